From an optimization exercise on the open Yosys and OpenROAD flow, aimed at small area; shortcuts taken in it are not production practice.
Function was checked by simulation only, so behaviour that the tests miss may differ from the original.
Runs are listed by start time; runs that overlapped did not see each other's results, and the first one shown may already differ from the original design.
Not every run is shown, and edits may drop behaviour that the tests do not exercise.
Power figures rest on the tool's default switching activity, not on a simulated workload.

<file path="flow/constraint.sdc">
create_clock -name core_clock -period 8.0 [get_ports {clk}]
set_input_delay 1.6000 -clock core_clock [delete_from_list [all_inputs] [get_ports {clk}]]
set_output_delay 1.6000 -clock core_clock [all_outputs]
set_load 0.01 [all_outputs]
</file>
<file path="flow/run.sh">
#!/bin/bash
# synth_recipe.tcl (not shown) runs the flow's synth.tcl, then flattens the netlist and writes it again
# the make line also repeats each setting of config.mk as NAME=value (left out here)
make -C /OpenROAD-flow-scripts/flow DESIGN_CONFIG=/design/flow/config.mk WORK_HOME=/design/flow/orfs CLKGATE_MAP_FILE= SYNTH_SCRIPT=/design/flow/synth_recipe.tcl finish
</file>
<file path="flow/design.v">
module mips_regfile_mp #(
   parameter int NUM_REGS     = 32,
   parameter int DATA_WIDTH   = 32,
   parameter int NUM_RD_PORTS = 2,
   parameter int ZERO_REG_EN  = 1,
   parameter int BYPASS_EN    = 1,
   parameter logic [DATA_WIDTH-1:0] RESET_VALUE = '0,
   localparam int AW = $clog2(NUM_REGS)
) (
   input  logic                               clk,
   input  logic                               rst,
   input  logic [NUM_RD_PORTS*AW-1:0]         rd_addr,
   output logic [NUM_RD_PORTS*DATA_WIDTH-1:0] rd_data,
   output logic [NUM_RD_PORTS-1:0]            rd_busy,
   input  logic                               wr_en,
   input  logic [AW-1:0]                      wr_addr,
   input  logic [DATA_WIDTH-1:0]              wr_data,
   input  logic                               busy_set,
   input  logic [AW-1:0]                      busy_addr,
   output logic [NUM_REGS-1:0]                busy
);
   localparam logic [AW:0] DEPTH = (AW+1)'(NUM_REGS);
   logic [DATA_WIDTH-1:0] regs [NUM_REGS];
   logic wr_in_range;
   logic wr_is_zero;
   logic wr_ok;
   logic bs_in_range;
   logic bs_is_zero;
   logic bs_ok;
   always_comb begin
      wr_in_range = ({1'b0, wr_addr} < DEPTH);
      wr_is_zero  = (ZERO_REG_EN != 0) && (wr_addr == '0);
      wr_ok       = wr_en && wr_in_range && !wr_is_zero;
      bs_in_range = ({1'b0, busy_addr} < DEPTH);
      bs_is_zero  = (ZERO_REG_EN != 0) && (busy_addr == '0);
      bs_ok       = busy_set && bs_in_range && !bs_is_zero;
   end
   always_ff @(posedge clk) begin
      for (int r = 0; r < NUM_REGS; r++) begin
         if (rst) begin
            regs[r] <= RESET_VALUE;
         end else if (wr_ok && (wr_addr == AW'(r))) begin
            regs[r] <= wr_data;
         end
      end
   end
   always_ff @(posedge clk) begin
      for (int r = 0; r < NUM_REGS; r++) begin
         if (rst) begin
            busy[r] <= 1'b0;
         end else if (bs_ok && (busy_addr == AW'(r))) begin
            busy[r] <= 1'b1;
         end else if (wr_ok && (wr_addr == AW'(r))) begin
            busy[r] <= 1'b0;
         end
      end
   end
   genvar p;
   generate
      for (p = 0; p < NUM_RD_PORTS; p++) begin : g_rd_port
         logic [AW-1:0]         ra;
         logic                  ra_valid;
         logic [DATA_WIDTH-1:0] port_data;
         logic                  port_busy;
         assign ra = rd_addr[p*AW +: AW];
         always_comb begin
            ra_valid  = ({1'b0, ra} < DEPTH) && !((ZERO_REG_EN != 0) && (ra == '0));
            port_data = '0;
            port_busy = 1'b0;
            if (ra_valid) begin
               for (int r = 0; r < NUM_REGS; r++) begin
                  if (ra == AW'(r)) begin
                     port_data = regs[r];
                     port_busy = busy[r];
                  end
               end
               if ((BYPASS_EN != 0) && wr_ok && (wr_addr == ra)) begin
                  port_data = wr_data;
                  port_busy = 1'b0;
               end
            end
         end
         assign rd_data[p*DATA_WIDTH +: DATA_WIDTH] = port_data;
         assign rd_busy[p]                          = port_busy;
      end
   endgenerate
endmodule
</file>
<file path="flow/config.mk">
export PLATFORM = sky130hd
export DESIGN_NAME = mips_regfile_mp
export DESIGN_NICKNAME = mips_regfile_mp
export VERILOG_FILES = /design/flow/design.v
export SDC_FILE = /design/flow/constraint.sdc
export NUM_CORES = 4
export LEC_CHECK = 0
export CAP_MARGIN = 20
export CORE_MARGIN = 2
export CORE_UTILIZATION = 30
export PLACE_DENSITY = 0.5
export SETUP_SLACK_MARGIN = 0.4
export SLEW_MARGIN = 20
</file>
==> results of run 1 <==
per-layer routing:
metal  track usage  part of all wire  up-vias
met5       0.00265           0.00088        -
met2         0.594              0.38     6203
met3         0.191              0.15     1555
met1         0.590              0.39    33000
met4         0.265             0.073       50
li1              -                 -    26400
flip-flops by register name, summed over array words and instances (netlist names):
| signal | flops |
|---|---|
| busy | 32 |
| regs | 1024 |
synth_stat cells, drive strengths merged (95+ instances only):
cell type	number	share of area
nand2	2303	0.16
a21oi	1261	0.12
dfxtp	1056	0.39
clkbuf	562	0.040
a22oi	431	0.060
nor2	301	0.022
o21ai	248	0.023
buf	174	0.016
nand3	109	0.010
a221oi	100	0.016
mux2i	95	0.018
final cells by class:
type,instances,share of cell area
Timing Repair Buffer,617,0.0828
Clock inverter,51,0.0128
Clock buffer,195,0.0609
Antenna cell,25,0.000971
Sequential cell,1056,0.328
Multi-Input combinational cell,5672,0.468
Inverter,12,0.000699
Tap cell,2355,0.0457
worst min-delay path: cells and delay by family (launching register included):
kind             cells  cell delay [ns]
AO/OA/AOI/OAI        1             0.06
flip-flops           1             0.31
AND/OR/NAND/NOR      1             0.05
power by group through the flow:
stage	Sequential [mW]	Combinational [mW]	Clock (mW)
finish	5.36	1.37	6.74
global route	5.35	1.34	6.92
CTS	5.35	1.28	6.71
detailed placement	5.46	1.27	0
global placement	5.46	1.27	0
floorplan	5.44	0.552	0
stage by stage:
stage	utilization	setup WS, ns	power [mW]	area (um2)	hold WS [ns]
after floorplan	-	2.76	5.99	53600	0.436
after global placement	0.334	0.453	6.74	59500	0.446
after detailed placement	0.334	0.290	6.74	59500	0.453
after CTS	0.361	0.563	13.3	64300	0.461
after global routing	0.362	0.409	13.6	64400	0.484
final	0.362	0.331	13.5	64400	0.464
what timing repair did:
item                                    in CTS  in global routing
hold endpoints to repair                     0                  0
gates resized for setup                      1                  0
setup buffers                                8                  0
endpoints found under the setup margin       1                  0
kinds of logic after synthesis:
group,share of synthesized area
and+or+nand+nor,0.235
muxes,0.0285
xor gates and xnor gates,0.00163
buffers and inverters,0.0564
AOI/OAI and AO/OA,0.284
DFF,0.395
worst min path at each step:
stage | end | slack (ns) | cells after the start
2_1_floorplan | regs[1][12] | 0.44 | 2
3_3_place_gp | regs[1][12] | 0.45 | 2
3_5_place_dp | regs[1][8] | 0.45 | 2
4_1_cts | regs[1][8] | 0.46 | 2
5_1_grt | regs[3][0] | 0.48 | 2
6_report | regs[1][8] | 0.46 | 2
==> reports/summary.log, run 1 <==
[global_route] Congestion Overflow GR 0
[setup_path] CP delay by family, top buffers and inverters
[synth] number of enable flip-flop cells after synthesis 0
[power_and_ir_drop] peak supply drop 182 uV
[cts] clock latency at the later pin of the worst-skew pair 0.82 ns
[synth] Synth Register Bits 1,056
[cts] root buffer cell clkbuf_16
[power_and_ir_drop] power density of the placed cells 209 mW/mm2
[sta] worst clock skew on the final layout 0 ns
[floorplan] Top-Level Pins 154
[global_route] initial antenna violation count 60
[sta] Setup TNS Final 0 ns
[global_route] maximum number of pins on one net before global-route repair 209
[setup_path] data arrival time at the worst-slack endpoint 6.07 ns
[setup_path] FF-to-FF path depth 2
[layout] most common cell after layout, fill and taps aside nand2_1
[synth] Unique masters post-synth 82
[worst_hold_path] Min-Delay Startpoint regs[1][8]
[setup_path] biggest fanout along the worst timing path 18
[power_and_ir_drop] logic gate share of total power 0.102
[setup_path] critical-path cell list buf_2, buf_4, nand3_1, buf_4, nor2_2, buf_4, a21oi_1, nand3_1, nor2_1, a21oi_1, nor3_1, nor2_1, buf_4, clkdlybuf4s50_1
[power_and_ir_drop] switch share 0.289
[global_route] vias in the first global route 58,700
[layout] fill cell count 18,800
[sta] number of failing hold endpoints at the final stage 0
[cts] TritonCTS sink count 1,056
[setup_path] worst reg2reg path startpoint regs[10][12]
[status] run status timing/DRC/antenna clean
[layout] share of final-layout standard cells stronger than drive strength 1 0.115
[setup_path] Crit. Startpoint rd_addr[9]
[global_route] global-route wire length before repair 554 mm
[setup_path] endpoint of the worst register-to-register path regs[10][12]
[cts] clock transition time at the flip-flop clock pins of the worst setup and hold paths 0.06 ns
[drt] initial drt markers 13,800
[setup_path] Worst EP required 6.40 ns
[synth] most frequently used flop master after synthesis dfxtp_1
[synth] mean cell area of the mapped netlist 7.17 um2
[layout] multi-input logic area 0.0301 mm2
[floorplan] row cnt 155
[floorplan] Die Footprint 0.182 mm2
[synth] yosys synthesis warning count 2
[drt] total number of vias 67,200
[floorplan] initial cell density of the core 0.301
[cts] H-Tree Depth 4
[setup_path] classification of the worst setup path in -> out
[sta] transition at the pin with the smallest max-transition slack 1.33 ns
[setup_path] number of buffer and inverter instances along the worst setup path 6
[setup_path] cell count along the critical path 14
[drt] detailed-route vias per instance 6.73
[cts] CTS tree done
[sta] max frequency 0.130 GHz
[sta] max_slew headroom 0.108
[layout] most frequent cells in the layout nand2_1 (2,286), a21oi_1 (1,261), dfxtp_1 (1,056), a22oi_1 (431), buf_4 (431)
[layout] synthesis-to-layout area growth 20.3%
[floorplan] CORE AREA 0.178 mm2
[worst_hold_path] min-delay worst type reg -> reg
[power_and_ir_drop] share of power burned in registers 0.398
[floorplan] vertical die dimension 427 um
[synth] async set or reset register ratio after synthesis 0
[synth] gate count after technology mapping 7,476
[placement] DPL Wire Length 288 mm
[setup_path] CP max stage delay 0.62 ns
[setup_path] register-to-register path setup slack 6.84 ns
[synth] post-synthesis sequential area ratio 0.395
[drt] routed length per placed instance 42.4 um
[placement] Port-buffer cells 153
[setup_path] Crit. End Element output pin
[drt] post-route DRC violation count 0
[power_and_ir_drop] reported net switching power 3.89 mW
[power_and_ir_drop] Internal Dissipation 9.58 mW
[job] Max Cap Violations 0
[setup_path] cell with the biggest individual delay on the critical path nor2_1
[layout] final-stage net count 7,551
[sta] unrepaired setup endpoints after global routing no
[setup_path] type of origin of the critical path primary input
[cts] number of hold buffers added after CTS 0
[placement] count of placed standard cells including taps 9,703
[sta] final setup violation count 0
[sta] final critical-path required period 7.67 ns
[power_and_ir_drop] total leakage power 21.1 nW
[cts] CTS Buf Count 136
[sta] post-route clock period utilization 0.959
[floorplan] Chip Width 427 um
[cts] maximum number of buffers from clock root to sink 3
[drt] antenna viol nets, final 0
[global_route] overall global routing resource usage 0.447
[drt] Post-Route WL 423 mm
[setup_path] Critical Path Most Common Cell buf_4
[synth] Mapped Area 0.0536 mm2
[placement] GP Congestion 1.07
[setup_path] Worst Setup EP rd_data[35]
[power_and_ir_drop] fraction of power consumed by the clock network 0.500
[layout] total area of sequential cells 0.0211 mm2
[sta] max-slew violations 0
[layout] Finished Layout Cells 9,983
[drt] iteration count of the initial detailed-routing pass 10
==> run 2: changes to the inputs <==
==> flow/design.v (replaced) <==
module mips_regfile_mp #(
   parameter int NUM_REGS     = 32,
   parameter int DATA_WIDTH   = 32,
   parameter int NUM_RD_PORTS = 2,
   parameter int ZERO_REG_EN  = 1,
   parameter int BYPASS_EN    = 1,
   parameter logic [DATA_WIDTH-1:0] RESET_VALUE = '0,
   localparam int AW = $clog2(NUM_REGS)
) (
   input  logic                               clk,
   input  logic                               rst,
   input  logic [NUM_RD_PORTS*AW-1:0]         rd_addr,
   output logic [NUM_RD_PORTS*DATA_WIDTH-1:0] rd_data,
   output logic [NUM_RD_PORTS-1:0]            rd_busy,
   input  logic                               wr_en,
   input  logic [AW-1:0]                      wr_addr,
   input  logic [DATA_WIDTH-1:0]              wr_data,
   input  logic                               busy_set,
   input  logic [AW-1:0]                      busy_addr,
   output logic [NUM_REGS-1:0]                busy
);
   localparam int NR = 32;   
   localparam int DW = 32;   
   localparam int NG = 11;   
   logic [DW-1:0] regs [1:NR-1];
   logic [DW-1:0] regs_d [1:NR-1];
   logic [NR-1:1] bsy;
   logic [NR-1:1] bsy_d;
   logic [3:0] nwa, nba;
   logic [7:0] nwb, nbb;
   logic [NR-1:1] wdec, load, hold, bset;
   genvar i, j, r, b, p, g;
   generate
      for (i = 0; i < 4; i++) begin : g_pre_lo
         rf_nand2 u_nwa (.y(nwa[i]), .a(wr_addr[0]   ^ !i[0]), .b(wr_addr[1]   ^ !i[1]));
         rf_nand2 u_nba (.y(nba[i]), .a(busy_addr[0] ^ !i[0]), .b(busy_addr[1] ^ !i[1]));
      end
      for (j = 0; j < 8; j++) begin : g_pre_hi
         rf_nand4 u_nwb (.y(nwb[j]), .a(wr_en),
                         .b(wr_addr[2] ^ !j[0]), .c(wr_addr[3] ^ !j[1]), .d(wr_addr[4] ^ !j[2]));
         rf_nand4 u_nbb (.y(nbb[j]), .a(busy_set),
                         .b(busy_addr[2] ^ !j[0]), .c(busy_addr[3] ^ !j[1]), .d(busy_addr[4] ^ !j[2]));
      end
      for (r = 1; r < NR; r++) begin : g_dec
         rf_nor2 u_wdec (.y(wdec[r]), .a(nwa[r%4]), .b(nwb[r/4]));
         rf_nor3 u_load (.y(load[r]), .a(nwa[r%4]), .b(nwb[r/4]), .c(rst));
         rf_nor2 u_hold (.y(hold[r]), .a(wdec[r]),  .b(rst));
         rf_nor3 u_bset (.y(bset[r]), .a(nba[r%4]), .b(nbb[r/4]), .c(rst));
      end
      for (r = 1; r < NR; r++) begin : g_reg
         for (b = 0; b < DW; b++) begin : g_bit
            rf_a22o u_d (.y(regs_d[r][b]), .a1(load[r]), .a2(wr_data[b]),
                                           .b1(hold[r]), .b2(regs[r][b]));
         end
         rf_a21o u_bd (.y(bsy_d[r]), .a1(hold[r]), .a2(bsy[r]), .b1(bset[r]));
      end
   endgenerate
   always_ff @(posedge clk) begin
      for (int k = 1; k < NR; k++) begin
         regs[k] <= regs_d[k];
         bsy[k]  <= bsy_d[k];
      end
   end
   assign busy = {bsy, 1'b0};
   logic wr_nz;
   assign wr_nz = wr_en && (wr_addr != '0);
   generate
      for (p = 0; p < NUM_RD_PORTS; p++) begin : g_rd_port
         logic [AW-1:0] ra;
         logic [3:0]    na;
         logic [7:0]    nb;
         logic [NR-1:0] sel;    
         logic          byp;
         logic [DW:0]   leg_d [NR];   
         assign ra = rd_addr[p*AW +: AW];
         for (i = 0; i < 4; i++) begin : g_pa
            rf_nand2 u_na (.y(na[i]), .a(ra[0] ^ !i[0]), .b(ra[1] ^ !i[1]));
         end
         for (j = 0; j < 8; j++) begin : g_pb
            rf_nand3 u_nb (.y(nb[j]), .a(ra[2] ^ !j[0]), .b(ra[3] ^ !j[1]), .c(ra[4] ^ !j[2]));
         end
         for (r = 1; r < NR; r++) begin : g_sel
            rf_nor3 u_sel (.y(sel[r]), .a(na[r%4]), .b(nb[r/4]), .c(wdec[r]));
         end
         assign byp    = wr_nz && (ra == wr_addr);
         assign sel[0] = byp;
         for (r = 0; r < NR; r++) begin : g_leg
            if (r == 0) begin : g_byp
               assign leg_d[r] = {1'b0, wr_data};
            end else begin : g_reg
               assign leg_d[r] = {bsy[r], regs[r]};
            end
         end
         for (b = 0; b <= DW; b++) begin : g_bit
            logic [NG-1:0] n;
            logic [2:0]    o;
            for (g = 0; g < NG - 1; g++) begin : g_grp
               rf_a222oi u_aoi (.y(n[g]),
                                .a1(sel[3*g]),   .a2(leg_d[3*g][b]),
                                .b1(sel[3*g+1]), .b2(leg_d[3*g+1][b]),
                                .c1(sel[3*g+2]), .c2(leg_d[3*g+2][b]));
            end
            rf_a22oi u_aoi_last (.y(n[NG-1]),
                                 .a1(sel[30]), .a2(leg_d[30][b]),
                                 .b1(sel[31]), .b2(leg_d[31][b]));
            rf_nand4 u_n0 (.y(o[0]), .a(n[0]), .b(n[1]), .c(n[2]),  .d(n[3]));
            rf_nand4 u_n1 (.y(o[1]), .a(n[4]), .b(n[5]), .c(n[6]),  .d(n[7]));
            rf_nand3 u_n2 (.y(o[2]), .a(n[8]), .b(n[9]), .c(n[10]));
            if (b < DW) begin : g_data
               rf_or3 u_o (.y(rd_data[p*DW + b]), .a(o[0]), .b(o[1]), .c(o[2]));
            end else begin : g_busy
               rf_or3 u_o (.y(rd_busy[p]), .a(o[0]), .b(o[1]), .c(o[2]));
            end
         end
      end
   endgenerate
endmodule
module rf_nand2 (output logic y, input logic a, b);
   assign y = !(a && b);
endmodule
module rf_nand3 (output logic y, input logic a, b, c);
   assign y = !(a && b && c);
endmodule
module rf_nand4 (output logic y, input logic a, b, c, d);
   assign y = !(a && b && c && d);
endmodule
module rf_nor2 (output logic y, input logic a, b);
   assign y = !(a || b);
endmodule
module rf_nor3 (output logic y, input logic a, b, c);
   assign y = !(a || b || c);
endmodule
module rf_or3 (output logic y, input logic a, b, c);
   assign y = a || b || c;
endmodule
module rf_a21o (output logic y, input logic a1, a2, b1);
   assign y = (a1 && a2) || b1;
endmodule
module rf_a22o (output logic y, input logic a1, a2, b1, b2);
   assign y = (a1 && a2) || (b1 && b2);
endmodule
module rf_a22oi (output logic y, input logic a1, a2, b1, b2);
   assign y = !((a1 && a2) || (b1 && b2));
endmodule
module rf_a222oi (output logic y, input logic a1, a2, b1, b2, c1, c2);
   assign y = !((a1 && a2) || (b1 && b2) || (c1 && c2));
endmodule
--- a/flow/config.mk
+++ b/flow/config.mk
@@ -13 +13,2 @@
 export SLEW_MARGIN = 20
+export SYNTH_HIERARCHICAL = 1
==> reports/summary.log, run 2 <==
[status] run status timing/DRC/antenna clean [unchanged]
[global_route] global-route wire length before repair 306 mm [was 554 mm]
[sta] number of failing hold endpoints at the final stage 0 [unchanged]
[power_and_ir_drop] reported net switching power 2.88 mW [was 3.89 mW]
[layout] largest register by flop count regs [unchanged]
[sta] max frequency 0.132 GHz [was 0.130 GHz]
[layout] most frequent cells in the layout dfxtp_1 (1,023), a22o_1 (992), a222oi_1 (660), buf_4 (194) [was nand2_1 (2,286), a21oi_1 (1,261), dfxtp_1 (1,056), a22oi_1 (431), buf_4 (431)]
[power_and_ir_drop] switch share 0.254 [was 0.289]
[layout] share of final-layout standard cells stronger than drive strength 1 0.162 [was 0.115]
[synth] gate count after technology mapping 3,339 [was 7,476]
[synth] async set or reset register ratio after synthesis 0 [unchanged]
[sta] final critical-path required period 7.56 ns [was 7.67 ns]
[cts] CTS Buf Count 110 [was 136]
[floorplan] Chip Width 372 um [was 427 um]
[sta] Setup TNS Final 0 ns [unchanged]
[drt] Post-Route WL 223 mm [was 423 mm]
[drt] detailed-route vias per instance 7.35 [was 6.73]
[setup_path] classification of the worst setup path in -> out [unchanged]
[cts] root buffer cell clkbuf_16 [unchanged]
[layout] Largest regs regs (992), bsy (31) [was regs (1024), busy (32)]
[setup_path] type of origin of the critical path primary input [unchanged]
[synth] yosys synthesis warning count 14 [was 2]
[global_route] maximum number of pins on one net before global-route repair 94 [was 209]
[global_route] overall global routing resource usage 0.309 [was 0.447]
[placement] Port-buffer cells 152 [was 153]
[synth] Yosys top cell by area dfxtp_1 [unchanged]
[drt] post-route DRC violation count 0 [unchanged]
[synth] most frequently used flop master after synthesis dfxtp_1 [unchanged]
[layout] final-stage net count 3,843 [was 7,551]
[synth] post-synthesis sequential area ratio 0.505 [was 0.395]
[sta] transition at the pin with the smallest max-transition slack 1.18 ns [was 1.33 ns]
[drt] total number of vias 41,600 [was 67,200]
[setup_path] biggest fanout along the worst timing path 19 [was 18]
[power_and_ir_drop] power density of the placed cells 224 mW/mm2 [was 209 mW/mm2]
[setup_path] Worst EP required 6.40 ns [about the same]
[cts] clock transition time at the flip-flop clock pins of the worst setup and hold paths 0.06 ns [about the same]
[placement] worst slack after detailed placement 0.574 ns [was 0.290 ns]
[synth] number of enable flip-flop cells after synthesis 0 [unchanged]
[sta] worst clock skew on the final layout 0 ns [unchanged]
[floorplan] initial cell density of the core 0.303 [was 0.301]
[cts] H-Tree Depth 3 [was 4]
[floorplan] Die Footprint 0.138 mm2 [was 0.182 mm2]
[synth] share of Yosys cell area claimed by the top area cell type 0.505 [was 0.395]
[power_and_ir_drop] peak supply drop 164 uV [was 182 uV]
[setup_path] data arrival time at the worst-slack endpoint 5.96 ns [was 6.07 ns]
[synth] count leader, synth dfxtp_1 [was nand2_1]
[layout] max reg flops 992 [was 1,024]
[floorplan] CORE AREA 0.134 mm2 [was 0.178 mm2]
[drt] antenna viol nets, final 0 [unchanged]
[synth] Unique masters post-synth 19 [was 82]
[sta] max-slew violations 0 [unchanged]
[layout] most common cell after layout, fill and taps aside dfxtp_1 [was nand2_1]
[job] Max Cap Violations 0 [unchanged]
[layout] synthesis-to-layout area growth 24.8% [was 20.3%]
[cts] TritonCTS sink count 1,023 [was 1,056]
[synth] Synth area leaders dfxtp_1 (50%), a22o_1 (21%), a222oi_1 (16%) [was dfxtp_1 (39%), nand2_1 (16%), a21oi_1 (12%)]
[placement] GP Congestion 0.893 [was 1.07]
[setup_path] Crit. End Element output pin [unchanged]
[placement] DPL Wire Length 134 mm [was 288 mm]
[sta] final setup violation count 0 [unchanged]
[synth] synth cell count leaders dfxtp_1 (1,023), a22o_1 (992), a222oi_1 (660) [was nand2_1 (2,303), a21oi_1 (1,261), dfxtp_1 (1,056)]
[sta] unrepaired setup endpoints after global routing yes [was no]
[cts] number of hold buffers added after CTS 0 [unchanged]
[layout] fill cell count 12,900 [was 18,800]
[sta] worst path setup slack after routing 0.443 ns [was 0.331 ns]
[synth] Synth Register Bits 1,023 [was 1,056]
[drt] iteration count of the initial detailed-routing pass 13 [was 10]
[power_and_ir_drop] logic gate share of total power 0.062 [was 0.102]
[synth] Mapped Area 0.0406 mm2 [was 0.0536 mm2]
[cts] maximum number of buffers from clock root to sink 3 [unchanged]
[drt] initial drt markers 9,742 [was 13,800]
[power_and_ir_drop] total leakage power 18.2 nW [was 21.1 nW]
[sta] max_slew headroom 0.211 [was 0.108]
[cts] clock latency at the later pin of the worst-skew pair 0.72 ns [was 0.82 ns]
[power_and_ir_drop] share of power burned in registers 0.455 [was 0.398]
[cts] Post-CTS Setup Inserts 0 [was 8]
[power_and_ir_drop] fraction of power consumed by the clock network 0.483 [was 0.500]
[floorplan] vertical die dimension 372 um [was 427 um]
[drt] routed length per placed instance 39.4 um [was 42.4 um]
[floorplan] Top-Level Pins 154 [unchanged]
[floorplan] row cnt 134 [was 155]
[global_route] initial antenna violation count 19 [was 60]
[power_and_ir_drop] Internal Dissipation 8.48 mW [was 9.58 mW]
[cts] CTS tree done [unchanged]
[global_route] vias in the first global route 38,600 [was 58,700]
[worst_hold_path] min-delay worst type reg -> reg [unchanged]
[sta] post-route clock period utilization 0.945 [was 0.959]
[global_route] Congestion Overflow GR 0 [unchanged]
[synth] mean cell area of the mapped netlist 12.1 um2 [was 7.17 um2]
run 2: cell families (layout without fill, tap and decap cells):
logic type / Yosys count / in the layout / synth area share
DFF: 1023 / 1023 / 0.505
xor gates and xnor gates: 10 / 10 / 0.00216
buffers and inverters: 52 / 591 / 0.00777
and+or+nand+nor: 504 / 504 / 0.0819
other: 1 / 9 / 0.0000925
AOI/OAI and AO/OA: 1749 / 1749 / 0.403
run 2: power groups by stage:
stage | clock network (mW) | registers (mW) | logic, mW
after global routing | 5.70 | 5.17 | 0.704
final | 5.48 | 5.17 | 0.708
after floorplan | 0 | 5.27 | 0.199
after global placement | 0 | 5.28 | 0.665
after detailed placement | 0 | 5.28 | 0.672
after CTS | 5.49 | 5.17 | 0.673
run 2: what timing repair did:
| action | in CTS | in global routing |
|---|---|---|
| resized for setup | 0 | 2 |
| setup endpoints to repair | 0 | 3 |
| endpoints found under the hold margin | 0 | 0 |
run 2: worst paths after layout:
path / start / endpoint / slack (ns) / cells after the start
setup / recovery: wr_addr[3] / rd_data[34] / 0.44 / 10
hold / removal: regs[7][10] / regs[7][10] / 0.49 / 1
setup reg to reg: bsy[12] / bsy[12] / 6.97 / 1
hold reg to reg: regs[7][10] / regs[7][10] / 0.49 / 1
run 2: area by class of cell:
class	instances	area, um2	share of cell area
Antenna cell	6	15.0	0.000297
Clock buffer	155	3180	0.0629
Clock inverter	50	658	0.0130
Inverter	20	75.1	0.00148
Multi-Input combinational cell	2266	20600	0.407
Sequential cell	1023	20500	0.405
Tap cell	1768	2210	0.0437
Timing Repair Buffer	366	3380	0.0667
run 2: critical path: stages:
cell,delay (ns)
clkdlybuf4s50_1,0.57
inv_1,0.19
nand4_1,0.50
nor2_1,0.63
nor3_4,0.23
buf_4,0.33
a222oi_1,0.50
nand4_1,0.37
or3_1,0.50
clkdlybuf4s50_1,0.50
run 2: modules after synthesis, one instance, submodules excluded:
| module | times used | cells inside | cell area, um2 |
|---|---|---|---|
| mips_regfile_mp | 1 | 1092 | 20900 |
| rf_a21o | 31 | 1 | 7.51 |
| rf_a222oi | 660 | 1 | 10.0 |
| rf_a22o | 992 | 1 | 8.76 |
| rf_a22oi | 66 | 1 | 12.5 |
| rf_nand2 | 16 | 1 | 3.75 |
| rf_nand3 | 82 | 1 | 5.00 |
| rf_nand4 | 148 | 1 | 6.26 |
| rf_nor2 | 62 | 1 | 3.75 |
| rf_nor3 | 124 | 1 | 10.0 |
| rf_or3 | 66 | 1 | 6.26 |
run 2: per-stage QoR:
step / std cells / hold WS [ns] / area (um2) / power [mW] / util
after floorplan: 3341 / 0.460 / 40600 / 5.47 / -
after global placement: 5434 / 0.472 / 46600 / 5.94 / 0.348
after detailed placement: 5441 / 0.477 / 46700 / 5.95 / 0.349
after CTS: 5646 / 0.496 / 50500 / 11.3 / 0.378
after global routing: 5650 / 0.508 / 50600 / 11.6 / 0.378
final: 5654 / 0.494 / 50600 / 11.4 / 0.378
run 2: metal layers:
layer,GRT usage,part of all wire,routed length [um],vias up
met5,0.0122,0.0015,330,-
met4,0.174,0.063,14100,16
met3,0.104,0.14,31600,672
met2,0.427,0.40,89300,3720
met1,0.415,0.39,87600,20700
li1,-,-,-,16500
==> run 3: changes to the inputs <==
==> flow/design.v (replaced) <==
module mips_regfile_mp #(
   parameter int NUM_REGS     = 32,
   parameter int DATA_WIDTH   = 32,
   parameter int NUM_RD_PORTS = 2,
   parameter int ZERO_REG_EN  = 1,
   parameter int BYPASS_EN    = 1,
   parameter logic [DATA_WIDTH-1:0] RESET_VALUE = '0,
   localparam int AW = $clog2(NUM_REGS)
) (
   input  logic                               clk,
   input  logic                               rst,
   input  logic [NUM_RD_PORTS*AW-1:0]         rd_addr,
   output logic [NUM_RD_PORTS*DATA_WIDTH-1:0] rd_data,
   output logic [NUM_RD_PORTS-1:0]            rd_busy,
   input  logic                               wr_en,
   input  logic [AW-1:0]                      wr_addr,
   input  logic [DATA_WIDTH-1:0]              wr_data,
   input  logic                               busy_set,
   input  logic [AW-1:0]                      busy_addr,
   output logic [NUM_REGS-1:0]                busy
);
   localparam int NR = 32;   
   localparam int DW = 32;   
   logic [DW-1:0] regs   [1:NR-1];
   logic [DW-1:0] regs_d [1:NR-1];
   logic [NR-1:1] bsy;
   logic [3:0]    wa, nwa, nba;   
   logic [7:0]    wb, nwbl, nbbl;
   logic          nrst;
   logic [NR-1:1] nwdec;  
   logic [NR-1:1] load;   
   logic [NR-1:1] hold;   
   logic [NR-1:1] bset;   
   always_comb begin
      nrst = !rst;
      for (int i = 0; i < 4; i++) begin
         wa[i]  = (wr_addr[1:0] == 2'(i));
         nwa[i] = !wa[i];
         nba[i] = !(busy_addr[1:0] == 2'(i));
      end
      for (int j = 0; j < 8; j++) begin
         wb[j]   = wr_en && (wr_addr[4:2] == 3'(j));
         nwbl[j] = !(wr_en && nrst && (wr_addr[4:2] == 3'(j)));
         nbbl[j] = !(busy_set && nrst && (busy_addr[4:2] == 3'(j)));
      end
   end
   genvar r, b, p, g;
   generate
      for (r = 1; r < NR; r++) begin : g_dec
         rf_nand2 u_nwdec (.y(nwdec[r]), .a(wa[r%4]),  .b(wb[r/4]));
         rf_and2  u_hold  (.y(hold[r]),  .a(nwdec[r]), .b(nrst));
         rf_nor2  u_load  (.y(load[r]),  .a(nwa[r%4]), .b(nwbl[r/4]));
         rf_nor2  u_bset  (.y(bset[r]),  .a(nba[r%4]), .b(nbbl[r/4]));
      end
   endgenerate
   generate
      for (r = 1; r < NR; r++) begin : g_reg
         for (b = 0; b < DW; b++) begin : g_bit
            rf_a22o u_d (.y(regs_d[r][b]), .a1(load[r]), .a2(wr_data[b]),
                                           .b1(hold[r]), .b2(regs[r][b]));
         end
      end
   endgenerate
   logic [NR-1:1] bsy_d;
   generate
      for (r = 1; r < NR; r++) begin : g_bsy
         rf_a21o u_bd (.y(bsy_d[r]), .a1(hold[r]), .a2(bsy[r]), .b1(bset[r]));
      end
   endgenerate
   always_ff @(posedge clk) begin
      for (int k = 1; k < NR; k++) begin
         regs[k] <= regs_d[k];
         bsy[k]  <= bsy_d[k];
      end
   end
   assign busy = {bsy, 1'b0};
   generate
      for (p = 0; p < NUM_RD_PORTS; p++) begin : g_rd_port
         logic [AW-1:0] ra;
         logic [NR-1:1] sel;
         logic          byp;
         assign ra = rd_addr[p*AW +: AW];
         logic [3:0] pa;
         logic [7:0] pb;
         always_comb begin
            for (int i = 0; i < 4; i++) pa[i] = (ra[1:0] == 2'(i));
            for (int j = 0; j < 8; j++) pb[j] = (ra[4:2] == 3'(j));
         end
         for (r = 1; r < NR; r++) begin : g_sel
            rf_and3 u_sel (.y(sel[r]), .a(pa[r%4]), .b(pb[r/4]), .c(nwdec[r]));
         end
         assign byp = wr_en && (wr_addr != '0) && (ra == wr_addr);
         for (b = 0; b < DW; b++) begin : g_bit
            logic [11:0] n;
            logic [2:0]  o;
            for (g = 0; g < 10; g++) begin : g_grp
               rf_a222oi u_aoi (.y(n[g]),
                                .a1(sel[3*g+1]), .a2(regs[3*g+1][b]),
                                .b1(sel[3*g+2]), .b2(regs[3*g+2][b]),
                                .c1(sel[3*g+3]), .c2(regs[3*g+3][b]));
            end
            rf_nand2 u_l31 (.y(n[10]), .a(sel[31]), .b(regs[31][b]));
            rf_nand2 u_lbp (.y(n[11]), .a(byp),     .b(wr_data[b]));
            rf_nand4 u_n0 (.y(o[0]), .a(n[0]), .b(n[1]), .c(n[2]),  .d(n[3]));
            rf_nand4 u_n1 (.y(o[1]), .a(n[4]), .b(n[5]), .c(n[6]),  .d(n[7]));
            rf_nand4 u_n2 (.y(o[2]), .a(n[8]), .b(n[9]), .c(n[10]), .d(n[11]));
            rf_or3   u_o  (.y(rd_data[p*DW + b]), .a(o[0]), .b(o[1]), .c(o[2]));
         end
         begin : g_busy
            logic [10:0] n;
            logic [2:0]  o;
            for (g = 0; g < 10; g++) begin : g_grp
               rf_a222oi u_aoi (.y(n[g]),
                                .a1(sel[3*g+1]), .a2(bsy[3*g+1]),
                                .b1(sel[3*g+2]), .b2(bsy[3*g+2]),
                                .c1(sel[3*g+3]), .c2(bsy[3*g+3]));
            end
            rf_nand2 u_l31 (.y(n[10]), .a(sel[31]), .b(bsy[31]));
            rf_nand4 u_n0 (.y(o[0]), .a(n[0]), .b(n[1]), .c(n[2]), .d(n[3]));
            rf_nand4 u_n1 (.y(o[1]), .a(n[4]), .b(n[5]), .c(n[6]), .d(n[7]));
            rf_nand3 u_n2 (.y(o[2]), .a(n[8]), .b(n[9]), .c(n[10]));
            rf_or3   u_o  (.y(rd_busy[p]), .a(o[0]), .b(o[1]), .c(o[2]));
         end
      end
   endgenerate
endmodule
module rf_nand2 (output logic y, input logic a, b);
   assign y = !(a && b);
endmodule
module rf_nand3 (output logic y, input logic a, b, c);
   assign y = !(a && b && c);
endmodule
module rf_nand4 (output logic y, input logic a, b, c, d);
   assign y = !(a && b && c && d);
endmodule
module rf_nor2 (output logic y, input logic a, b);
   assign y = !(a || b);
endmodule
module rf_and2 (output logic y, input logic a, b);
   assign y = a && b;
endmodule
module rf_and3 (output logic y, input logic a, b, c);
   assign y = a && b && c;
endmodule
module rf_a21o (output logic y, input logic a1, a2, b1);
   assign y = (a1 && a2) || b1;
endmodule
module rf_or3 (output logic y, input logic a, b, c);
   assign y = a || b || c;
endmodule
module rf_a22o (output logic y, input logic a1, a2, b1, b2);
   assign y = (a1 && a2) || (b1 && b2);
endmodule
module rf_a222oi (output logic y, input logic a1, a2, b1, b2, c1, c2);
   assign y = !((a1 && a2) || (b1 && b2) || (c1 && c2));
endmodule
==> flow/flow/run.sh (new file) <==
#!/bin/bash
# Own layout flow: the standard flow (standard.sh, unchanged synthesis) with
# the smallest buffer on the ports and clock tree synthesis without dummy loads.
set -euo pipefail
cd "$(dirname "$0")/.."
bash standard.sh \
  "CTS_ARGS=-sink_clustering_enable -repair_clock_nets -dont_use_dummy_load" \
  "BUFFER_PORTS_ARGS=-buffer_cell sky130_fd_sc_hd__buf_1" \
  finish > flow_make.log 2>&1
==> flow/standard.sh (new file) <==
#!/bin/bash
# synth_recipe.tcl (not shown) runs the flow's synth.tcl, then flattens the netlist and writes it again
# the make line also repeats each setting of config.mk as NAME=value (left out here)
make -C /OpenROAD-flow-scripts/flow DESIGN_CONFIG=/design/flow/config.mk WORK_HOME=/design/flow/orfs CLKGATE_MAP_FILE= SYNTH_SCRIPT=/design/flow/synth_recipe.tcl "${@:-finish}"
--- a/flow/config.mk
+++ b/flow/config.mk
@@ -9,4 +9,4 @@
 export CORE_MARGIN = 2
-export CORE_UTILIZATION = 30
-export PLACE_DENSITY = 0.5
+export CORE_UTILIZATION = 40
+export PLACE_DENSITY = 0.6
 export SETUP_SLACK_MARGIN = 0.4
removed: flow/run.sh
==> reports/summary.log, run 3 <==
[drt] detailed-route vias per instance 8.04 [was 7.35]
[worst_hold_path] count of cells along the worst hold path 1 [unchanged]
[cts] total of cells resized after clock tree synthesis 0 [unchanged]
[sta] transition at the pin with the smallest max-transition slack 1.30 ns [was 1.18 ns]
[setup_path] CP delay by family, top simple AND/OR/NAND/NOR gates [unchanged]
[cts] number of hold buffers added after CTS 0 [unchanged]
[cts] TritonCTS sink count 1,023 [unchanged]
[placement] instance area after placement 0.0428 mm2 [was 0.0467 mm2]
[worst_hold_path] Min-Delay Startpoint regs[29][24] [was regs[7][10]]
[cts] root buffer cell clkbuf_16 [unchanged]
[setup_path] Crit. Startpoint wr_addr[1] [was wr_addr[3]]
[drt] Post-Route WL 195 mm [was 223 mm]
[synth] async set or reset register ratio after synthesis 0 [unchanged]
[power_and_ir_drop] Internal Dissipation 7.51 mW [was 8.48 mW]
[sta] final critical-path required period 7.04 ns [was 7.56 ns]
[placement] Port-buffer cells 152 [unchanged]
[drt] initial drt markers 9,839 [was 9,742]
[worst_hold_path] min-delay worst type reg -> reg [unchanged]
[sta] Setup TNS Final 0 ns [unchanged]
[layout] fill cell count 9,028 [was 12,900]
[layout] max reg flops 992 [unchanged]
[cts] clock transition time at the flip-flop clock pins of the worst setup and hold paths 0.06 ns [about the same]
[setup_path] Critical Path Most Common Cell buf_1
[power_and_ir_drop] share of power burned in registers 0.519 [was 0.455]
[sta] post-route worst hold slack 0.495 ns [was 0.494 ns]
[floorplan] Chip Width 319 um [was 372 um]
[synth] Synth Register Bits 1,023 [unchanged]
[cts] H-Tree Depth 3 [unchanged]
[synth] count leader, synth dfxtp_1 [unchanged]
[synth] Unique masters post-synth 29 [was 19]
[global_route] maximum number of pins on one net before global-route repair 34 [was 94]
[setup_path] worst reg2reg path startpoint bsy[17] [was bsy[12]]
[power_and_ir_drop] total leakage power 16.5 nW [was 18.2 nW]
[synth] Yosys top cell by area dfxtp_1 [unchanged]
[global_route] initial antenna violation count 8 [was 19]
[floorplan] row cnt 115 [was 134]
[power_and_ir_drop] reported net switching power 2.46 mW [was 2.88 mW]
[cts] CTS tree done [unchanged]
[power_and_ir_drop] switch share 0.247 [was 0.254]
[drt] total number of vias 40,200 [was 41,600]
[layout] share of final-layout standard cells stronger than drive strength 1 0.0907 [was 0.162]
[cts] Post-CTS Setup Inserts 0 [unchanged]
[cts] maximum number of buffers from clock root to sink 3 [unchanged]
[synth] Synth area leaders dfxtp_1 (52%), a22o_1 (22%), a222oi_1 (17%) [was dfxtp_1 (50%), a22o_1 (21%), a222oi_1 (16%)]
[floorplan] vertical die dimension 319 um [was 372 um]
[floorplan] CORE AREA 0.0983 mm2 [was 0.134 mm2]
[synth] most frequently used flop master after synthesis dfxtp_1 [unchanged]
[status] run status timing/DRC/antenna clean [unchanged]
[setup_path] cell with the biggest individual delay on the critical path nand4_1 [was nor2_1]
[cts] clock latency at the later pin of the worst-skew pair 0.64 ns [was 0.72 ns]
[synth] number of enable flip-flop cells after synthesis 0 [unchanged]
[global_route] vias in the first global route 37,300 [was 38,600]
[synth] mean cell area of the mapped netlist 11.7 um2 [was 12.1 um2]
[synth] Mapped Area 0.0397 mm2 [was 0.0406 mm2]
[power_and_ir_drop] logic gate share of total power 0.056 [was 0.062]
[sta] max frequency 0.142 GHz [was 0.132 GHz]
[setup_path] type of origin of the critical path primary input [unchanged]
[setup_path] Worst EP required 6.40 ns [about the same]
[setup_path] CP max stage delay 0.63 ns [about the same]
[placement] GP Congestion 0.933 [was 0.893]
[setup_path] data arrival time at the worst-slack endpoint 5.44 ns [was 5.96 ns]
[synth] synth cell count leaders dfxtp_1 (1,023), a22o_1 (992), a222oi_1 (660) [unchanged]
[setup_path] classification of the worst setup path in -> out [unchanged]
[global_route] global-route wire length before repair 271 mm [was 306 mm]
[drt] antenna viol nets, final 0 [unchanged]
[setup_path] FF-to-FF path depth 1 [unchanged]
[layout] synthesis-to-layout area growth 14.8% [was 24.8%]
[sta] max_slew headroom 0.134 [was 0.211]
[synth] share of Yosys cell area claimed by the top area cell type 0.516 [was 0.505]
[sta] number of failing hold endpoints at the final stage 0 [unchanged]
[drt] routed length per placed instance 39.0 um [was 39.4 um]
[sta] final setup violation count 0 [unchanged]
[layout] final-stage net count 3,774 [was 3,843]
[synth] post-synthesis sequential area ratio 0.516 [was 0.505]
[layout] most frequent cells in the layout dfxtp_1 (1,023), a22o_1 (992), a222oi_1 (660), nand4_1 (198), nand2_1 (178) [was dfxtp_1 (1,023), a22o_1 (992), a222oi_1 (660), buf_4 (194)]
[setup_path] critical-path cell list buf_1, or2b_1, inv_1, nand2_1, and3_2, a222oi_1, nand4_1, or3_1, buf_1 [was clkdlybuf4s50_1, inv_1, nand4_1, nor2_1, nor3_4, buf_4, a222oi_1, nand4_1, or3_1, clkdlybuf4s50_1]
[global_route] overall global routing resource usage 0.361 [was 0.309]
[layout] largest register by flop count regs [unchanged]
[power_and_ir_drop] peak supply drop 159 uV [was 164 uV]
[global_route] Congestion Overflow GR 0 [unchanged]
[layout] Largest regs regs (992), bsy (31) [unchanged]
[placement] DPL Wire Length 109 mm [was 134 mm]
[setup_path] cell count along the critical path 9 [was 10]
[layout] Final Instance Area 0.0455 mm2 [was 0.0506 mm2]
[power_and_ir_drop] fraction of power consumed by the clock network 0.426 [was 0.483]
[floorplan] Top-Level Pins 154 [unchanged]
[sta] max-slew violations 0 [unchanged]
[floorplan] initial cell density of the core 0.404 [was 0.303]
[setup_path] number of buffer and inverter instances along the worst setup path 3 [was 4]
[cts] CTS Buf Count 105 [was 110]
[synth] yosys synthesis warning count 10 [was 14]
[layout] utilization after layout 0.463 [was 0.378]
[drt] iteration count of the initial detailed-routing pass 14 [was 13]
[drt] post-route DRC violation count 0 [unchanged]
[synth] gate count after technology mapping 3,388 [was 3,339]
[setup_path] biggest fanout along the worst timing path 33 [was 19]
[sta] worst clock skew on the final layout 0 ns [unchanged]
[power_and_ir_drop] power density of the placed cells 219 mW/mm2 [was 224 mW/mm2]
[sta] post-route clock period utilization 0.879 [was 0.945]
[sta] unrepaired setup endpoints after global routing no [was yes]
[floorplan] Die Footprint 0.102 mm2 [was 0.138 mm2]
[layout] most common cell after layout, fill and taps aside dfxtp_1 [unchanged]
[job] Max Cap Violations 0 [unchanged]
[setup_path] Crit. End Element output pin [unchanged]
[run 3: power groups by stage]
stage / logic (mW) / registers (mW) / clock network (mW)
3_5_place_dp: 0.516 / 5.28 / 0
2_1_floorplan: 0.185 / 5.27 / 0
5_1_grt: 0.547 / 5.17 / 4.43
3_3_place_gp: 0.514 / 5.28 / 0
6_report: 0.555 / 5.17 / 4.24
4_1_cts: 0.517 / 5.17 / 4.24
[run 3: area by class of cell]
class	count	area (um2)	share of cell area
Antenna cell	5	12.5	0.000275
Clock buffer	105	2630	0.0577
Inverter	5	18.8	0.000412
Multi-Input combinational cell	2351	19500	0.428
Sequential cell	1023	20500	0.450
Tap cell	1287	1610	0.0354
Timing Repair Buffer	232	1290	0.0284
[run 3: metrics by stage]
step	std cells	setup WS (ns)	power, mW
2_1_floorplan	3388	1.69	5.45
3_3_place_gp	4892	1.26	5.79
3_5_place_dp	4896	1.25	5.79
4_1_cts	5001	1.25	9.92
5_1_grt	5003	0.897	10.1
6_report	5008	0.964	9.96
[run 3: logic make-up (layout without fill, tap and decap cells)]
kind of cell | after synthesis | after routing | share of synthesized area
simple gates | 657 | 657 | 0.0881
xor+xnor | 10 | 10 | 0.00221
other cells | 1 | 6 | 0.0000946
buf+inv | 14 | 342 | 0.00155
compound gates | 1683 | 1683 | 0.392
flops | 1023 | 1023 | 0.516
[run 3: per-layer routing]
metal | vias up | part of all wire | global-route usage
met3 | 759 | 0.16 | 0.131
met2 | 3813 | 0.40 | 0.504
met5 | - | 0.00098 | 0.0132
li1 | 16100 | - | -
met4 | 9 | 0.070 | 0.219
met1 | 19500 | 0.37 | 0.471
[run 3: path summary, 6_finish.rpt]
kind	endpoint	slack [ns]
setup / recovery	rd_data[33]	0.96
hold / removal	regs[29][24]	0.50
setup reg to reg	bsy[17]	7.26
hold reg to reg	regs[29][24]	0.50
[run 3: modules after synthesis, one instance, submodules excluded]
module,times used,cell area [um2]
mips_regfile_mp,1,21100
rf_a222oi,660,10.0
rf_a22o,992,8.76
rf_a21o,31,7.51
rf_and2,31,6.26
rf_and3,62,6.26
rf_nand4,196,6.26
rf_or3,66,6.26
rf_nand3,2,5.00
rf_nand2,161,3.75
rf_nor2,62,3.75
==> run 4: changes to the inputs <==
==> flow/flow/run.sh (replaced) <==
#!/bin/bash
# Own layout flow: the standard flow (standard.sh, unchanged synthesis) with
# the smallest buffer on the ports and clock tree synthesis without dummy loads
# and with larger sink clusters.
set -euo pipefail
cd "$(dirname "$0")/.."
bash standard.sh \
  "CTS_ARGS=-sink_clustering_enable -repair_clock_nets -dont_use_dummy_load -sink_clustering_size 24 -sink_clustering_max_diameter 120" \
  "BUFFER_PORTS_ARGS=-buffer_cell sky130_fd_sc_hd__buf_1" \
  finish > flow_make.log 2>&1
==> reports/summary.log, run 4 <==
[setup_path] worst reg2reg path startpoint bsy[17] [unchanged]
[global_route] overall global routing resource usage 0.358 [was 0.361]
[layout] utilization after layout 0.449 [was 0.463]
[synth] async set or reset register ratio after synthesis 0 [unchanged]
[layout] Final Instance Area 0.0441 mm2 [was 0.0455 mm2]
[setup_path] Worst EP required 6.40 ns [about the same]
[job] Max Cap Violations 0 [unchanged]
[setup_path] Crit. End Element output pin [unchanged]
[layout] synthesis-to-layout area growth 11.2% [was 14.8%]
[placement] Port-buffer cells 152 [unchanged]
[synth] number of enable flip-flop cells after synthesis 0 [unchanged]
[layout] Largest regs regs (992), bsy (31) [unchanged]
[sta] max_slew headroom 0.137 [was 0.134]
[power_and_ir_drop] power density of the placed cells 192 mW/mm2 [was 219 mW/mm2]
[synth] Yosys top cell by area dfxtp_1 [unchanged]
[setup_path] register-to-register path setup slack 7.27 ns [was 7.26 ns]
[synth] mean cell area of the mapped netlist 11.7 um2 [unchanged]
[floorplan] CORE AREA 0.0983 mm2 [unchanged]
[placement] instance area after placement 0.0428 mm2 [unchanged]
[synth] Unique masters post-synth 29 [unchanged]
[cts] total of cells resized after clock tree synthesis 0 [unchanged]
[sta] number of failing hold endpoints at the final stage 0 [unchanged]
[cts] root buffer cell clkbuf_16 [unchanged]
[cts] clock transition time at the flip-flop clock pins of the worst setup and hold paths 0.08 ns [was 0.06 ns]
[drt] detailed-route vias per instance 8.06 [was 8.04]
[power_and_ir_drop] peak supply drop 150 uV [was 159 uV]
[sta] Setup TNS Final 0 ns [unchanged]
[sta] final critical-path required period 7.05 ns [was 7.04 ns]
[drt] total number of vias 39,900 [was 40,200]
[layout] max reg flops 992 [unchanged]
[power_and_ir_drop] total leakage power 15.8 nW [was 16.5 nW]
[synth] share of Yosys cell area claimed by the top area cell type 0.516 [unchanged]
[synth] Synth area leaders dfxtp_1 (52%), a22o_1 (22%), a222oi_1 (17%) [unchanged]
[drt] iteration count of the initial detailed-routing pass 15 [was 14]
[global_route] maximum number of pins on one net before global-route repair 34 [unchanged]
[sta] unrepaired setup endpoints after global routing no [unchanged]
[drt] Post-Route WL 195 mm [about the same]
[drt] initial drt markers 10,200 [was 9,839]
[cts] Post-CTS Setup Inserts 0 [unchanged]
[synth] gate count after technology mapping 3,388 [unchanged]
[sta] transition at the pin with the smallest max-transition slack 1.29 ns [was 1.30 ns]
[cts] TritonCTS sink count 1,023 [unchanged]
[worst_hold_path] Min-Delay Startpoint regs[26][27] [was regs[29][24]]
[layout] most common cell after layout, fill and taps aside dfxtp_1 [unchanged]
[floorplan] Die Footprint 0.102 mm2 [unchanged]
[global_route] global-route wire length before repair 269 mm [was 271 mm]
[placement] GP Congestion 0.933 [unchanged]
[global_route] initial antenna violation count 4 [was 8]
[sta] final setup violation count 0 [unchanged]
[setup_path] endpoint of the worst register-to-register path bsy[17] [unchanged]
[synth] most frequently used flop master after synthesis dfxtp_1 [unchanged]
[setup_path] FF-to-FF path depth 1 [unchanged]
[layout] fill cell count 9,179 [was 9,028]
[power_and_ir_drop] Total Power 8.49 mW [was 9.96 mW]
[drt] antenna viol nets, final 0 [unchanged]
[sta] max-slew violations 0 [unchanged]
[drt] post-route DRC violation count 0 [unchanged]
[worst_hold_path] count of cells along the worst hold path 1 [unchanged]
[cts] H-Tree Depth 2 [was 3]
[worst_hold_path] min-delay worst type reg -> reg [unchanged]
[sta] max frequency 0.142 GHz [about the same]
[layout] largest register by flop count regs [unchanged]
[layout] final-stage net count 3,718 [was 3,774]
[setup_path] type of origin of the critical path primary input [unchanged]
[synth] Synth Register Bits 1,023 [unchanged]
[setup_path] biggest fanout along the worst timing path 33 [unchanged]
[setup_path] data arrival time at the worst-slack endpoint 5.45 ns [was 5.44 ns]
[sta] post-route clock period utilization 0.881 [was 0.879]
[setup_path] classification of the worst setup path in -> out [unchanged]
[worst_hold_path] worst hold endpoint regs[26][27] [was regs[29][24]]
[cts] number of hold buffers added after CTS 0 [unchanged]
[global_route] Congestion Overflow GR 0 [unchanged]
[floorplan] Top-Level Pins 154 [unchanged]
[sta] worst clock skew on the final layout 0 ns [unchanged]
[placement] DPL Wire Length 109 mm [unchanged]
[floorplan] initial cell density of the core 0.404 [unchanged]
[cts] CTS tree done [unchanged]
[synth] yosys synthesis warning count 10 [unchanged]
[floorplan] row cnt 115 [unchanged]
[synth] Mapped Area 0.0397 mm2 [unchanged]
[floorplan] Chip Width 319 um [unchanged]
[cts] CTS Buf Count 48 [was 105]
[synth] count leader, synth dfxtp_1 [unchanged]
[global_route] vias in the first global route 36,700 [was 37,300]
[cts] clock latency at the later pin of the worst-skew pair 0.64 ns [about the same]
[drt] routed length per placed instance 39.3 um [was 39.0 um]
[synth] synth cell count leaders dfxtp_1 (1,023), a22o_1 (992), a222oi_1 (660) [unchanged]
[synth] post-synthesis sequential area ratio 0.516 [unchanged]
[layout] share of final-layout standard cells stronger than drive strength 1 0.0768 [was 0.0907]
[status] run status timing/DRC/antenna clean [unchanged]
[floorplan] vertical die dimension 319 um [unchanged]
[layout] most frequent cells in the layout dfxtp_1 (1,023), a22o_1 (992), a222oi_1 (660), nand4_1 (198), nand2_1 (178) [unchanged]
[cts] maximum number of buffers from clock root to sink 3 [unchanged]
## run 4: cell types whose count changed in the layout (fill, tap and decap cells not counted), sizes merged
| cell | change |
|---|---|
| diode | -4 |
| buf | +1 |
| clkbuf | -57 |
## run 4: where the power goes
group	leakage (nW)	switching, mW	internal (mW)
Combinational	6.94	0.468	0.0881
Clock	0.592	1.69	1.08
Sequential	8.25	0.0330	5.13
Total	15.8	2.20	6.29
## run 4: worst max-delay path by stage
stage / to / startpoint / cells after the start
6_report: rd_data[49] / wr_addr[1] / 9
3_5_place_dp: rd_data[10] / wr_addr[1] / 9
3_3_place_gp: rd_data[17] / wr_addr[1] / 9
4_1_cts: rd_data[10] / wr_addr[1] / 9
2_1_floorplan: rd_data[32] / rd_addr[8] / 7
5_1_grt: rd_data[59] / wr_addr[1] / 9
## run 4: cell type report
type                            instances  area, um2  area share
Tap cell                             1287       1610      0.0365
Antenna cell                            1       2.50   0.0000567
Multi-Input combinational cell       2351      19500       0.442
Timing Repair Buffer                  233       1310      0.0297
Sequential cell                      1023      20500       0.464
Inverter                                5       18.8    0.000426
Clock buffer                           48       1200      0.0272
## run 4: logic make-up (layout without fill, tap and decap cells)
logic type | Yosys count | after routing | share of synthesized area
other | 1 | 2 | 0.0000946
AND/OR/NAND/NOR | 657 | 657 | 0.0881
XOR/XNOR | 10 | 10 | 0.00221
flip-flops | 1023 | 1023 | 0.516
AO/OA/AOI/OAI | 1683 | 1683 | 0.392
buffers and inverters | 14 | 286 | 0.00155
## run 4: metal layers
metal | GRT usage | wire length, um | vias to the layer above
met5 | 0.00520 | 78 | -
met4 | 0.217 | 13800 | 4
met3 | 0.123 | 30000 | 717
met2 | 0.499 | 77600 | 3711
met1 | 0.473 | 73200 | 19500
li1 | - | - | 16000
## run 4: critical path: stages
cell	delay [ns]
buf_1	0.26
or2b_1	0.56
inv_1	0.43
nand2_1	0.14
and3_2	0.58
a222oi_1	0.52
nand4_1	0.56
or3_1	0.61
buf_1	0.16
## run 4: per-module statistics from Yosys (local to each module, per instance)
module	flip-flops and latches	area, um2	copies in the design
mips_regfile_mp	1023	21100	1
rf_a222oi	0	10.0	660
rf_a22o	0	8.76	992
rf_a21o	0	7.51	31
rf_and2	0	6.26	31
rf_and3	0	6.26	62
rf_nand4	0	6.26	196
rf_or3	0	6.26	66
rf_nand3	0	5.00	2
rf_nand2	0	3.75	161
rf_nor2	0	3.75	62
## run 4: through the flow
step,cells,hold WS (ns),setup WS [ns]
2_1_floorplan,3388,0.460,1.69
3_3_place_gp,4892,0.473,1.26
3_5_place_dp,4896,0.477,1.25
4_1_cts,4944,0.503,1.25
5_1_grt,4947,0.514,0.972
6_report,4948,0.500,0.949
==> run 5: changes to the inputs <==
==> flow/flow/run.sh (replaced) <==
#!/bin/bash
# Own layout flow: the standard flow (standard.sh, unchanged synthesis) with
# the smallest buffer on the ports and clock tree synthesis without dummy loads,
# with smaller sink clusters driven by clkbuf_8.
set -euo pipefail
cd "$(dirname "$0")/.."
CTS="-sink_clustering_enable -repair_clock_nets -dont_use_dummy_load"
CTS="$CTS -sink_clustering_size 16 -sink_clustering_max_diameter 80"
CTS="$CTS -buf_list {sky130_fd_sc_hd__clkbuf_8 sky130_fd_sc_hd__clkbuf_16}"
CTS="$CTS -sink_clustering_buffer sky130_fd_sc_hd__clkbuf_8"
bash standard.sh \
  "CTS_ARGS=$CTS" \
  "BUFFER_PORTS_ARGS=-buffer_cell sky130_fd_sc_hd__buf_1" \
  finish > flow_make.log 2>&1
==> reports/summary.log, run 5 <==
[sta] number of failing hold endpoints at the final stage 0 [unchanged]
[worst_hold_path] count of cells along the worst hold path 1 [unchanged]
[floorplan] vertical die dimension 319 um [unchanged]
[global_route] overall global routing resource usage 0.360 [was 0.358]
[layout] share of final-layout standard cells stronger than drive strength 1 0.0833 [was 0.0768]
[floorplan] Top-Level Pins 154 [unchanged]
[synth] most frequently used flop master after synthesis dfxtp_1 [unchanged]
[global_route] initial antenna violation count 7 [was 4]
[drt] total number of vias 40,100 [was 39,900]
[synth] Synth area leaders dfxtp_1 (52%), a22o_1 (22%), a222oi_1 (17%) [unchanged]
[floorplan] Chip Width 319 um [unchanged]
[layout] Largest regs regs (992), bsy (31) [unchanged]
[placement] GP Congestion 0.933 [unchanged]
[cts] total of cells resized after clock tree synthesis 0 [unchanged]
[floorplan] initial cell density of the core 0.404 [unchanged]
[synth] number of enable flip-flop cells after synthesis 0 [unchanged]
[sta] Setup TNS Final 0 ns [unchanged]
[setup_path] type of origin of the critical path primary input [unchanged]
[placement] Port-buffer cells 152 [unchanged]
[cts] clock latency at the later pin of the worst-skew pair 0.61 ns [was 0.64 ns]
[floorplan] Die Footprint 0.102 mm2 [unchanged]
[cts] root buffer cell clkbuf_16 [unchanged]
[setup_path] Worst EP required 6.40 ns [about the same]
[cts] TritonCTS sink count 1,023 [unchanged]
[synth] count leader, synth dfxtp_1 [unchanged]
[synth] synth cell count leaders dfxtp_1 (1,023), a22o_1 (992), a222oi_1 (660) [unchanged]
[sta] unrepaired setup endpoints after global routing no [unchanged]
[setup_path] FF-to-FF path depth 1 [unchanged]
[drt] post-route DRC violation count 0 [unchanged]
[layout] largest register by flop count regs [unchanged]
[layout] final-stage net count 3,744 [was 3,718]
[layout] most frequent cells in the layout dfxtp_1 (1,023), a22o_1 (992), a222oi_1 (660), nand4_1 (198), nand2_1 (178) [unchanged]
[cts] CTS Buf Count 74 [was 48]
[drt] antenna viol nets, final 0 [unchanged]
[setup_path] worst reg2reg path startpoint bsy[17] [unchanged]
[layout] synthesis-to-layout area growth 11.1% [was 11.2%]
[global_route] Congestion Overflow GR 0 [unchanged]
[global_route] vias in the first global route 36,900 [was 36,700]
[synth] Mapped Area 0.0397 mm2 [unchanged]
[sta] max_slew headroom 0.145 [was 0.137]
[placement] DPL Wire Length 109 mm [unchanged]
[global_route] global-route wire length before repair 270 mm [was 269 mm]
[drt] iteration count of the initial detailed-routing pass 13 [was 15]
[sta] max frequency 0.142 GHz [about the same]
[cts] clock transition time at the flip-flop clock pins of the worst setup and hold paths 0.06 ns [was 0.08 ns]
[worst_hold_path] Min-Delay Startpoint regs[22][10] [was regs[26][27]]
[floorplan] CORE AREA 0.0983 mm2 [unchanged]
[power_and_ir_drop] total leakage power 15.8 nW [about the same]
[worst_hold_path] worst hold endpoint regs[22][10] [was regs[26][27]]
[status] run status timing/DRC/antenna clean [unchanged]
[cts] maximum number of buffers from clock root to sink 3 [unchanged]
[synth] async set or reset register ratio after synthesis 0 [unchanged]
[worst_hold_path] min-delay worst type reg -> reg [unchanged]
[setup_path] biggest fanout along the worst timing path 33 [unchanged]
[sta] final setup violation count 0 [unchanged]
[floorplan] row cnt 115 [unchanged]
[synth] share of Yosys cell area claimed by the top area cell type 0.516 [unchanged]
[synth] gate count after technology mapping 3,388 [unchanged]
[sta] transition at the pin with the smallest max-transition slack 1.28 ns [was 1.29 ns]
[setup_path] data arrival time at the worst-slack endpoint 5.45 ns [about the same]
[job] Max Cap Violations 0 [unchanged]
[power_and_ir_drop] Total Power 8.39 mW [was 8.49 mW]
[sta] worst clock skew on the final layout 0 ns [unchanged]
[cts] CTS tree done [unchanged]
[synth] yosys synthesis warning count 10 [unchanged]
[drt] detailed-route vias per instance 8.05 [was 8.06]
[drt] initial drt markers 9,590 [was 10,200]
[sta] post-route clock period utilization 0.881 [about the same]
[setup_path] classification of the worst setup path in -> out [unchanged]
[synth] Unique masters post-synth 29 [unchanged]
[setup_path] register-to-register path setup slack 7.25 ns [was 7.27 ns]
[layout] max reg flops 992 [unchanged]
[cts] number of hold buffers added after CTS 0 [unchanged]
[sta] max-slew violations 0 [unchanged]
[layout] most common cell after layout, fill and taps aside dfxtp_1 [unchanged]
[global_route] maximum number of pins on one net before global-route repair 34 [unchanged]
[power_and_ir_drop] peak supply drop 115 uV [was 150 uV]
[synth] Yosys top cell by area dfxtp_1 [unchanged]
[synth] mean cell area of the mapped netlist 11.7 um2 [unchanged]
[cts] Post-CTS Setup Inserts 0 [unchanged]
[sta] final critical-path required period 7.05 ns [about the same]
[synth] Synth Register Bits 1,023 [unchanged]
[synth] post-synthesis sequential area ratio 0.516 [unchanged]
[setup_path] Crit. End Element output pin [unchanged]
[drt] Post-Route WL 195 mm [about the same]
[setup_path] endpoint of the worst register-to-register path bsy[17] [unchanged]
[cts] H-Tree Depth 3 [was 2]
[setup_path] Crit. Startpoint wr_addr[1] [unchanged]
[power_and_ir_drop] power density of the placed cells 190 mW/mm2 [was 192 mW/mm2]
[drt] routed length per placed instance 39.2 um [was 39.3 um]
-- run 5: cells by family (layout without fill, tap and decap cells) --
kind of cell           Yosys count  after routing  share of synthesized area
AO/OA/AOI/OAI                 1683           1683                      0.392
buffers and inverters           14            312                    0.00155
AND/OR/NAND/NOR                657            657                     0.0881
flip-flops                    1023           1023                      0.516
XOR/XNOR                        10             10                    0.00221
other                            1              8                  0.0000946
-- run 5: worst max path at each step --
stage | endpoint | slack, ns | depth (start not counted)
after floorplan | rd_data[32] | 1.69 | 7
after global placement | rd_data[17] | 1.26 | 9
after detailed placement | rd_data[10] | 1.25 | 9
after CTS | rd_data[10] | 1.25 | 9
after global routing | rd_data[59] | 0.91 | 9
final | rd_data[49] | 0.95 | 9
-- run 5: layer usage --
layer / vias to the layer above / track usage / part of all wire
met1: 19400 / 0.472 / 0.38
met2: 3823 / 0.499 / 0.40
met3: 764 / 0.129 / 0.15
met5: - / 0.00520 / 0.00047
li1: 16100 / - / -
met4: 6 / 0.224 / 0.072
-- run 5: through the flow --
| step | cell area (um2) | instances | util | hold slack, ns | setup WS (ns) |
|---|---|---|---|---|---|
| after global routing | 44000 | 4973 | 0.448 | 0.515 | 0.909 |
| after floorplan | 39700 | 3388 | - | 0.460 | 1.69 |
| after CTS | 44000 | 4970 | 0.447 | 0.502 | 1.25 |
| final | 44000 | 4980 | 0.448 | 0.504 | 0.949 |
| after detailed placement | 42800 | 4896 | 0.436 | 0.477 | 1.25 |
| after global placement | 42700 | 4892 | 0.435 | 0.473 | 1.26 |
-- run 5: area by class of cell --
type                    count  area [um2]
diodes                      7        17.5
clock buffers              74        1120
fillers                  9182       54200
inverters                   5        18.8
multi-input cells        2351       19500
flip-flops and latches   1023       20500
well taps                1287        1610
repair buffers            233        1310
-- run 5: per-module statistics from Yosys (local to each module, per instance), excerpt --
module     times used  cell area (um2)
rf_a222oi         660             10.0
rf_a22o           992             8.76
rf_a21o            31             7.51
rf_and2            31             6.26
rf_nand4          196             6.26
rf_nand3            2             5.00
rf_nor2            62             3.75
rf_nand2          161             3.75
-- run 5: power breakdown --
group          switching (mW)  leakage (nW)  internal (mW)
Combinational           0.469          6.94         0.0882
Sequential             0.0332          8.25           5.13
Clock                    1.73         0.578          0.942
Total                    2.23          15.8           6.16
-- run 5: critical path: stages --
cell	delay, ns
buf_1	0.27
or2b_1	0.56
inv_1	0.42
nand2_1	0.12
and3_2	0.61
a222oi_1	0.54
nand4_1	0.54
or3_1	0.61
buf_1	0.16
==> run 6: changes to the inputs <==
==> flow/flow/run.sh (replaced) <==
#!/bin/bash
# Own layout flow: the standard flow (standard.sh, unchanged synthesis) with
# the smallest buffer on the ports and clock tree synthesis without dummy loads
# and with larger sink clusters.
set -euo pipefail
cd "$(dirname "$0")/.."
bash standard.sh \
  "CTS_ARGS=-sink_clustering_enable -repair_clock_nets -dont_use_dummy_load -sink_clustering_size 24 -sink_clustering_max_diameter 120" \
  "BUFFER_PORTS_ARGS=-buffer_cell sky130_fd_sc_hd__buf_1" \
  finish > flow_make.log 2>&1
--- a/flow/config.mk
+++ b/flow/config.mk
@@ -9,4 +9,4 @@
 export CORE_MARGIN = 2
-export CORE_UTILIZATION = 40
-export PLACE_DENSITY = 0.6
+export CORE_UTILIZATION = 46
+export PLACE_DENSITY = 0.66
 export SETUP_SLACK_MARGIN = 0.4
==> reports/summary.log, run 6 <==
[status] run status timing/DRC/antenna clean [unchanged]
[global_route] initial antenna violation count 12 [was 7]
[floorplan] vertical die dimension 298 um [was 319 um]
[cts] clock latency at the later pin of the worst-skew pair 0.63 ns [was 0.61 ns]
[synth] async set or reset register ratio after synthesis 0 [unchanged]
[sta] final critical-path required period 7.07 ns [was 7.05 ns]
[worst_hold_path] min-delay worst type reg -> reg [unchanged]
[synth] gate count after technology mapping 3,388 [unchanged]
[sta] post-route clock period utilization 0.884 [was 0.881]
[drt] initial drt markers 10,500 [was 9,590]
[sta] max frequency 0.141 GHz [was 0.142 GHz]
[floorplan] row cnt 107 [was 115]
[global_route] overall global routing resource usage 0.401 [was 0.360]
[setup_path] register-to-register path setup slack 7.28 ns [was 7.25 ns]
[cts] total of cells resized after clock tree synthesis 0 [unchanged]
[synth] mean cell area of the mapped netlist 11.7 um2 [unchanged]
[layout] largest register by flop count regs [unchanged]
[global_route] maximum number of pins on one net before global-route repair 34 [unchanged]
[placement] DPL Wire Length 102 mm [was 109 mm]
[drt] detailed-route vias per instance 8.44 [was 8.05]
[cts] clock transition time at the flip-flop clock pins of the worst setup and hold paths 0.09 ns [was 0.06 ns]
[setup_path] Crit. End Element output pin [unchanged]
[sta] transition at the pin with the smallest max-transition slack 1.33 ns [was 1.28 ns]
[setup_path] critical-path cell list buf_1, or2b_1, inv_1, nand2_1, and3_2, a222oi_1, nand4_1, or3_1, buf_1 [unchanged]
[setup_path] biggest fanout along the worst timing path 33 [unchanged]
[placement] GP Congestion 0.975 [was 0.933]
[layout] most common cell after layout, fill and taps aside dfxtp_1 [unchanged]
[drt] Post-Route WL 190 mm [was 195 mm]
[setup_path] CP max stage delay 0.97 ns [was 0.61 ns]
[layout] max reg flops 992 [unchanged]
[cts] root buffer cell clkbuf_16 [unchanged]
[setup_path] classification of the worst setup path in -> out [unchanged]
[synth] Synth area leaders dfxtp_1 (52%), a22o_1 (22%), a222oi_1 (17%) [unchanged]
[synth] Unique masters post-synth 29 [unchanged]
[floorplan] Die Footprint 0.0886 mm2 [was 0.102 mm2]
[sta] worst clock skew on the final layout 0 ns [unchanged]
[layout] Largest regs regs (992), bsy (31) [unchanged]
[synth] synth cell count leaders dfxtp_1 (1,023), a22o_1 (992), a222oi_1 (660) [unchanged]
[setup_path] cell with the biggest individual delay on the critical path a222oi_1 [was and3_2]
[cts] CTS Buf Count 48 [was 74]
[layout] final-stage net count 3,694 [was 3,744]
[sta] max-slew violations 0 [unchanged]
[layout] synthesis-to-layout area growth 10.3% [was 11.1%]
[synth] Synth Register Bits 1,023 [unchanged]
[power_and_ir_drop] power density of the placed cells 193 mW/mm2 [was 190 mW/mm2]
[cts] TritonCTS sink count 1,023 [unchanged]
[power_and_ir_drop] total leakage power 15.6 nW [was 15.8 nW]
[floorplan] CORE AREA 0.0853 mm2 [was 0.0983 mm2]
[drt] total number of vias 40,300 [was 40,100]
[synth] post-synthesis sequential area ratio 0.516 [unchanged]
[setup_path] Worst EP required 6.40 ns [about the same]
[cts] maximum number of buffers from clock root to sink 3 [unchanged]
[layout] Final Instance Area 0.0438 mm2 [was 0.0440 mm2]
[global_route] vias in the first global route 37,600 [was 36,900]
[job] Max Cap Violations 0 [unchanged]
[layout] total area of sequential cells 0.0205 mm2 [unchanged]
[drt] routed length per placed instance 39.7 um [was 39.2 um]
[floorplan] Chip Width 298 um [was 319 um]
[setup_path] type of origin of the critical path primary input [unchanged]
[synth] number of enable flip-flop cells after synthesis 0 [unchanged]
[drt] antenna viol nets, final 0 [unchanged]
[layout] fill cell count 7,663 [was 9,182]
[layout] most frequent cells in the layout dfxtp_1 (1,023), a22o_1 (992), a222oi_1 (660), nand4_1 (198), nand2_1 (178) [unchanged]
[cts] number of hold buffers added after CTS 0 [unchanged]
[drt] post-route DRC violation count 0 [unchanged]
[floorplan] Top-Level Pins 154 [unchanged]
[sta] Setup TNS Final 0 ns [unchanged]
[cts] H-Tree Depth 2 [was 3]
[setup_path] Critical Path Most Common Cell buf_1 [unchanged]
[synth] Mapped Area 0.0397 mm2 [unchanged]
[placement] instance area after placement 0.0424 mm2 [was 0.0428 mm2]
[synth] Yosys top cell by area dfxtp_1 [unchanged]
[floorplan] initial cell density of the core 0.465 [was 0.404]
[power_and_ir_drop] peak supply drop 162 uV [was 115 uV]
[cts] CTS tree done [unchanged]
[global_route] Congestion Overflow GR 0 [unchanged]
[sta] max_slew headroom 0.115 [was 0.145]
[synth] share of Yosys cell area claimed by the top area cell type 0.516 [unchanged]
[synth] yosys synthesis warning count 10 [unchanged]
[sta] final setup violation count 0 [unchanged]
[global_route] global-route wire length before repair 265 mm [was 270 mm]
[layout] share of final-layout standard cells stronger than drive strength 1 0.0682 [was 0.0833]
[sta] number of failing hold endpoints at the final stage 0 [unchanged]
[layout] multi-input logic area 0.0195 mm2 [about the same]
[placement] Port-buffer cells 152 [unchanged]
[setup_path] data arrival time at the worst-slack endpoint 5.47 ns [was 5.45 ns]
[cts] Post-CTS Setup Inserts 0 [unchanged]
[sta] unrepaired setup endpoints after global routing no [unchanged]
[synth] most frequently used flop master after synthesis dfxtp_1 [unchanged]
[drt] iteration count of the initial detailed-routing pass 17 [was 13]
[synth] count leader, synth dfxtp_1 [unchanged]
-- run 6: changes by cell type in the layout (fill, tap and decap cells not counted), sizes merged --
cell,change
clkbuf,-35
buf,-15
diode,-4
-- run 6: worst paths after layout --
| path | start | end | cells after the start |
|---|---|---|---|
| max | wr_addr[0] | rd_busy[1] | 9 |
| min | regs[26][0] | regs[26][0] | 1 |
| min reg2reg | regs[26][0] | regs[26][0] | 1 |
| max reg2reg | bsy[3] | bsy[3] | 1 |
-- run 6: worst max-delay path, delay by kind of cell --
kind | cells | cell delay (ns)
compound gates | 1 | 0.97
buf+inv | 3 | 0.79
simple gates | 5 | 2.10
-- run 6: through the flow --
step | setup WS, ns | utilization | total power [mW] | hold WS (ns) | std cells
5_1_grt | 1.05 | 0.513 | 8.60 | 0.513 | 4782
4_1_cts | 1.31 | 0.512 | 8.40 | 0.503 | 4776
3_3_place_gp | 1.35 | 0.497 | 5.78 | 0.472 | 4725
3_5_place_dp | 1.32 | 0.498 | 5.78 | 0.478 | 4728
2_1_floorplan | 1.69 | - | 5.45 | 0.460 | 3388
6_report | 0.929 | 0.513 | 8.45 | 0.504 | 4783
-- run 6: routing by layer --
layer,GRT usage,vias up,share of wire
met2,0.534,4164,0.38
li1,-,16000,-
met4,0.276,14,0.078
met3,0.159,913,0.17
met1,0.524,19300,0.36
met5,0.0195,-,0.0016
-- run 6: cell type report --
type                            count  area share
Antenna cell                        3    0.000172
Clock buffer                       48      0.0275
Inverter                            5    0.000429
Multi-Input combinational cell   2351       0.445
Timing Repair Buffer              209      0.0257
Sequential cell                  1023       0.468
Tap cell                         1144      0.0327
-- run 6: per-module statistics from Yosys (local to each module, per instance), excerpt --
module	area, um2	times used	flops+latches	cells inside
rf_nand3	5.00	2	0	1
rf_nand2	3.75	161	0	1
rf_and3	6.26	62	0	1
rf_nand4	6.26	196	0	1
mips_regfile_mp	21100	1	1023	1125
rf_a21o	7.51	31	0	1
rf_a222oi	10.0	660	0	1
-- run 6: cell families after synthesis --
logic type	synth area share
other cells	0.0000946
flops	0.516
compound gates	0.392
xor+xnor	0.00221
buf+inv	0.00155
simple gates	0.0881
-- run 6: power by group --
group	switching [mW]	total [mW]	internal, mW
registers	0.0325	5.16	5.13
clock network	1.66	2.74	1.08
logic	0.465	0.550	0.0843
total	2.16	8.45	6.29
==> run 7: changes to the inputs <==
--- a/flow/config.mk
+++ b/flow/config.mk
@@ -7,3 +7,3 @@
 export LEC_CHECK = 0
-export CAP_MARGIN = 20
+export CAP_MARGIN = 8
 export CORE_MARGIN = 2
@@ -12,3 +12,3 @@
 export SETUP_SLACK_MARGIN = 0.4
-export SLEW_MARGIN = 20
+export SLEW_MARGIN = 8
 export SYNTH_HIERARCHICAL = 1
==> reports/summary.log, run 7 <==
[setup_path] Crit. End Element output pin [unchanged]
[sta] post-route clock period utilization 0.883 [was 0.884]
[drt] iteration count of the initial detailed-routing pass 17 [unchanged]
[synth] Yosys top cell by area dfxtp_1 [unchanged]
[drt] routed length per placed instance 39.7 um [about the same]
[setup_path] biggest fanout along the worst timing path 33 [unchanged]
[cts] root buffer cell clkbuf_16 [unchanged]
[synth] mean cell area of the mapped netlist 11.7 um2 [unchanged]
[synth] number of enable flip-flop cells after synthesis 0 [unchanged]
[sta] max_slew headroom 0.0916 [was 0.115]
[status] run status timing/DRC/antenna clean [unchanged]
[floorplan] initial cell density of the core 0.465 [unchanged]
[placement] GP Congestion 0.975 [unchanged]
[floorplan] Die Footprint 0.0886 mm2 [unchanged]
[cts] maximum number of buffers from clock root to sink 3 [unchanged]
[sta] final critical-path required period 7.06 ns [was 7.07 ns]
[job] Max Cap Violations 0 [unchanged]
[placement] Port-buffer cells 152 [unchanged]
[cts] clock latency at the later pin of the worst-skew pair 0.64 ns [was 0.63 ns]
[drt] post-route DRC violation count 0 [unchanged]
[sta] max frequency 0.142 GHz [was 0.141 GHz]
[cts] total of cells resized after clock tree synthesis 0 [unchanged]
[worst_hold_path] Min-Delay Startpoint regs[31][15] [was regs[26][0]]
[synth] async set or reset register ratio after synthesis 0 [unchanged]
[sta] max-slew violations 0 [unchanged]
[layout] Largest regs regs (992), bsy (31) [unchanged]
[floorplan] CORE AREA 0.0853 mm2 [unchanged]
[sta] number of failing hold endpoints at the final stage 0 [unchanged]
[cts] TritonCTS sink count 1,023 [unchanged]
[layout] most frequent cells in the layout dfxtp_1 (1,023), a22o_1 (992), a222oi_1 (660), nand4_1 (198), nand2_1 (178) [unchanged]
[setup_path] Worst EP required 6.40 ns [about the same]
[cts] CTS tree done [unchanged]
[layout] final-stage net count 3,688 [was 3,694]
[cts] H-Tree Depth 2 [unchanged]
[setup_path] classification of the worst setup path in -> out [unchanged]
[synth] share of Yosys cell area claimed by the top area cell type 0.516 [unchanged]
[global_route] global-route wire length before repair 265 mm [about the same]
[sta] Setup TNS Final 0 ns [unchanged]
[layout] synthesis-to-layout area growth 9.97% [was 10.3%]
[cts] Post-CTS Setup Inserts 0 [unchanged]
[synth] Synth Register Bits 1,023 [unchanged]
[drt] total number of vias 40,400 [was 40,300]
[worst_hold_path] min-delay worst type reg -> reg [unchanged]
[layout] most common cell after layout, fill and taps aside dfxtp_1 [unchanged]
[synth] Mapped Area 0.0397 mm2 [unchanged]
[floorplan] Top-Level Pins 154 [unchanged]
[setup_path] worst reg2reg path startpoint bsy[17] [was bsy[3]]
[global_route] maximum number of pins on one net before global-route repair 34 [unchanged]
[setup_path] type of origin of the critical path primary input [unchanged]
[synth] yosys synthesis warning count 10 [unchanged]
[power_and_ir_drop] total leakage power 15.6 nW [about the same]
[global_route] overall global routing resource usage 0.401 [about the same]
[layout] max reg flops 992 [unchanged]
[cts] CTS Buf Count 48 [unchanged]
[power_and_ir_drop] fraction of power consumed by the clock network 0.325 [was 0.324]
[drt] detailed-route vias per instance 8.45 [was 8.44]
[power_and_ir_drop] reported net switching power 2.17 mW [was 2.16 mW]
[sta] final setup violation count 0 [unchanged]
[power_and_ir_drop] share of power burned in registers 0.610 [was 0.611]
[global_route] Congestion Overflow GR 0 [unchanged]
[sta] worst clock skew on the final layout 0 ns [unchanged]
[power_and_ir_drop] peak supply drop 157 uV [was 162 uV]
[floorplan] Chip Width 298 um [unchanged]
[synth] synth cell count leaders dfxtp_1 (1,023), a22o_1 (992), a222oi_1 (660) [unchanged]
[synth] Synth area leaders dfxtp_1 (52%), a22o_1 (22%), a222oi_1 (17%) [unchanged]
[floorplan] row cnt 107 [unchanged]
[synth] most frequently used flop master after synthesis dfxtp_1 [unchanged]
[floorplan] vertical die dimension 298 um [unchanged]
[global_route] vias in the first global route 37,800 [was 37,600]
[power_and_ir_drop] switch share 0.256 [about the same]
[drt] initial drt markers 10,500 [about the same]
[placement] DPL Wire Length 101 mm [was 102 mm]
[sta] transition at the pin with the smallest max-transition slack 1.36 ns [was 1.33 ns]
[cts] number of hold buffers added after CTS 0 [unchanged]
[drt] Post-Route WL 190 mm [about the same]
[setup_path] Crit. Startpoint wr_addr[0] [unchanged]
[setup_path] data arrival time at the worst-slack endpoint 5.46 ns [was 5.47 ns]
[layout] share of final-layout standard cells stronger than drive strength 1 0.0667 [was 0.0682]
[cts] clock transition time at the flip-flop clock pins of the worst setup and hold paths 0.09 ns [about the same]
[drt] antenna viol nets, final 0 [unchanged]
[power_and_ir_drop] Total Power 8.45 mW [about the same]
[power_and_ir_drop] Internal Dissipation 6.29 mW [about the same]
[synth] gate count after technology mapping 3,388 [unchanged]
[global_route] initial antenna violation count 13 [was 12]
[layout] largest register by flop count regs [unchanged]
[synth] count leader, synth dfxtp_1 [unchanged]
[power_and_ir_drop] logic gate share of total power 0.065 [about the same]
[power_and_ir_drop] power density of the placed cells 194 mW/mm2 [was 193 mW/mm2]
[synth] post-synthesis sequential area ratio 0.516 [unchanged]
[synth] Unique masters post-synth 29 [unchanged]
[sta] unrepaired setup endpoints after global routing no [unchanged]
==> run 7: cell type report <==
cell class,count,area (um2)
Fill cell,7705,41700
Sequential cell,1023,20500
Multi-Input combinational cell,2351,19500
Tap cell,1144,1430
Clock buffer,48,1200
Timing Repair Buffer,203,982
Antenna cell,8,20.0
Inverter,5,18.8
==> run 7: worst max-delay path, cell delays in order <==
cell and delay (ns):
buf_1 0.23, or2b_1 0.57, inv_1 0.39, nand2_1 0.14
and3_2 0.63, a222oi_1 0.92, nand4_1 0.35, or3_1 0.46
buf_1 0.15
==> run 7: power by group through the flow <==
| stage | clock [mW] | combinational [mW] | sequential (mW) |
|---|---|---|---|
| global route | 2.91 | 0.537 | 5.17 |
| detailed placement | 0 | 0.505 | 5.28 |
| global placement | 0 | 0.504 | 5.28 |
| finish | 2.74 | 0.548 | 5.16 |
| floorplan | 0 | 0.185 | 5.27 |
| CTS | 2.74 | 0.505 | 5.16 |
==> run 7: final timing paths <==
kind,depth (start not counted),endpoint,slack (ns)
max,9,rd_busy[1],0.94
min,1,regs[31][15],0.50
max reg2reg,1,bsy[17],7.27
min reg2reg,1,regs[31][15],0.50
==> run 7: logic make-up (layout without fill, tap and decap cells) <==
family,after synthesis,count (layout),synth area share
flops,1023,1023,0.516
simple gates,657,657,0.0881
other cells,1,9,0.0000946
compound gates,1683,1683,0.392
xor+xnor,10,10,0.00221
buf+inv,14,256,0.00155
==> run 7: through the flow <==
stage / util / cells / hold slack [ns] / cell area (um2) / setup slack, ns
floorplan: - / 3388 / 0.460 / 39700 / 1.69
global placement: 0.497 / 4725 / 0.472 / 42400 / 1.35
detailed placement: 0.497 / 4725 / 0.475 / 42400 / 1.27
CTS: 0.511 / 4773 / 0.504 / 43600 / 1.25
global route: 0.511 / 4777 / 0.516 / 43600 / 1.07
finish: 0.511 / 4782 / 0.504 / 43600 / 0.937
==> run 7: modules after synthesis (local to each module, per instance) <==
| module | flops+latches | cells | area (um2) |
|---|---|---|---|
| mips_regfile_mp | 1023 | 1125 | 21100 |
| rf_or3 | 0 | 1 | 6.26 |
| rf_a21o | 0 | 1 | 7.51 |
| rf_and3 | 0 | 1 | 6.26 |
| rf_nor2 | 0 | 1 | 3.75 |
| rf_a22o | 0 | 1 | 8.76 |
| rf_and2 | 0 | 1 | 6.26 |
| rf_nand2 | 0 | 1 | 3.75 |
| rf_a222oi | 0 | 1 | 10.0 |
| rf_nand3 | 0 | 1 | 5.00 |
| rf_nand4 | 0 | 1 | 6.26 |
==> run 7: metal layers <==
metal	vias to the layer above	track usage	part of all wire
li1	16000	-	-
met1	19400	0.518	0.36
met2	4100	0.537	0.39
met3	958	0.167	0.17
met4	2	0.277	0.079
met5	-	0.00162	0.000058

port drivers added, routing unchanged:
No port has a modelled driver above. Below, the same layouts with a new extraction and two added sets of constraints. Step 1: set_driving_cell puts a clkbuf_16 on clk and a buf_2 on each other input, an assumption about the parent block. Step 2 moves the port delays by t, midway between the first and last clock arrival at a register: inputs arrive t later, outputs are due t later. That takes back most of the time a late clock gives input paths. Slacks: ideal / step 1 / step 2; pairs: ideal / step 1.
| run | shift t [ns] | slack for setup (ns) | hold WS [ns] |
|---|---|---|---|
| run 1 | 0.909 | 0.331 / 0.299 / 0.299 | 0.464 / 0.464 / 0.464 |
| run 2 | 0.810 | 0.443 / 0.421 / 0.421 | 0.494 / 0.494 / 0.494 |
| run 3 | 0.735 | 0.964 / 0.941 / 0.941 | 0.495 / 0.495 / 0.495 |
| run 4 | 0.734 | 0.949 / 0.927 / 0.927 | 0.500 / 0.500 / 0.500 |
| run 5 | 0.700 | 0.949 / 0.926 / 0.926 | 0.504 / 0.504 / 0.504 |
| run 6 | 0.706 | 0.929 / 0.907 / 0.907 | 0.504 / 0.504 / 0.504 |
| run 7 | 0.714 | 0.937 / 0.914 / 0.914 | 0.504 / 0.504 / 0.504 |
After both steps every run listed still meets setup and hold. For run 1, which loses most, drivers alone change the setup slack by -0.032 ns; drivers and shift together by -0.032 ns.
